Context: an optimization exercise on an open-source flow, tuned for small area. The choices shown serve that exercise and are no tape-out recipe.
RTL that was checked went through simulation tests only; none was proved equivalent to the original.
Runs are listed by start time; runs that overlapped did not see each other's results, and the first one shown may already differ from the original design.
Some runs may be left out. An edit can pass the tests and still lose a function that they never use.
For runs 4 to 9, only the layout was checked, not whether the RTL still works.
Power and IR drop assume default switching activity.

## flow/run.sh

```bash
#!/bin/bash
# synth_recipe.tcl (not shown) runs the flow's synth.tcl, then flattens the netlist and writes it again
# the make line also repeats each setting of config.mk as NAME=value (left out here)
make -C /OpenROAD-flow-scripts/flow DESIGN_CONFIG=/design/flow/config.mk WORK_HOME=/design/flow/orfs CLKGATE_MAP_FILE= SYNTH_SCRIPT=/design/flow/synth_recipe.tcl finish
```

## flow/constraint.sdc

```tcl
create_clock -name core_clock -period 8.0 [get_ports {clk}]
set_input_delay 1.6000 -clock core_clock [delete_from_list [all_inputs] [get_ports {clk}]]
set_output_delay 1.6000 -clock core_clock [all_outputs]
set_load 0.01 [all_outputs]
```

## flow/design.v

```verilog
package gamePkg;
	typedef logic [10:0] pixelCoord_t;  
	typedef logic signed [31:0] fixedPos_t;
	typedef logic [7:0] rgb_t;
	typedef logic [15:0] lfsr_t;
	typedef struct packed {
		pixelCoord_t x;
		pixelCoord_t y;
	} pixelPos_t;
	typedef struct packed {
		logic hit;
		pixelCoord_t offsetX;  
		pixelCoord_t offsetY;
	} towerHit_t;
	typedef struct packed {
		logic opaque;
		rgb_t color;
	} shapePix_t;
	localparam int SCREEN_W = 640;
	localparam int SCREEN_H = 480;
	localparam int GROUND_Y = 440;  
	localparam int TOWER_W = 28;
	localparam int TOWER_H = 58;
	localparam int BATTLEMENT_H = 6;  
	localparam int CRENEL_BIT = 2;  
	localparam int WINDOW_TOP = 20;
	localparam int WINDOW_BOTTOM = 28;  
	localparam int WINDOW_LEFT = 10;
	localparam int WINDOW_RIGHT = 18;  
	localparam int FIXED_MUL = 64;  
	localparam int FIXED_SHIFT = $clog2(FIXED_MUL);
	localparam int FALL_SPEED = 100;  
	localparam int MAX_TOWERS = 10;
	localparam int TOWERS_WAIT = 100;  
	typedef logic [$clog2(MAX_TOWERS + 1) - 1:0] towerCount_t;
	typedef logic [$clog2(TOWERS_WAIT + 1) - 1:0] frameTimer_t;
	localparam fixedPos_t PARKED_Y = (SCREEN_H + 1) * FIXED_MUL;
	localparam int SPAWN_MARGIN = 64;
	localparam int SPAWN_BITS = $clog2(SCREEN_W - TOWER_W - 2 * SPAWN_MARGIN);
	localparam lfsr_t LFSR_SEED = 16'hACE1;
	localparam lfsr_t LFSR_TAPS = 16'hB400;
	localparam rgb_t SKY_COLOR = 8'h5F;  
	localparam rgb_t GROUND_COLOR = 8'h8C;  
	localparam rgb_t WALL_COLOR = 8'h92;  
	localparam rgb_t WINDOW_COLOR = 8'hFC;  
endpackage
module spawnPosition (
	input logic clk,
	input logic resetN,
	input logic startOfFrame,
	output gamePkg::pixelCoord_t spawnX
);
	gamePkg::lfsr_t lfsr;
	gamePkg::lfsr_t lfsrNext;
	gamePkg::pixelCoord_t column;  
	always_comb begin
		lfsrNext = lfsr >> 1;
		if (lfsr[0]) begin
			lfsrNext = lfsrNext ^ gamePkg::LFSR_TAPS;
		end
	end
	always_ff @(posedge clk or negedge resetN) begin
		if (!resetN) begin
			lfsr <= gamePkg::LFSR_SEED;
		end else if (startOfFrame) begin
			lfsr <= lfsrNext;
		end
	end
	assign column = gamePkg::pixelCoord_t'(lfsr[gamePkg::SPAWN_BITS - 1:0]);
	assign spawnX = column + gamePkg::pixelCoord_t'(gamePkg::SPAWN_MARGIN);
endmodule
module towerField (
	input logic clk,
	input logic resetN,
	input logic startOfFrame,
	input logic pause,
	input gamePkg::pixelPos_t pixel,
	input gamePkg::pixelCoord_t spawnX,
	output gamePkg::towerHit_t hit
);
	gamePkg::fixedPos_t posX [gamePkg::MAX_TOWERS];  
	gamePkg::fixedPos_t posY [gamePkg::MAX_TOWERS];
	gamePkg::towerCount_t towerCount;  
	gamePkg::frameTimer_t addTimer;  
	gamePkg::fixedPos_t fallStep;
	gamePkg::fixedPos_t spawnFixed;
	gamePkg::towerHit_t hitNext;
	assign fallStep = pause ? gamePkg::fixedPos_t'(0)
		: gamePkg::fixedPos_t'(gamePkg::FALL_SPEED);
	assign spawnFixed = gamePkg::fixedPos_t'(spawnX) * gamePkg::FIXED_MUL;
	always_ff @(posedge clk or negedge resetN) begin
		if (!resetN) begin
			towerCount <= gamePkg::towerCount_t'(1);
			addTimer <= gamePkg::frameTimer_t'(gamePkg::TOWERS_WAIT);
		end else if (startOfFrame) begin
			if (addTimer != '0) begin
				addTimer <= addTimer - 1'b1;
			end else begin
				addTimer <= gamePkg::frameTimer_t'(gamePkg::TOWERS_WAIT);
				if (towerCount < gamePkg::MAX_TOWERS) begin
					towerCount <= towerCount + 1'b1;  
				end
			end
		end
	end
	always_ff @(posedge clk or negedge resetN) begin
		if (!resetN) begin
			for (int i = 0; i < gamePkg::MAX_TOWERS; i++) begin
				posX[i] <= '0;
				posY[i] <= gamePkg::PARKED_Y;
			end
		end else if (startOfFrame) begin
			for (int i = 0; i < gamePkg::MAX_TOWERS; i++) begin
				if (i < towerCount) begin
					if (posY[i] > gamePkg::SCREEN_H * gamePkg::FIXED_MUL) begin
						posY[i] <= -gamePkg::TOWER_H * gamePkg::FIXED_MUL;  
						posX[i] <= spawnFixed;
					end else begin
						posY[i] <= posY[i] + fallStep;
					end
				end
			end
		end
	end
	always_comb begin : hitTest
		gamePkg::fixedPos_t px;
		gamePkg::fixedPos_t py;
		gamePkg::fixedPos_t tx;
		gamePkg::fixedPos_t ty;
		px = gamePkg::fixedPos_t'(pixel.x);
		py = gamePkg::fixedPos_t'(pixel.y);
		hitNext = '0;
		for (int i = 0; i < gamePkg::MAX_TOWERS; i++) begin
			tx = posX[i] >>> gamePkg::FIXED_SHIFT;
			ty = posY[i] >>> gamePkg::FIXED_SHIFT;
			if ((i < towerCount)
					&& (px >= tx) && (px < tx + gamePkg::TOWER_W)
					&& (py >= ty) && (py < ty + gamePkg::TOWER_H)) begin
				hitNext.hit = 1'b1;  
				hitNext.offsetX = gamePkg::pixelCoord_t'(px - tx);
				hitNext.offsetY = gamePkg::pixelCoord_t'(py - ty);
			end
		end
	end
	always_ff @(posedge clk or negedge resetN) begin
		if (!resetN) begin
			hit <= '0;
		end else begin
			hit <= hitNext;
		end
	end
endmodule
module towerShape (
	input logic clk,
	input logic resetN,
	input gamePkg::towerHit_t hit,
	output gamePkg::shapePix_t shape
);
	logic inBattlements;
	logic crenelGap;
	logic windowRows;
	logic windowCols;
	logic inWindow;
	gamePkg::shapePix_t shapeNext;
	assign inBattlements = hit.offsetY < gamePkg::BATTLEMENT_H;  
	assign crenelGap = inBattlements && hit.offsetX[gamePkg::CRENEL_BIT];
	assign windowRows = (hit.offsetY >= gamePkg::WINDOW_TOP)
		&& (hit.offsetY < gamePkg::WINDOW_BOTTOM);
	assign windowCols = (hit.offsetX >= gamePkg::WINDOW_LEFT)
		&& (hit.offsetX < gamePkg::WINDOW_RIGHT);
	assign inWindow = windowRows && windowCols;
	always_comb begin
		shapeNext.opaque = hit.hit && !crenelGap;
		if (inWindow) begin
			shapeNext.color = gamePkg::WINDOW_COLOR;
		end else begin
			shapeNext.color = gamePkg::WALL_COLOR;
		end
	end
	always_ff @(posedge clk or negedge resetN) begin
		if (!resetN) begin
			shape <= '0;
		end else begin
			shape <= shapeNext;
		end
	end
endmodule
module pixelMux (
	input logic clk,
	input logic resetN,
	input gamePkg::pixelCoord_t pixelY,
	input gamePkg::shapePix_t shape,
	output gamePkg::rgb_t rgb,
	output logic towerPixel
);
	gamePkg::pixelCoord_t yStage1;  
	gamePkg::pixelCoord_t yStage2;  
	gamePkg::rgb_t background;
	assign background = (yStage2 >= gamePkg::GROUND_Y) ? gamePkg::GROUND_COLOR
		: gamePkg::SKY_COLOR;
	always_ff @(posedge clk or negedge resetN) begin
		if (!resetN) begin
			yStage1 <= '0;
			yStage2 <= '0;
			rgb <= gamePkg::SKY_COLOR;
			towerPixel <= 1'b0;
		end else begin
			yStage1 <= pixelY;
			yStage2 <= yStage1;
			rgb <= shape.opaque ? shape.color : background;
			towerPixel <= shape.opaque;
		end
	end
endmodule
module towerSceneTop (
	input logic clk,
	input logic resetN,
	input logic startOfFrame,
	input logic pause,
	input logic [21:0] pixel,  
	output logic [7:0] rgb,
	output logic towerPixel
);
	gamePkg::pixelCoord_t spawnX;
	gamePkg::towerHit_t hit;
	gamePkg::shapePix_t shape;
	gamePkg::pixelPos_t pixelPos;
	assign pixelPos = pixel;
	spawnPosition u_spawnPosition (
		.clk (clk),
		.resetN (resetN),
		.startOfFrame (startOfFrame),
		.spawnX (spawnX)
	);
	towerField u_towerField (
		.clk (clk),
		.resetN (resetN),
		.startOfFrame (startOfFrame),
		.pause (pause),
		.pixel (pixelPos),
		.spawnX (spawnX),
		.hit (hit)
	);
	towerShape u_towerShape (
		.clk (clk),
		.resetN (resetN),
		.hit (hit),
		.shape (shape)
	);
	pixelMux u_pixelMux (
		.clk (clk),
		.resetN (resetN),
		.pixelY (pixelPos.y),
		.shape (shape),
		.rgb (rgb),
		.towerPixel (towerPixel)
	);
endmodule
```

## flow/config.mk

```make
export PLATFORM = sky130hd
export DESIGN_NAME = towerSceneTop
export DESIGN_NICKNAME = towerSceneTop
export VERILOG_FILES = /design/flow/design.v
export SDC_FILE = /design/flow/constraint.sdc
export NUM_CORES = 4
export LEC_CHECK = 0
export CAP_MARGIN = 20
export CORE_MARGIN = 2
export CORE_UTILIZATION = 40
export SLEW_MARGIN = 20
```

==> flow_summary_export.csv, run 1 <==
group,metric,value,unit
clock_network,cts_resized,0,
cells_and_area,layout-drive-gt1-share,7.79,%
clock_network,cts.clk_slew.worst_paths,60,ps
detailed_routing,postRouteAntennaNets,0,
sta,hold_viol_final,0,
cells_and_area,fin_nets,5543,
pwr,pwr-share-clk,27.8,%
sta,timing.final.ws_setup,1820,ps
floorplanning,die_h,330,um
run_status,outcome,"timing/DRC/antenna clean",
job,max-cap-violations,0,
clock_network,cts_tree,"done",
pwr,peakVddDrop,0.190,mV
detailed_routing,drc,0,
worst_setup_path,startpoint_type,"input port",
cells_and_area,final_util,44.2,%
logic_synthesis,netlist_area,42600,sq um
pwr,power,11100,uW
logic_synthesis,syn_nets,5619,
clock_network,h-tree-depth,2,
logic_synthesis,yosys_most_used_dff,"dfrtp_1",
pwr,p_leak,0.0203,uW
logic_synthesis,synthTopCellsByArea,"dfrtp_1, ha_1, xnor2_1",
sta,setup_viol,0,
floorplanning,initial_core_util,40.4,%
detailed_routing,first_pass_iters,16,
sta,slew_headroom,26.1,%
worst_setup_path,critPathRequiredTime,8580,ps
pwr,p_int,6520,uW
logic_synthesis,yosys_warnings,6,
grt,grt_usage,25.6,%
clock_network,cts_setup_buffers,0,
clock_network,clk_latency,710,ps
logic_synthesis,postSynthAreaPerCell,8.34,sq um
sta,skew,47.1,ps
placement,dp_slack,1260,ps
logic_synthesis,synth_cell_type_count,87,
logic_synthesis,async_reset_ff_share,100,%
placement,gp_congestion,0.973,
detailed_routing,dr.first_iter.drc_count,2980,
worst_setup_path,end_kind,"register",
pwr,p_sw,4610,uW
clock_network,cts.path.max_buffers,3,
sta,finalCritPeriodShare,77.2,%
logic_synthesis,yosys.area.top_type,"dfrtp_1",
sta,min_period,6180,ps
placement,hpwl,106000,um
detailed_routing,post_drt_wl_per_cell,21.6,um
clock_network,ctsHoldBuffers,0,
grt,grt_overflow,0,
grt,antenna_found_initial,2,
sta,worstMarginPinSlew,1110,ps
pwr,seq_power_share,32.9,%
grt,grt_pass1_wl,218000,um
floorplanning,dieArea,109000,sq um
grt,grt_pass1_vias,35786,
floorplanning,core,105000,sq um
logic_synthesis,synth_edf_count,0,
logic_synthesis,syn_inst,5109,
worst_setup_path,critical_path_class,"input port to register",
pwr,power_density,239,nW/um^2
sta,max_freq,162,MHz
pwr,combPwrFrac,39.3,%
detailed_routing,wirelength,140000,um
sta,tns,0,ps
detailed_routing,viasPerCell,5.82,
clock_network,root_buffer,"clkbuf_16",
worst_setup_path,crit_fanout,38,
placement,placedCellCount,6361,
logic_synthesis,synth-seq-cells,476,
hold_path,hp-class,"register to register",
sta,rsz0062_at_grt,"no",
cells_and_area,instances_no_fill,6479,
worst_setup_path,cp.arrival,6760,ps
cells_and_area,syn2layout_area_growth,9.34,%
placement,io_buffers,34,
clock_network,numCtsBuffers,61,
grt,grt_max_degree,144,
pwr,switching_share,41.4,%
floorplanning,io_pins,35,
floorplanning,rows,119,
logic_synthesis,synth_top_area_share,24.0,%
floorplanning,dieWidth,330,um
clock_network,cts.sinks,476,
logic_synthesis,ys_seq_area_share,28.2,%
detailed_routing,vias,37700,
worst_setup_path,ff2ff_setup_slack,2540,ps
sta,maxSlewViolCount,0,
[routing by layer]
layer	track usage (%)	vias to the layer above	part of all wire, %	wire length, um
met5	0	-	0	0
met4	7.03	0	2.8	3880
met3	3.41	174	4.9	6790
met2	40.5	892	45	62900
met1	36.4	18455	47	66500
li1	-	18179	-	-
[flip-flops by register name (all words and copies together) (netlist names)]
| name | count |
|---|---|
| u_pixelMux.rgb | 7 |
| u_towerShape.shape | 4 |
| u_pixelMux.yStage2 | 8 |
| u_towerField.addTimer | 7 |
| u_towerField.posX | 100 |
| u_towerField.posY | 300 |
| u_towerField.towerCount | 4 |
| u_pixelMux.towerPixel | 1 |
| u_towerField.hit | 21 |
| u_spawnPosition.lfsr | 16 |
| u_pixelMux.yStage1 | 8 |
[placed cells by master (no fill, tap or decap), types with 105 or more instances in the layout]
cell,synthesis,layout
a21oi_1,282,282
inv_1,289,287
dfrtp_1,409,409
ha_1,454,454
nor3_1,172,172
nand3_1,198,198
xnor2_1,371,371
nor4_1,105,105
nand2_1,541,538
nand4_1,123,123
o21ai_0,306,305
nor2_1,319,319
xor2_1,179,179
[through the flow]
stage | instance area (sq um) | hold WS [ps]
after floorplan | 42600 | 331
after global placement | 44300 | 334
after detailed placement | 44300 | 336
after CTS | 46600 | 350
after global routing | 46600 | 368
final | 46600 | 347
[synthesized netlist by cell type, types with 123 or more instances]
cell type	number
nand2_1	541
ha_1	454
dfrtp_1	409
xnor2_1	371
nor2_1	319
o21ai_0	306
inv_1	289
a21oi_1	282
clkbuf_1	224
nand3_1	198
xor2_1	179
nor3_1	172
nand4_1	123
[worst max-delay path, stage by stage]
cell	delay, ps
clkdlybuf4s50_1	650
inv_1	630
ha_1	300
nor2b_1	50
o21ai_0	150
nand2b_1	110
a21o_1	200
a2111oi_0	420
nor3_1	170
o22ai_1	570
or4_1	230
buf_4	360
inv_1	360
nor3_1	560
o221a_2	300
a211oi_1	60
[path summary, 6_finish.rpt]
path / start / end / cells after the start
min in group asynchronous: resetN / u_towerField.posY[1][21]$_DFFE_PN0P_ / 1
min reg2reg: u_pixelMux.yStage1[4]$_DFF_PN0_ / u_pixelMux.yStage2[4]$_DFF_PN0_ / 0
max in group asynchronous: resetN / u_towerField.posX[7][8]$_DFFE_PN0P_ / 2
max: pixel[11] / u_towerField.hit[21]$_DFF_PN0_ / 16
max reg2reg: u_towerField.posY[0][7]$_DFFE_PN0P_ / u_towerField.hit[21]$_DFF_PN0_ / 17
min: u_pixelMux.yStage1[4]$_DFF_PN0_ / u_pixelMux.yStage2[4]$_DFF_PN0_ / 0
[area by class of cell]
type / instances / area (sq um)
Tap cell: 1391 / 1740
Multi-Input combinational cell: 4093 / 28600
Fill cell: 10499 / 58900
Sequential cell: 476 / 12000
Timing Repair Buffer: 111 / 898
Clock inverter: 33 / 509
Clock buffer: 83 / 1740
Inverter: 290 / 1090
Antenna cell: 2 / 5.00
[kinds of logic after synthesis]
| group | count (synthesis) | synth area share (%) |
|---|---|---|
| AO/OA/AOI/OAI | 1112 | 16.7 |
| multiplexers | 116 | 3.01 |
| XOR/XNOR | 550 | 11.3 |
| other | 1 | 0.00881 |
| flip-flops | 476 | 28.2 |
| AND/OR/NAND/NOR | 1830 | 21.2 |
| buffers and inverters | 540 | 4.83 |
| adder cells (fa/ha/maj) | 484 | 14.7 |
[power groups by stage]
stage | Clock (uW) | Sequential [uW] | Combinational [uW]
detailed placement | 0 | 3680 | 4320
floorplan | 0 | 3180 | 3350
finish | 3100 | 3660 | 4380
global route | 3260 | 3740 | 4890
CTS | 3170 | 3640 | 4350
global placement | 0 | 3670 | 4300
==> run 2, diff against run 1 <==
==> flow/design.v (replaced) <==
package gamePkg;
	localparam int GROUND_Y = 440;  
	localparam int TOWER_W = 28;
	localparam int TOWER_H = 58;
	localparam int MAX_TOWERS = 10;
	localparam int TOWERS_WAIT = 100;  
	localparam int PARKED_TY = 481;  
	localparam int SPAWN_TY = -58;  
	localparam int SPAWN_MARGIN = 64;
	localparam logic [15:0] LFSR_SEED = 16'hACE1;
	localparam logic [15:0] LFSR_TAPS = 16'hB400;
	localparam logic [7:0] SKY_COLOR = 8'h5F;  
	localparam logic [7:0] GROUND_COLOR = 8'h8C;  
	localparam logic [7:0] WALL_COLOR = 8'h92;  
	localparam logic [7:0] WINDOW_COLOR = 8'hFC;  
endpackage
module spawnPosition (
	input logic clk,
	input logic resetN,
	input logic startOfFrame,
	output logic [8:0] column
);
	logic [15:0] lfsr;
	always_ff @(posedge clk or negedge resetN) begin
		if (!resetN) begin
			lfsr <= gamePkg::LFSR_SEED;
		end else if (startOfFrame) begin
			lfsr <= (lfsr >> 1) ^ (lfsr[0] ? gamePkg::LFSR_TAPS : 16'h0000);
		end
	end
	assign column = lfsr[8:0];
endmodule
module towerField (
	input logic clk,
	input logic resetN,
	input logic startOfFrame,
	input logic pause,
	input logic [10:0] px,
	input logic [10:0] py,
	input logic [8:0] column,
	output logic tower,
	output logic alt
);
	localparam int N = gamePkg::MAX_TOWERS;
	logic [8:0] colReg [N];
	logic signed [9:0] tyReg [N];
	logic [3:0] fracReg [N];
	logic [3:0] spawned;  
	logic fresh;  
	logic [6:0] addTimer;
	logic [3:0] count;
	assign count = spawned + {3'b000, fresh};
	always_ff @(posedge clk or negedge resetN) begin
		if (!resetN) begin
			spawned <= '0;
			fresh <= 1'b1;
			addTimer <= 7'(gamePkg::TOWERS_WAIT);
		end else if (startOfFrame) begin
			spawned <= count;
			fresh <= (addTimer == '0) && (count < 4'(N));
			if (addTimer != '0) begin
				addTimer <= addTimer - 1'b1;
			end else begin
				addTimer <= 7'(gamePkg::TOWERS_WAIT);
			end
		end
	end
	logic valid [N];
	logic hitT [N];
	logic opaqueT [N];
	logic windowT [N];
	genvar i;
	generate
		for (i = 0; i < N; i++) begin : g_tower
			logic respawn;
			logic [11:0] dx;
			logic [11:0] dy;
			assign valid[i] = spawned > 4'(i);
			assign respawn = !valid[i] || (tyReg[i] >= 10'sd480);
			always_ff @(posedge clk) begin
				if (startOfFrame) begin
					if (respawn) begin
						colReg[i] <= column;
						tyReg[i] <= 10'(gamePkg::SPAWN_TY);
						fracReg[i] <= '0;
					end else if (!pause) begin
						{tyReg[i], fracReg[i]} <= {tyReg[i], fracReg[i]} + 14'd25;
					end
				end
			end
			assign dx = {1'b0, px} - 12'd64 - {3'b000, colReg[i]};
			assign dy = {1'b0, py} - {{2{tyReg[i][9]}}, tyReg[i]};
			assign hitT[i] = valid[i] && (dx < 12'(gamePkg::TOWER_W))
				&& (dy < 12'(gamePkg::TOWER_H));
			towerShape u_shape (
				.ox (dx[4:0]),
				.oy (dy[5:0]),
				.opaque (opaqueT[i]),
				.window (windowT[i])
			);
		end
	endgenerate
	logic [10:0] parkedDy;
	logic parkedHit;
	logic parkedOpaque;
	logic parkedWindow;
	assign parkedDy = py - 11'(gamePkg::PARKED_TY);
	assign parkedHit = fresh && (px < 11'(gamePkg::TOWER_W))
		&& (py >= 11'(gamePkg::PARKED_TY)) && (parkedDy < 11'(gamePkg::TOWER_H));
	towerShape u_parkedShape (
		.ox (px[4:0]),
		.oy (parkedDy[5:0]),
		.opaque (parkedOpaque),
		.window (parkedWindow)
	);
	logic towerNext;
	logic altNext;
	always_comb begin
		logic anyHit;
		logic op;
		logic win;
		anyHit = 1'b0;
		op = 1'b0;
		win = 1'b0;
		for (int k = 0; k < N; k++) begin
			if (hitT[k]) begin
				anyHit = 1'b1;
				op = opaqueT[k];
				win = windowT[k];
			end
		end
		if (parkedHit) begin
			anyHit = 1'b1;
			op = parkedOpaque;
			win = parkedWindow;
		end
		towerNext = anyHit && op;
		altNext = towerNext ? win : (py >= 11'(gamePkg::GROUND_Y));
	end
	always_ff @(posedge clk or negedge resetN) begin
		if (!resetN) begin
			tower <= 1'b0;
			alt <= 1'b0;
		end else begin
			tower <= towerNext;
			alt <= altNext;
		end
	end
endmodule
module towerShape (
	input logic [4:0] ox,  
	input logic [5:0] oy,  
	output logic opaque,
	output logic window
);
	assign opaque = !((oy < 6'd6) && ox[2]);
	assign window = (oy >= 6'd20) && (oy < 6'd28) && (ox >= 5'd10) && (ox < 5'd18);
endmodule
module pixelMux (
	input logic clk,
	input logic resetN,
	input logic tower,
	input logic alt,
	output logic [7:0] rgb,
	output logic towerPixel
);
	logic [1:0] stage2;
	logic [1:0] stage3;
	always_ff @(posedge clk or negedge resetN) begin
		if (!resetN) begin
			stage2 <= '0;
			stage3 <= '0;
		end else begin
			stage2 <= {tower, alt};
			stage3 <= stage2;
		end
	end
	always_comb begin
		case (stage3)
			2'b00: rgb = gamePkg::SKY_COLOR;
			2'b01: rgb = gamePkg::GROUND_COLOR;
			2'b10: rgb = gamePkg::WALL_COLOR;
			default: rgb = gamePkg::WINDOW_COLOR;
		endcase
	end
	assign towerPixel = stage3[1];
endmodule
module towerSceneTop (
	input logic clk,
	input logic resetN,
	input logic startOfFrame,
	input logic pause,
	input logic [21:0] pixel,  
	output logic [7:0] rgb,
	output logic towerPixel
);
	logic [8:0] column;
	logic tower;
	logic alt;
	spawnPosition u_spawnPosition (
		.clk (clk),
		.resetN (resetN),
		.startOfFrame (startOfFrame),
		.column (column)
	);
	towerField u_towerField (
		.clk (clk),
		.resetN (resetN),
		.startOfFrame (startOfFrame),
		.pause (pause),
		.px (pixel[21:11]),
		.py (pixel[10:0]),
		.column (column),
		.tower (tower),
		.alt (alt)
	);
	pixelMux u_pixelMux (
		.clk (clk),
		.resetN (resetN),
		.tower (tower),
		.alt (alt),
		.rgb (rgb),
		.towerPixel (towerPixel)
	);
endmodule
==> run 2 against run 1 <==
Compared with the run above: setup slack got worse by 100 ps; sequential share of layout area up 5.4 points; worst hold slack improved by 7.2 ps; cell count fell by 49%; synthesized cell count fell by 52%; core utilization grew 1.1 points; largest power group unchanged.
==> flow_summary_export.csv, run 2 <==
group,metric,value,unit
cells_and_area,final_common_cell,"inv_1",
clock_network,cts.clk_slew.worst_paths,60,ps
logic_synthesis,synth_edf_count,230,
cells_and_area,fin_nets,2789,
cells_and_area,seq_area,7770,sq um
logic_synthesis,ys_seq_area_share,34.8,%
sta,skew,12.3,ps
detailed_routing,dr.first_iter.drc_count,1448,
hold_path,hold_start,"u_pixelMux.stage2[0]$_DFF_PN0_",
grt,grt_pass1_vias,18148,
floorplanning,core,55100,sq um
logic_synthesis,synth_top_area_share,30.9,%
logic_synthesis,synth_top_cells_by_count,"inv_1, edfxtp_1, nor2_1",
hold_path,hp-class,"register to register",
floorplanning,io_pins,35,
floorplanning,die_h,240,um
grt,grt_usage,22.4,%
worst_setup_path,cp.arrival,6700,ps
logic_synthesis,async_reset_ff_share,12.9,%
sta,rsz0062_at_grt,"no",
detailed_routing,drc,0,
cells_and_area,largest_register,"u_towerField.tyReg",
worst_setup_path,crit_fanout,8,
cells_and_area,final_cell_mix,"inv_1, edfxtp_1, nor2_1",
pwr,peakVddDrop,0.143,mV
sta,worstMarginPinSlew,1050,ps
clock_network,cts_resized,0,
cells_and_area,final_util,45.3,%
floorplanning,dieWidth,240,um
placement,gp_congestion,0.883,
logic_synthesis,syn_nets,2706,
clock_network,numCtsBuffers,35,
clock_network,clk_latency,550,ps
clock_network,cts.path.max_buffers,3,
hold_path,hold_end,"u_pixelMux.stage3[0]$_DFF_PN0_",
sta,min_period,6280,ps
worst_setup_path,ff2ff_setup_slack,3480,ps
clock_network,cts.sinks,264,
logic_synthesis,yosysMostFrequentCell,"inv_1",
worst_setup_path,startpoint_type,"input port",
logic_synthesis,postSynthAreaPerCell,9.16,sq um
cells_and_area,layout-drive-gt1-share,6.68,%
run_status,outcome,"timing/DRC/antenna clean",
detailed_routing,viasPerCell,5.73,
pwr,power_density,261,nW/um^2
pwr,p_leak,0.0103,uW
logic_synthesis,yosys_warnings,15,
sta,max_freq,159,MHz
worst_setup_path,end_kind,"register",
cells_and_area,top_regs,"u_towerField.tyReg x100, u_towerField.colReg x90, u_towerField.fracReg x40",
sta,setup_viol,0,
detailed_routing,vias,18885,
clock_network,cts_setup_buffers,0,
detailed_routing,first_pass_iters,7,
clock_network,h-tree-depth,2,
detailed_routing,wirelength,64600,um
cells_and_area,design_area,24900,sq um
sta,hold_viol_final,0,
clock_network,root_buffer,"clkbuf_16",
cells_and_area,multi_input_area,13500,sq um
floorplanning,initial_core_util,40.5,%
sta,slew_headroom,29.6,%
worst_setup_path,worstReg2RegStart,"u_towerField.colReg[1][0]$_DFFE_PP_",
grt,grt_pass1_wl,99900,um
grt,antenna_found_initial,3,
grt,grt_overflow,0,
worst_setup_path,critPathRequiredTime,8420,ps
logic_synthesis,yosys_most_used_dff,"edfxtp_1",
job,max-cap-violations,0,
pwr,power,6500,uW
floorplanning,dieArea,57700,sq um
grt,grt_max_degree,35,
sta,hold_ws,355,ps
placement,placed_cell_area,23800,sq um
worst_setup_path,critical_path_class,"input port to register",
placement,io_buffers,34,
cells_and_area,fillers,5285,
cells_and_area,syn2layout_area_growth,11.7,%
logic_synthesis,synth-seq-cells,264,
clock_network,ctsHoldBuffers,0,
clock_network,cts_tree,"done",
detailed_routing,post_drt_wl_per_cell,19.6,um
logic_synthesis,syn_inst,2438,
cells_and_area,largest_reg_flops,100,
worst_setup_path,reg2reg_to,"u_towerField.alt$_DFF_PN0_",
detailed_routing,postRouteAntennaNets,0,
sta,tns,0,ps
hold_path,whs_path_depth,0,
logic_synthesis,synth_cell_type_count,94,
sta,finalCritPeriodShare,78.5,%
logic_synthesis,synthTopCellsByArea,"edfxtp_1, ha_1, xnor2_1",
cells_and_area,antenna_cells,0,
logic_synthesis,yosys.area.top_type,"edfxtp_1",
placement,hpwl,48200,um
floorplanning,rows,86,
worst_setup_path,reg2regPathDepth,15,
sta,maxSlewViolCount,0,
logic_synthesis,netlist_area,22300,sq um
## run 2: cell types whose count changed in the layout (fill, tap and decap cells not counted), sizes merged, moves of 78 or more
cell,previous run,this run
dfrtp,409,22
nand2,542,159
ha,454,222
edfxtp,0,230
xnor2,371,153
o21ai,309,121
a21oi,282,131
nand3,198,54
xor2,179,63
nor2,319,225
nor3,172,78
nand4,125,39
mux2,96,18
## run 2: cell type report
type,instances,share of cell area [%]
inverter,247,3.72
timing repair buffer,76,2.55
clock buffer,46,3.97
clock inverter,16,0.642
sequential,264,31.2
tap,748,3.75
multi-input combinational,1897,54.2
## run 2: through the flow
stage / instances / setup slack (ps)
2_1_floorplan: 2438 / 2520
3_3_place_gp: 3232 / 1370
3_5_place_dp: 3232 / 1190
4_1_cts: 3294 / 1760
5_1_grt: 3294 / 1430
6_report: 3294 / 1720
## run 2: kinds of logic after synthesis
family | share of synthesized area (%)
muxes | 1.63
buffers and inverters | 4.69
and+or+nand+nor | 18.9
AOI/OAI and AO/OA | 17.2
adders and majority gates | 14.2
DFF | 34.8
xor gates and xnor gates | 8.47
## run 2: how the worst max path moves through the flow
stage	from	to	slack [ps]	cells after the start
2_1_floorplan	pixel[17]	u_towerField.alt$_DFF_PN0_	2520	15
3_3_place_gp	pixel[0]	u_towerField.alt$_DFF_PN0_	1370	17
3_5_place_dp	pixel[0]	u_towerField.alt$_DFF_PN0_	1190	17
4_1_cts	pixel[0]	u_towerField.alt$_DFF_PN0_	1760	17
5_1_grt	pixel[0]	u_towerField.alt$_DFF_PN0_	1430	17
6_report	pixel[0]	u_towerField.alt$_DFF_PN0_	1720	17
## run 2: where the power goes
part           internal (uW)  switching (uW)  total (uW)  leakage [uW]
logic                   1090            1560        2650       0.00729
clock network            967             626        1590      0.000567
registers               1940             309        2250       0.00248
total                   4000            2490        6500        0.0103
## run 2: routing by layer
| layer | track usage, % | part of all wire [%] | wire length [um] | up-vias |
|---|---|---|---|---|
| met3 | 3.63 | 6.0 | 3850 | 145 |
| met5 | 0 | 0.028 | 18 | - |
| met4 | 10.4 | 4.5 | 2890 | 2 |
| li1 | - | - | - | 9096 |
| met2 | 36.2 | 45 | 29000 | 555 |
| met1 | 29.4 | 45 | 28800 | 9087 |
## run 2: worst max-delay path, stage by stage
cell,delay (ps)
clkdlybuf4s50_1,450
inv_1,660
ha_1,280
inv_1,60
fa_1,430
a21o_1,200
a311oi_1,370
nor3b_1,120
nor2_1,110
o2111ai_1,100
or4_1,500
nor4_1,700
nand2_1,100
a311oi_1,560
o311ai_2,170
a21oi_2,180
o221ai_2,100
==> run 3, diff against run 2 <==
--- a/flow/design.v
+++ b/flow/design.v
@@ -42,9 +42,7 @@
 	output logic alt
 );
 	localparam int N = gamePkg::MAX_TOWERS;
-	logic [8:0] colReg [N];
-	logic signed [9:0] tyReg [N];
-	logic [3:0] fracReg [N];
+	localparam logic [9:0] SPAWN_ROW = 10'(gamePkg::SPAWN_TY + 64);
 	logic [3:0] spawned;  
 	logic fresh;  
 	logic [6:0] addTimer;
@@ -57,7 +55,7 @@
 			addTimer <= 7'(gamePkg::TOWERS_WAIT);
 		end else if (startOfFrame) begin
 			spawned <= count;
-			fresh <= (addTimer == '0) && (count < 4'(N));
+			fresh <= (addTimer == '0) && (count != 4'(N));
 			if (addTimer != '0) begin
 				addTimer <= addTimer - 1'b1;
 			end else begin
@@ -65,6 +63,16 @@
 			end
 		end
 	end
+	logic [5:0] xa0;
+	logic [5:0] xa1;
+	assign xa0 = px[10:5] - 6'd2;
+	assign xa1 = px[10:5] - 6'd3;
+	logic [5:0] ya0;
+	assign ya0 = {1'b0, py[10:6]} + 6'd1;
+	logic [4:0] pxN;
+	logic [5:0] pyN;
+	assign pxN = ~px[4:0];
+	assign pyN = ~py[5:0];
 	logic valid [N];
 	logic hitT [N];
 	logic opaqueT [N];
@@ -72,29 +80,65 @@
 	genvar i;
 	generate
 		for (i = 0; i < N; i++) begin : g_tower
+			logic [8:0] col;
+			logic [9:0] row;
+			logic [3:0] frac;
 			logic respawn;
-			logic [11:0] dx;
-			logic [11:0] dy;
+			logic respawnNow;
+			logic fall;
+			logic carry;
+			logic [10:0] inc;  
+			logic [4:0] sx;  
+			logic [5:0] cx;
+			logic [5:0] sy;  
+			logic [6:0] cy;
+			logic hitX;
+			logic hitY;
 			assign valid[i] = spawned > 4'(i);
-			assign respawn = !valid[i] || (tyReg[i] >= 10'sd480);
+			assign respawn = !valid[i] || (row[9] && row[5]);
+			assign respawnNow = startOfFrame && respawn;
+			assign fall = startOfFrame && !pause;
 			always_ff @(posedge clk) begin
-				if (startOfFrame) begin
-					if (respawn) begin
-						colReg[i] <= column;
-						tyReg[i] <= 10'(gamePkg::SPAWN_TY);
-						fracReg[i] <= '0;
-					end else if (!pause) begin
-						{tyReg[i], fracReg[i]} <= {tyReg[i], fracReg[i]} + 14'd25;
-					end
+				if (respawnNow) begin
+					col <= column;
 				end
 			end
-			assign dx = {1'b0, px} - 12'd64 - {3'b000, colReg[i]};
-			assign dy = {1'b0, py} - {{2{tyReg[i][9]}}, tyReg[i]};
-			assign hitT[i] = valid[i] && (dx < 12'(gamePkg::TOWER_W))
-				&& (dy < 12'(gamePkg::TOWER_H));
+			assign carry = frac[3] || (frac[2] && frac[1] && frac[0]);
+			assign inc[0] = fall && !carry;
+			assign inc[1] = fall && (carry || row[0]);
+			for (genvar b = 2; b < 11; b++) begin : g_inc
+				assign inc[b] = inc[b - 1] && row[b - 1];
+			end
+			always_ff @(posedge clk) begin
+				if (respawnNow) begin
+					row <= SPAWN_ROW;
+					frac <= '0;
+				end else begin
+					row <= row ^ inc[9:0];
+					frac[0] <= frac[0] ^ fall;
+					frac[1] <= frac[1] ^ (fall && frac[0]);
+					frac[2] <= frac[2] ^ (fall && frac[0] && frac[1]);
+					frac[3] <= frac[3] ^ (fall && !(frac[0] && frac[1] && frac[2]));
+				end
+			end
+			assign cx[0] = 1'b0;
+			for (genvar b = 0; b < 5; b++) begin : g_ax
+				assign sx[b] = pxN[b] ^ col[b] ^ cx[b];
+				assign cx[b + 1] = (pxN[b] && col[b]) || (cx[b] && (pxN[b] || col[b]));
+			end
+			assign hitX = (cx[5] ? (xa1 == {2'b00, col[8:5]}) : (xa0 == {2'b00, col[8:5]}))
+				&& !(!sx[4] && !sx[3] && !sx[2]);
+			assign cy[0] = 1'b0;
+			for (genvar b = 0; b < 6; b++) begin : g_ay
+				assign sy[b] = pyN[b] ^ row[b] ^ cy[b];
+				assign cy[b + 1] = (pyN[b] && row[b]) || (cy[b] && (pyN[b] || row[b]));
+			end
+			assign hitY = (cy[6] ? (py[10:6] == {1'b0, row[9:6]}) : (ya0 == {2'b00, row[9:6]}))
+				&& !(!sy[5] && !sy[4] && !sy[3] && (!sy[2] || !sy[1]));
+			assign hitT[i] = valid[i] && hitX && hitY;
 			towerShape u_shape (
-				.ox (dx[4:0]),
-				.oy (dy[5:0]),
+				.ox (~sx),
+				.oy (~sy),
 				.opaque (opaqueT[i]),
 				.window (windowT[i])
 			);
@@ -105,8 +149,8 @@
 	logic parkedOpaque;
 	logic parkedWindow;
 	assign parkedDy = py - 11'(gamePkg::PARKED_TY);
-	assign parkedHit = fresh && (px < 11'(gamePkg::TOWER_W))
-		&& (py >= 11'(gamePkg::PARKED_TY)) && (parkedDy < 11'(gamePkg::TOWER_H));
+	assign parkedHit = fresh && (px[10:5] == '0) && !(px[4] && px[3] && px[2])
+		&& (py >= 11'(gamePkg::PARKED_TY)) && (py < 11'(gamePkg::PARKED_TY + gamePkg::TOWER_H));
 	towerShape u_parkedShape (
 		.ox (px[4:0]),
 		.oy (parkedDy[5:0]),
==> run 3 against run 2 <==
Compared with the run above: fmax fell by 7.4%; core utilization increased by 0.17 points; register-to-register slack worse by 790 ps; still clean; sequential cell count unchanged; critical path depth is 1 higher; critical path type unchanged; synthesized area decreased by 25%.
==> flow_summary_export.csv, run 3 <==
group,metric,value,unit
worst_setup_path,crit_fanout,6,
placement,io_buffers,34,
clock_network,cts.path.max_buffers,3,
worst_setup_path,cpMostUsedCell,"fa_1",
grt,grt_overflow,0,
placement,gp_congestion,0.962,
clock_network,cts_tree,"done",
sta,rsz0062_at_grt,"no",
sta,max_freq,147,MHz
pwr,p_int,3300,uW
detailed_routing,first_pass_iters,5,
cells_and_area,syn2layout_area_growth,11.7,%
worst_setup_path,end_kind,"register",
clock_network,root_buffer,"clkbuf_16",
sta,tns,0,ps
floorplanning,initial_core_util,40.7,%
logic_synthesis,postSynthAreaPerCell,10.6,sq um
pwr,power_density,277,nW/um^2
cells_and_area,final_cell_mix,"dfxtp_1, ha_1, inv_1",
sta,slew_headroom,33.1,%
worst_setup_path,startpoint_type,"input port",
grt,grt_usage,21.9,%
floorplanning,rows,74,
detailed_routing,postRouteAntennaNets,0,
pwr,seq_power_share,41.3,%
pwr,pwr-share-clk,27.0,%
detailed_routing,wirelength,47400,um
grt,grt_pass1_vias,11732,
worst_setup_path,critPathRequiredTime,8460,ps
grt,antenna_found_initial,1,
detailed_routing,drc,0,
job,max-cap-violations,0,
logic_synthesis,yosysMostFrequentCell,"dfxtp_1",
logic_synthesis,netlist_area,16700,sq um
pwr,switching_share,36.0,%
sta,worstMarginPinSlew,1000,ps
floorplanning,core,40900,sq um
logic_synthesis,synth_top_area_share,16.8,%
logic_synthesis,synth_cell_type_count,85,
cells_and_area,final_util,45.4,%
sta,skew,12.7,ps
worst_setup_path,critical_path_class,"input port to register",
logic_synthesis,yosys_warnings,9,
grt,grt_max_degree,42,
detailed_routing,viasPerCell,5.58,
logic_synthesis,async_reset_ff_share,12.9,%
sta,finalCritPeriodShare,84.8,%
sta,hold_viol_final,0,
logic_synthesis,synth-seq-cells,264,
logic_synthesis,yosys_most_used_dff,"dfxtp_1",
detailed_routing,dr.first_iter.drc_count,1337,
logic_synthesis,ys_seq_area_share,38.3,%
logic_synthesis,syn_nets,1822,
worst_setup_path,crit_chain,"clkdlybuf4s50_1, inv_1, fa_1, inv_1, fa_1, inv_1, fa_1, fa_1, fa_1, nor2b_1, xnor2_1, or4_1, a2111oi_1, o41ai_1, and3_1, or4_4, a32oi_2, o21ai_1",
cells_and_area,layout-drive-gt1-share,7.77,%
clock_network,clk_latency,580,ps
floorplanning,dieArea,43300,sq um
logic_synthesis,synth_edf_count,90,
placement,hpwl,35000,um
worst_setup_path,cp.arrival,7250,ps
floorplanning,die_h,208,um
clock_network,cts.sinks,264,
clock_network,cts_resized,0,
sta,maxSlewViolCount,0,
floorplanning,io_pins,35,
cells_and_area,antenna_cells,0,
logic_synthesis,syn_inst,1568,
clock_network,h-tree-depth,1,
cells_and_area,largest_register,"u_towerField.g_tower.row",
pwr,p_sw,1850,uW
sta,min_period,6790,ps
run_status,outcome,"timing/DRC/antenna clean",
pwr,p_leak,0.00773,uW
hold_path,hp-class,"register to register",
worst_setup_path,ff2ff_setup_slack,2690,ps
logic_synthesis,synthTopCellsByArea,"dfxtp_1, edfxtp_1, fa_1",
logic_synthesis,yosys.area.top_type,"dfxtp_1",
worst_setup_path,slowest_delay,690,ps
detailed_routing,post_drt_wl_per_cell,22.0,um
worst_setup_path,cp_slowest_cell,"a2111oi_1",
cells_and_area,fillers,3809,
clock_network,ctsHoldBuffers,0,
cells_and_area,final_common_cell,"dfxtp_1",
pwr,combPwrFrac,31.7,%
floorplanning,dieWidth,208,um
grt,grt_pass1_wl,72000,um
pwr,peakVddDrop,0.123,mV
pwr,power,5150,uW
sta,setup_viol,0,
cells_and_area,top_regs,"u_towerField.g_tower.row x100, u_towerField.g_tower.col x90, u_towerField.g_tower.frac x40",
cells_and_area,largest_reg_flops,100,
clock_network,cts.clk_slew.worst_paths,60,ps
cells_and_area,fin_nets,1853,
clock_network,cts_setup_buffers,0,
detailed_routing,vias,12003,
logic_synthesis,synth_top_cells_by_count,"dfxtp_1, ha_1, inv_1",
clock_network,numCtsBuffers,30,
[run 3: cell count changes after synthesis, sizes merged, moves of 74 or more]
cell    change
a21oi      -88
dfxtp     +140
edfxtp    -140
ha         -84
inv       -131
nand2      -96
nor2      -140
o21ai      -74
[run 3: area by class of cell]
| class | count | area (sq um) | area share (%) |
|---|---|---|---|
| clock buffers | 45 | 943 | 5.07 |
| well taps | 532 | 666 | 3.58 |
| inverters | 117 | 439 | 2.36 |
| clock inverters | 9 | 52.6 | 0.283 |
| multi-input cells | 1124 | 9580 | 51.5 |
| flip-flops and latches | 264 | 6370 | 34.3 |
| repair buffers | 62 | 546 | 2.93 |
[run 3: path summary, 6_finish.rpt]
| check | from | to | depth (start not counted) |
|---|---|---|---|
| setup / recovery | pixel[1] | u_towerField.alt$_DFF_PN0_ | 18 |
| hold / removal | u_pixelMux.stage2[0]$_DFF_PN0_ | u_pixelMux.stage3[0]$_DFF_PN0_ | 0 |
| setup reg to reg | u_towerField.g_tower[1].row[0]$_SDFF_PP0_ | u_towerField.alt$_DFF_PN0_ | 17 |
| hold reg to reg | u_pixelMux.stage2[0]$_DFF_PN0_ | u_pixelMux.stage3[0]$_DFF_PN0_ | 0 |
| max in group asynchronous | resetN | u_spawnPosition.lfsr[10]$_DFFE_PN1P_ | 2 |
| min in group asynchronous | resetN | u_towerField.addTimer[3]$_DFFE_PN0P_ | 2 |
[run 3: stage by stage]
step | hold slack (ps) | std cells | instance area, sq um | setup WS [ps]
CTS | 354 | 2153 | 18600 | 1290
floorplan | 331 | 1568 | 16700 | 1730
finish | 352 | 2153 | 18600 | 1210
global placement | 331 | 2099 | 17600 | 814
detailed placement | 341 | 2099 | 17600 | 714
global route | 367 | 2153 | 18600 | 989
[run 3: power by group through the flow]
stage               Clock (uW)  Sequential, uW  Combinational, uW
CTS                       1420            2120               1610
global placement             0            2130               1560
detailed placement           0            2150               1590
floorplan                    0            1980               1160
global route              1470            2160               1810
finish                    1390            2130               1630
[run 3: cells by family (layout without fill, tap and decap cells)]
group / Yosys count / after routing / share of synthesized area, %
XOR/XNOR: 162 / 162 / 8.78
flip-flops: 264 / 264 / 38.3
AO/OA/AOI/OAI: 232 / 232 / 9.82
AND/OR/NAND/NOR: 472 / 472 / 15.7
buffers and inverters: 180 / 233 / 4.31
adder cells (fa/ha/maj): 228 / 228 / 21.2
multiplexers: 30 / 30 / 1.93
[run 3: worst max-delay path: cells and delay by family]
kind	cells	cell delay [ps]
fa+ha+maj	5	1920
xor+xnor	1	70
compound gates	4	1170
buf+inv	4	990
simple gates	4	1490
[run 3: per-layer routing]
metal  vias up  global-route usage (%)  share of wire, %  wire length, um
li1       5540                       -                 -                -
met1      5823                    30.4                44            20900
met2       515                    33.0                43            20200
met3       123                    5.39               9.4             4450
met4         2                    8.34               3.9             1850
met5         -                       0             0.027               13
==> run 4, diff against run 3 <==
--- a/flow/design.v
+++ b/flow/design.v
@@ -63,16 +63,18 @@
 			end
 		end
 	end
-	logic [5:0] xa0;
-	logic [5:0] xa1;
-	assign xa0 = px[10:5] - 6'd2;
-	assign xa1 = px[10:5] - 6'd3;
-	logic [5:0] ya0;
-	assign ya0 = {1'b0, py[10:6]} + 6'd1;
-	logic [4:0] pxN;
-	logic [5:0] pyN;
-	assign pxN = ~px[4:0];
-	assign pyN = ~py[5:0];
+	logic [11:0] xs;
+	logic [11:0] ys;
+	logic xIn;
+	logic yIn;
+	logic [9:0] xsN;
+	logic [9:0] ysN;
+	assign xs = {1'b0, px} - 12'd64;
+	assign ys = {1'b0, py} + 12'd64;
+	assign xIn = xs[11:10] == 2'b00;
+	assign yIn = ys[11:10] == 2'b00;
+	assign xsN = ~xs[9:0];
+	assign ysN = ~ys[9:0];
 	logic valid [N];
 	logic hitT [N];
 	logic opaqueT [N];
@@ -88,10 +90,10 @@
 			logic fall;
 			logic carry;
 			logic [10:0] inc;  
-			logic [4:0] sx;  
-			logic [5:0] cx;
-			logic [5:0] sy;  
-			logic [6:0] cy;
+			logic [9:0] sx;  
+			logic [10:0] cx;
+			logic [9:0] sy;  
+			logic [10:0] cy;
 			logic hitX;
 			logic hitY;
 			assign valid[i] = spawned > 4'(i);
@@ -122,23 +124,24 @@
 				end
 			end
 			assign cx[0] = 1'b0;
-			for (genvar b = 0; b < 5; b++) begin : g_ax
-				assign sx[b] = pxN[b] ^ col[b] ^ cx[b];
-				assign cx[b + 1] = (pxN[b] && col[b]) || (cx[b] && (pxN[b] || col[b]));
-			end
-			assign hitX = (cx[5] ? (xa1 == {2'b00, col[8:5]}) : (xa0 == {2'b00, col[8:5]}))
-				&& !(!sx[4] && !sx[3] && !sx[2]);
+			for (genvar b = 0; b < 9; b++) begin : g_ax
+				assign sx[b] = xsN[b] ^ col[b] ^ cx[b];
+				assign cx[b + 1] = (xsN[b] && col[b]) || (cx[b] && (xsN[b] || col[b]));
+			end
+			assign sx[9] = xsN[9] ^ cx[9];
+			assign cx[10] = xsN[9] && cx[9];
+			assign hitX = xIn && !cx[10] && (sx[9:5] == 5'h1F) && !(!sx[4] && !sx[3] && !sx[2]);
 			assign cy[0] = 1'b0;
-			for (genvar b = 0; b < 6; b++) begin : g_ay
-				assign sy[b] = pyN[b] ^ row[b] ^ cy[b];
-				assign cy[b + 1] = (pyN[b] && row[b]) || (cy[b] && (pyN[b] || row[b]));
-			end
-			assign hitY = (cy[6] ? (py[10:6] == {1'b0, row[9:6]}) : (ya0 == {2'b00, row[9:6]}))
+			for (genvar b = 0; b < 10; b++) begin : g_ay
+				assign sy[b] = ysN[b] ^ row[b] ^ cy[b];
+				assign cy[b + 1] = (ysN[b] && row[b]) || (cy[b] && (ysN[b] || row[b]));
+			end
+			assign hitY = yIn && !cy[10] && (sy[9:6] == 4'hF)
 				&& !(!sy[5] && !sy[4] && !sy[3] && (!sy[2] || !sy[1]));
 			assign hitT[i] = valid[i] && hitX && hitY;
 			towerShape u_shape (
-				.ox (~sx),
-				.oy (~sy),
+				.ox (~sx[4:0]),
+				.oy (~sy[5:0]),
 				.opaque (opaqueT[i]),
 				.window (windowT[i])
 			);
==> flow/flow/run.sh (new file) <==
#!/bin/bash
# Layout flow: the standard synthesis unchanged, then an area re-mapping of its
# combinational cells with ABC (every register cell kept as it is, same instance and
# type), checked equal to the standard netlist by Yosys; then the standard ORFS flow from
# the floorplan on, with buf_1 cells as the port buffers.
# Each tool writes its full output to a log of its own in this folder.
set -euo pipefail
HERE=$PWD
R=$HERE/orfs/results/$FLOW_PLATFORM/towerSceneTop/base
LIB=$FLOW_HOME/platforms/$FLOW_PLATFORM/lib/sky130_fd_sc_hd__tt_025C_1v80.lib

# 1. standard synthesis
bash standard.sh $R/1_2_yosys.v > synth.log 2>&1
cp $R/1_2_yosys.v std_1_2_yosys.v

# 2. re-map the combinational logic for area
DONT=""
for c in $(grep -o 'cell *( *"\?sky130_fd_sc_hd__\(lpflow\|probe\)[a-z0-9_]*' $LIB | grep -o 'sky130_fd_sc_hd__[a-z0-9_]*' | sort -u); do
	DONT="$DONT -dont_use $c"
done
FFS=$(grep -o 'sky130_fd_sc_hd__[a-z0-9_]*' std_1_2_yosys.v | sort -u | grep -E '__(df|edf|sdf|dl)' | tr '\n' ' ')
cp flow/resyn.abc resyn.abc
cat > resyn.ys <<EOS
read_liberty -overwrite -setattr liberty_cell -ignore_miss_func $LIB
read_verilog std_1_2_yosys.v
hierarchy -top $FLOW_TOP
setattr -mod -set blackbox 1 $FFS
flatten
opt_clean
techmap
opt -fast
abc -script $HERE/resyn.abc -liberty $LIB $DONT
opt_clean
setundef -zero
splitnets
opt_clean -purge
hilomap -singleton -hicell sky130_fd_sc_hd__conb_1 HI -locell sky130_fd_sc_hd__conb_1 LO
insbuf -buf sky130_fd_sc_hd__buf_4 A X
opt_clean -purge
tee -o resyn_stat.txt stat -liberty $LIB
write_verilog -noattr -nohex -nodec resyn_1_2_yosys.v
EOS
USE=std
if yosys -s resyn.ys > resyn.log 2>&1; then
	# prove the new netlist equal to the standard one: every register cell cut into ports
	# (paired by instance name), then ABC proves the combinational miter unsatisfiable
	python3 flow/cutff.py std_1_2_yosys.v eq_gold.v
	python3 flow/cutff.py resyn_1_2_yosys.v eq_gate.v
	sed -i 's/\b_\([0-9][0-9]*\)_\b/zz\1_/g' eq_gate.v
	cat > equiv.ys <<EOS
read_liberty -overwrite -ignore_miss_func $LIB
read_verilog eq_gold.v
rename $FLOW_TOP gold
read_verilog eq_gate.v
rename $FLOW_TOP gate
flatten
opt_clean
miter -equiv -flatten gold gate miter
hierarchy -top miter
flatten
opt_clean
setundef -zero
techmap
aigmap
opt_clean
write_aiger miter.aig
EOS
	if yosys -s equiv.ys > equiv.log 2>&1; then
		yosys-abc -c "read miter.aig; print_stats; strash; iprove" > equiv_abc.log 2>&1 || true
		if grep -q '^UNSATISFIABLE' equiv_abc.log; then
			USE=resyn
		fi
	fi
fi
echo "netlist used: $USE" > netlist_used.txt
if [[ $USE == resyn ]]; then
	cp resyn_1_2_yosys.v $R/1_2_yosys.v
	touch $R/1_2_yosys.v
fi

# 3. the rest of the standard flow
export BUFFER_PORTS_ARGS="-buffer_cell sky130_fd_sc_hd__buf_1"
bash standard.sh > layout.log 2>&1
==> flow/flow/cutff.py (new file) <==
# cutff.py IN OUT: turns a flat gate-level netlist into a combinational one by replacing
# every register cell with ports: its Q becomes an input q__<inst>, each other data or
# control pin an output <pin>__<inst>; the clock pin is dropped. Used only to prove
# the re-mapped netlist equal to the standard one.
import re, sys
src = open(sys.argv[1]).read()
m = re.search(r'module\s+(\w+)\s*\((.*?)\);', src, re.S)
top, ports = m.group(1), m.group(2)
body = src[m.end():]
inst_re = re.compile(r'\n\s*(sky130_fd_sc_hd__(?:df|edf|sdf|dl)\w*)\s+(\S+)\s*\((.*?)\);', re.S)
newports = []
decls = []
assigns = []
def pname(pin, inst):
    n = re.sub(r'[^A-Za-z0-9_]', '_', inst)
    return '%s__%s' % (pin, n)
def repl(mm):
    cell, inst, pins = mm.group(1), mm.group(2), mm.group(3)
    for pin, net in re.findall(r'\.(\w+)\s*\(([^()]*)\)', pins):
        net = net.strip()
        if pin in ('CLK', 'CLK_N', 'GATE', 'GATE_N') or net == '':
            continue
        p = pname(pin, inst)
        newports.append(p)
        if pin in ('Q', 'Q_N'):
            decls.append('  input %s;' % p)
            assigns.append('  assign %s = %s ;' % (net, p))
        else:
            decls.append('  output %s;' % p)
            assigns.append('  assign %s = %s ;' % (p, net))
    return '\n'
body = inst_re.sub(repl, body)
body = body.replace('endmodule', '\n'.join(decls + assigns) + '\nendmodule', 1)
out = 'module %s(%s%s);' % (top, ports, ''.join(', ' + p for p in newports)) + body
open(sys.argv[2], 'w').write(src[:m.start()] + out)
==> flow/flow/resyn.abc (new file) <==
&get -n; &st; &deepsyn -T 120; &put; dch -f; amap; topo
==> flow/standard.sh (new file) <==
#!/bin/bash
# synth_recipe.tcl (not shown) runs the flow's synth.tcl, then flattens the netlist and writes it again
# the make line also repeats each setting of config.mk as NAME=value (left out here)
make -C /OpenROAD-flow-scripts/flow DESIGN_CONFIG=/design/flow/config.mk WORK_HOME=/design/flow/orfs CLKGATE_MAP_FILE= SYNTH_SCRIPT=/design/flow/synth_recipe.tcl "${@:-finish}"
removed: flow/run.sh
==> run 4 against run 3 <==
Compared with the run above: non-clock buffer count increased by 9; fmax grew 3.0%; setup slack better by 200 ps; register-to-register slack gained 310 ps; wire length rose by 4.0%; sequential share of layout area grew 4.2 points.
==> flow_summary_export.csv, run 4 <==
group,metric,value,unit
clock_network,numCtsBuffers,30,
pwr,peakVddDrop,0.189,mV
pwr,p_leak,0.00597,uW
floorplanning,die_h,195,um
placement,placed_cell_area,15500,sq um
detailed_routing,postRouteAntennaNets,0,
job,max-cap-violations,0,
worst_setup_path,end_kind,"register",
worst_setup_path,cp.arrival,7100,ps
placement,hpwl,37600,um
worst_setup_path,ff2ff_setup_slack,3000,ps
floorplanning,initial_core_util,40.8,%
clock_network,cts.path.max_buffers,3,
hold_path,hp-class,"register to register",
sta,timing.final.ws_setup,1410,ps
worst_setup_path,critPathRequiredTime,8510,ps
cells_and_area,final_util,46.5,%
hold_path,whs_path_depth,0,
pwr,power_density,341,nW/um^2
worst_setup_path,reg2regPathDepth,19,
sta,tns,0,ps
cells_and_area,design_area,16600,sq um
floorplanning,dieWidth,195,um
clock_network,cts.clk_slew.worst_paths,60,ps
clock_network,root_buffer,"clkbuf_16",
grt,grt_max_degree,41,
logic_synthesis,netlist_area,14500,sq um
floorplanning,dieArea,37900,sq um
detailed_routing,wirelength,49300,um
sta,slew_headroom,35.7,%
clock_network,h-tree-depth,1,
sta,max_freq,152,MHz
placement,gp_congestion,0.992,
cells_and_area,largest_register,"u_towerField.g_tower.row",
grt,grt_usage,25.8,%
sta,worstMarginPinSlew,961,ps
cells_and_area,layout-drive-gt1-share,5.51,%
detailed_routing,post_drt_wl_per_cell,19.8,um
run_status,outcome,"timing/DRC/antenna clean",
clock_network,cts_setup_buffers,0,
sta,hold_viol_final,0,
logic_synthesis,postSynthAreaPerCell,7.63,sq um
detailed_routing,viasPerCell,5.69,
worst_setup_path,critical_path_class,"input port to register",
detailed_routing,m1WireLength,22000,um
logic_synthesis,yosys_warnings,9,
sta,rsz0062_at_grt,"no",
cells_and_area,syn2layout_area_growth,14.1,%
clock_network,clk_latency,590,ps
clock_network,cts_tree,"done",
cells_and_area,fin_nets,2033,
cells_and_area,final_cell_mix,"nor2_1, o21ai_0, clkinv_1",
grt,grt_overflow,0,
logic_synthesis,syn_nets,1931,
clock_network,ctsHoldBuffers,0,
detailed_routing,dr.first_iter.drc_count,1304,
placement,dp_slack,998,ps
sta,skew,11.0,ps
floorplanning,rows,69,
floorplanning,io_pins,35,
sta,min_period,6590,ps
grt,grt_pass1_vias,12782,
cells_and_area,final_common_cell,"nor2_1",
sta,finalCritPeriodShare,82.4,%
cells_and_area,largest_reg_flops,100,
grt,grt_pass1_wl,74800,um
detailed_routing,drc,0,
hold_path,hold_start,"u_pixelMux.stage2[1]$_DFF_PN0_",
logic_synthesis,syn_inst,1905,
clock_network,cts_resized,0,
cells_and_area,top_regs,"u_towerField.g_tower.row x100, u_towerField.g_tower.col x90, u_towerField.g_tower.frac x40",
detailed_routing,wl_met2,21900,um
detailed_routing,first_pass_iters,6,
detailed_routing,route.met3.wl,3100,um
clock_network,cts.sinks,264,
grt,antenna_found_initial,2,
placement,io_buffers,34,
worst_setup_path,reg2reg_to,"u_towerField.alt$_DFF_PN0_",
detailed_routing,vias,14175,
detailed_routing,dr.max_layer_used,"met5",
floorplanning,core,35700,sq um
worst_setup_path,crit_fanout,17,
worst_setup_path,worstReg2RegStart,"u_towerField.spawned[1]$_DFFE_PN0P_",
hold_path,hold_end,"u_pixelMux.stage3[1]$_DFF_PN0_",
sta,setup_viol,0,
worst_setup_path,startpoint_type,"input port",
sta,maxSlewViolCount,0,
==> run 4: changes by cell type in the layout (fill, tap and decap cells not counted), sizes merged, moves of 46 or more <==
cell,previous run,this run
nor2,85,377
o21ai,47,233
xnor2,113,4
clkinv,8,230
a22oi,3,74
fa,90,0
inv,117,2
o22ai,4,54
a21oi,43,124
ha,138,0
nand2,63,216
and2,67,1
xor2,46,0
==> run 4: final cells by class <==
cell class | count | area [sq um]
diodes | 1 | 2.50
well taps | 461 | 577
inverters | 223 | 837
flip-flops and latches | 264 | 6370
fillers | 3518 | 19100
repair buffers | 71 | 407
clock inverters | 11 | 92.6
multi-input cells | 1417 | 7340
clock buffers | 45 | 945
==> run 4: power breakdown <==
group          internal, uW  switching (uW)
sequential             1870             363
combinational           681            1300
clock                   849             592
total                  3400            2260
==> run 4: how the worst max path moves through the flow <==
stage	startpoint	to	slack, ps
floorplan	pixel[6]	u_towerField.alt$_DFF_PN0_	2050
global placement	pixel[6]	u_towerField.alt$_DFF_PN0_	1330
detailed placement	pixel[6]	u_towerField.alt$_DFF_PN0_	1000
CTS	pixel[6]	u_towerField.alt$_DFF_PN0_	1580
global route	pixel[6]	u_towerField.alt$_DFF_PN0_	830
finish	pixel[6]	u_towerField.alt$_DFF_PN0_	1410
==> run 4: per-layer routing <==
layer | global-route usage [%] | vias to the layer above
met3 | 3.66 | 122
met2 | 41.5 | 443
met1 | 34.8 | 6513
met4 | 10.9 | 4
met5 | 0 | -
li1 | - | 7093
==> run 4: critical path, cell delays in order <==
cell and delay (ps):
buf_1 100, buf_4 250, clkinv_1 90, buf_4 180
nor2_1 150, clkinv_1 140, nor2_1 200, clkinv_1 130
o21ai_0 110, buf_4 230, clkinv_1 380, nor2_1 300
a21oi_1 80, a21oi_1 170, o211ai_1 110, a211oi_1 170
o21ai_0 200, nor4_1 560, clkinv_1 220, or2_0 280
o32a_1 300, nor3_1 190, a21oi_1 60, o221ai_1 200
nand3b_1 110, o311ai_0 140, o21ai_0 240, o21bai_1 160
==> run 4: per-stage QoR <==
stage                     hold slack [ps]  std cells  power, uW
final                                 351       2493       5650
after global routing                  369       2492       6030
after CTS                             353       2492       5660
after detailed placement              339       2436       4210
after global placement                334       2436       4150
after floorplan                       331       1905       3530
==> run 5, diff against run 4 <==
--- a/flow/flow/run.sh
+++ b/flow/flow/run.sh
@@ -80,4 +80,5 @@
 
 # 3. the rest of the standard flow
 export BUFFER_PORTS_ARGS="-buffer_cell sky130_fd_sc_hd__buf_1"
+export CTS_ARGS="-sink_clustering_enable -repair_clock_nets -dont_use_dummy_load"
 bash standard.sh > layout.log 2>&1
==> run 5 against run 4 <==
Compared with the run above: setup slack got worse by 64 ps; first-iteration DRC count fell by 6.1%; sequential share of layout area rose by 0.68 points; clock power fell by 18%; total power fell by 4.7%; synthesized cell count did not move; via count fell by 0.34%; fmax fell by 0.96%; clock-buffer cell count fell by 15; synthesized area did not move; highest routed layer unchanged.
==> flow_summary_export.csv, run 5 <==
group,metric,value,unit
logic_synthesis,postSynthAreaPerCell,7.63,sq um
sta,hold_ws,350,ps
pwr,combPwrFrac,36.8,%
clock_network,numCtsBuffers,30,
floorplanning,initial_core_util,40.8,%
worst_setup_path,cpMostUsedCell,"clkinv_1",
detailed_routing,first_pass_iters,6,
grt,grt_pass1_wl,74600,um
sta,slew_headroom,30.0,%
placement,placed_cell_area,15500,sq um
floorplanning,dieArea,37900,sq um
pwr,pwr-share-clk,21.8,%
sta,maxSlewViolCount,0,
clock_network,cts_resized,0,
worst_setup_path,critPathRequiredTime,8490,ps
detailed_routing,drc,0,
cells_and_area,antenna_cells,0,
pwr,p_sw,2190,uW
detailed_routing,wirelength,49200,um
logic_synthesis,yosys_warnings,9,
worst_setup_path,slowest_delay,580,ps
worst_setup_path,critical_path_class,"input port to register",
clock_network,h-tree-depth,1,
clock_network,cts.clk_slew.worst_paths,60,ps
floorplanning,core,35700,sq um
sta,worstMarginPinSlew,1040,ps
grt,grt_usage,25.7,%
worst_setup_path,worstReg2RegStart,"u_towerField.spawned[1]$_DFFE_PN0P_",
pwr,p_leak,0.00582,uW
pwr,seq_power_share,41.4,%
placement,hpwl,37600,um
worst_setup_path,cp_slowest_cell,"nor4_1",
worst_setup_path,cp.arrival,7140,ps
floorplanning,io_pins,35,
sta,rsz0062_at_grt,"no",
cells_and_area,layout-drive-gt1-share,4.49,%
sta,tns,0,ps
clock_network,ctsHoldBuffers,0,
cells_and_area,largest_register,"u_towerField.g_tower.row",
logic_synthesis,syn_nets,1931,
run_status,outcome,"timing/DRC/antenna clean",
sta,skew,34.2,ps
logic_synthesis,syn_inst,1905,
placement,gp_congestion,0.992,
pwr,power_density,331,nW/um^2
worst_setup_path,startpoint,"pixel[6]",
detailed_routing,post_drt_wl_per_cell,19.9,um
worst_setup_path,crit_fanout,17,
clock_network,cts_setup_buffers,0,
floorplanning,die_h,195,um
detailed_routing,viasPerCell,5.73,
placement,io_buffers,34,
cells_and_area,syn2layout_area_growth,12.1,%
detailed_routing,dr.first_iter.drc_count,1224,
worst_setup_path,cp_top_family,"compound AO/OA/AOI/OAI gates",
cells_and_area,final_common_cell,"nor2_1",
hold_path,hp-class,"register to register",
cells_and_area,top_regs,"u_towerField.g_tower.row x100, u_towerField.g_tower.col x90, u_towerField.g_tower.frac x40",
logic_synthesis,netlist_area,14500,sq um
clock_network,cts.path.max_buffers,3,
sta,max_freq,150,MHz
grt,grt_overflow,0,
sta,min_period,6650,ps
floorplanning,rows,69,
cells_and_area,fin_nets,2033,
grt,grt_pass1_vias,12733,
worst_setup_path,end_kind,"register",
grt,antenna_found_initial,2,
pwr,p_int,3200,uW
cells_and_area,final_cell_mix,"nor2_1, o21ai_0, clkinv_1",
clock_network,cts_tree,"done",
cells_and_area,design_area,16300,sq um
worst_setup_path,path_buf_inv,9,
pwr,peakVddDrop,0.176,mV
floorplanning,dieWidth,195,um
hold_path,hold_start,"u_pixelMux.stage2[1]$_DFF_PN0_",
detailed_routing,postRouteAntennaNets,0,
job,max-cap-violations,0,
grt,grt_max_degree,41,
clock_network,cts.sinks,264,
cells_and_area,largest_reg_flops,100,
clock_network,clk_latency,580,ps
clock_network,root_buffer,"clkbuf_16",
pwr,switching_share,40.6,%
sta,setup_viol,0,
sta,hold_viol_final,0,
sta,finalCritPeriodShare,83.2,%
detailed_routing,vias,14127,
worst_setup_path,startpoint_type,"input port",
==> run 5: final cells by class <==
class                   count  area (sq um)
fillers                  3550         19400
repair buffers             71           407
clock buffers              30           751
inverters                 223           837
multi-input cells        1417          7340
well taps                 461           577
flip-flops and latches    264          6370
==> run 5: path summary, 6_finish.rpt <==
kind	to	slack [ps]	depth (start not counted)
setup / recovery	u_towerField.alt$_DFF_PN0_	1350	28
hold / removal	u_pixelMux.stage3[1]$_DFF_PN0_	350	0
setup reg to reg	u_towerField.alt$_DFF_PN0_	2890	19
hold reg to reg	u_pixelMux.stage3[1]$_DFF_PN0_	350	0
max in group asynchronous	u_towerField.addTimer[4]$_DFFE_PN0P_	6280	1
min in group asynchronous	u_spawnPosition.lfsr[1]$_DFFE_PN0P_	1150	1
==> run 5: stage by stage <==
stage	instances	power, uW	util [%]	setup slack [ps]
finish	2466	5390	45.7	1350
global route	2466	5750	45.7	804
CTS	2466	5390	45.7	1550
detailed placement	2436	4210	43.6	998
global placement	2436	4150	43.6	1330
floorplan	1905	3530	-	2050
==> run 5: metal layers <==
| layer | global-route usage (%) | up-vias | wire length (um) |
|---|---|---|---|
| met4 | 10.8 | 4 | 2380 |
| li1 | - | 7055 | - |
| met1 | 34.7 | 6476 | 22100 |
| met3 | 3.63 | 133 | 2920 |
| met5 | 0 | - | 27 |
| met2 | 41.5 | 459 | 21800 |
==> run 5: power groups by stage <==
stage	registers (uW)	logic (uW)	clock network, uW
3_3_place_gp	2240	1920	0
2_1_floorplan	2130	1400	0
5_1_grt	2290	2220	1240
4_1_cts	2230	1970	1200
3_5_place_dp	2250	1960	0
6_report	2230	1980	1180
==> run 6, diff against run 5 <==
--- a/flow/flow/run.sh
+++ b/flow/flow/run.sh
@@ -80,5 +80,5 @@
 
 # 3. the rest of the standard flow
 export BUFFER_PORTS_ARGS="-buffer_cell sky130_fd_sc_hd__buf_1"
-export CTS_ARGS="-sink_clustering_enable -repair_clock_nets -dont_use_dummy_load"
+export CTS_ARGS="-sink_clustering_enable -repair_clock_nets -dont_use_dummy_load -buf_list {sky130_fd_sc_hd__clkbuf_8} -root_buf sky130_fd_sc_hd__clkbuf_16 -sink_clustering_size 12 -sink_clustering_max_diameter 60"
 bash standard.sh > layout.log 2>&1
==> run 6 against run 5 <==
Compared with the run above: clock power fell by 28%; sequential power barely moved; cell count barely moved; worst hold slack improved by 6.1 ps; still clean; design area fell by 1.9%; highest routed layer unchanged; critical path type unchanged.
==> flow_summary_export.csv, run 6 <==
group,metric,value,unit
run_status,outcome,"timing/DRC/antenna clean",
floorplanning,die_h,195,um
clock_network,numCtsBuffers,30,
worst_setup_path,end_kind,"register",
sta,maxSlewViolCount,0,
grt,antenna_found_initial,2,
floorplanning,initial_core_util,40.8,%
clock_network,clk_latency,550,ps
clock_network,h-tree-depth,1,
detailed_routing,wirelength,49200,um
grt,grt_usage,25.7,%
detailed_routing,first_pass_iters,6,
cells_and_area,largest_register,"u_towerField.g_tower.row",
detailed_routing,dr.first_iter.drc_count,1316,
sta,finalCritPeriodShare,83.5,%
job,max-cap-violations,0,
sta,slew_headroom,29.4,%
pwr,power,5050,uW
sta,hold_viol_final,0,
sta,skew,77.1,ps
placement,gp_congestion,0.992,
cells_and_area,syn2layout_area_growth,9.99,%
cells_and_area,top_regs,"u_towerField.g_tower.row x100, u_towerField.g_tower.col x90, u_towerField.g_tower.frac x40",
logic_synthesis,yosys_warnings,9,
clock_network,root_buffer,"clkbuf_16",
worst_setup_path,cpMostUsedCell,"clkinv_1",
sta,setup_viol,0,
cells_and_area,layout-drive-gt1-share,4.49,%
cells_and_area,final_common_cell,"nor2_1",
clock_network,cts_resized,0,
logic_synthesis,netlist_area,14500,sq um
pwr,p_leak,0.00568,uW
placement,io_buffers,34,
hold_path,hp-class,"register to register",
clock_network,cts.path.max_buffers,3,
floorplanning,core,35700,sq um
clock_network,ctsHoldBuffers,0,
cells_and_area,largest_reg_flops,100,
worst_setup_path,slowest_delay,560,ps
pwr,peakVddDrop,0.139,mV
detailed_routing,vias,13975,
logic_synthesis,syn_nets,1931,
cells_and_area,final_cell_mix,"nor2_1, o21ai_0, clkinv_1",
worst_setup_path,critical_path_class,"input port to register",
sta,min_period,6680,ps
clock_network,cts_tree,"done",
sta,rsz0062_at_grt,"no",
worst_setup_path,crit_fanout,17,
logic_synthesis,postSynthAreaPerCell,7.63,sq um
worst_setup_path,startpoint_type,"input port",
grt,grt_pass1_wl,74500,um
clock_network,cts.sinks,264,
grt,grt_pass1_vias,12713,
floorplanning,io_pins,35,
pwr,power_density,316,nW/um^2
sta,worstMarginPinSlew,1050,ps
clock_network,cts.clk_slew.worst_paths,80,ps
logic_synthesis,syn_inst,1905,
floorplanning,rows,69,
worst_setup_path,critPathRequiredTime,8400,ps
floorplanning,dieArea,37900,sq um
sta,max_freq,150,MHz
sta,tns,0,ps
worst_setup_path,cp.arrival,7070,ps
cells_and_area,fin_nets,2033,
detailed_routing,viasPerCell,5.66,
detailed_routing,post_drt_wl_per_cell,19.9,um
detailed_routing,drc,0,
placement,hpwl,37600,um
detailed_routing,postRouteAntennaNets,0,
clock_network,cts_setup_buffers,0,
floorplanning,dieWidth,195,um
grt,grt_max_degree,41,
grt,grt_overflow,0,
worst_setup_path,cp_slowest_cell,"nor4_1",
## run 6: final timing paths
check / from / end / slack, ps / cells after the start
max: pixel[6] / u_towerField.alt$_DFF_PN0_ / 1320 / 28
min: u_pixelMux.stage2[1]$_DFF_PN0_ / u_pixelMux.stage3[1]$_DFF_PN0_ / 360 / 0
max reg2reg: u_towerField.spawned[1]$_DFFE_PN0P_ / u_towerField.alt$_DFF_PN0_ / 2850 / 19
min reg2reg: u_pixelMux.stage2[1]$_DFF_PN0_ / u_pixelMux.stage3[1]$_DFF_PN0_ / 360 / 0
max in group asynchronous: resetN / u_towerField.alt$_DFF_PN0_ / 6210 / 1
min in group asynchronous: resetN / u_spawnPosition.lfsr[1]$_DFFE_PN0P_ / 1170 / 1
## run 6: power by group
group	leakage (uW)	internal, uW	switching [uW]
Clock	0.000231	366	478
Sequential	0.00240	1860	362
Combinational	0.00306	681	1300
Total	0.00568	2910	2140
## run 6: layout make-up
type | instances | area [sq um]
diodes | 1 | 2.50
multi-input cells | 1417 | 7340
clock buffers | 30 | 447
flip-flops and latches | 264 | 6370
inverters | 223 | 837
fillers | 3586 | 19700
well taps | 461 | 577
repair buffers | 71 | 407
## run 6: worst max-delay path: cells and delay by family
kind | cells | cell delay (ps)
AOI/OAI and AO/OA | 12 | 1920
and+or+nand+nor | 7 | 1800
buffers and inverters | 9 | 1740
## run 6: metal layers
metal	part of all wire, %	vias to the layer above	GRT usage [%]
met5	0.018	-	0
met4	4.6	2	10.7
met3	6.1	107	3.73
met2	44	405	41.3
met1	45	6417	34.8
li1	-	7044	-
## run 6: stage by stage
step | cell area (sq um) | utilization, % | worst slack, ps | instances | hold WS, ps
CTS | 16000 | 44.8 | 1460 | 2466 | 358
global route | 16000 | 44.8 | 727 | 2466 | 357
global placement | 15500 | 43.6 | 1330 | 2436 | 334
detailed placement | 15500 | 43.6 | 998 | 2436 | 339
floorplan | 14500 | - | 2050 | 1905 | 331
finish | 16000 | 44.8 | 1320 | 2467 | 356
==> run 7, diff against run 6 <==
--- a/flow/design.v
+++ b/flow/design.v
@@ -42,7 +42,7 @@
 	output logic alt
 );
 	localparam int N = gamePkg::MAX_TOWERS;
-	localparam logic [9:0] SPAWN_ROW = 10'(gamePkg::SPAWN_TY + 64);
+	localparam logic [9:0] SPAWN_ROWN = ~10'(gamePkg::SPAWN_TY + 64);
 	logic [3:0] spawned;  
 	logic fresh;  
 	logic [6:0] addTimer;
@@ -67,14 +67,10 @@
 	logic [11:0] ys;
 	logic xIn;
 	logic yIn;
-	logic [9:0] xsN;
-	logic [9:0] ysN;
 	assign xs = {1'b0, px} - 12'd64;
 	assign ys = {1'b0, py} + 12'd64;
 	assign xIn = xs[11:10] == 2'b00;
 	assign yIn = ys[11:10] == 2'b00;
-	assign xsN = ~xs[9:0];
-	assign ysN = ~ys[9:0];
 	logic valid [N];
 	logic hitT [N];
 	logic opaqueT [N];
@@ -82,8 +78,8 @@
 	genvar i;
 	generate
 		for (i = 0; i < N; i++) begin : g_tower
-			logic [8:0] col;
-			logic [9:0] row;
+			logic [8:0] colN;
+			logic [9:0] rowN;
 			logic [3:0] frac;
 			logic respawn;
 			logic respawnNow;
@@ -97,51 +93,51 @@
 			logic hitX;
 			logic hitY;
 			assign valid[i] = spawned > 4'(i);
-			assign respawn = !valid[i] || (row[9] && row[5]);
+			assign respawn = !valid[i] || !(rowN[9] || rowN[5]);
 			assign respawnNow = startOfFrame && respawn;
 			assign fall = startOfFrame && !pause;
 			always_ff @(posedge clk) begin
 				if (respawnNow) begin
-					col <= column;
+					colN <= ~column;
 				end
 			end
 			assign carry = frac[3] || (frac[2] && frac[1] && frac[0]);
 			assign inc[0] = fall && !carry;
-			assign inc[1] = fall && (carry || row[0]);
+			assign inc[1] = fall && (carry || !rowN[0]);
 			for (genvar b = 2; b < 11; b++) begin : g_inc
-				assign inc[b] = inc[b - 1] && row[b - 1];
+				assign inc[b] = inc[b - 1] && !rowN[b - 1];
 			end
 			always_ff @(posedge clk) begin
 				if (respawnNow) begin
-					row <= SPAWN_ROW;
+					rowN <= SPAWN_ROWN;
 					frac <= '0;
 				end else begin
-					row <= row ^ inc[9:0];
+					rowN <= rowN ^ inc[9:0];
 					frac[0] <= frac[0] ^ fall;
 					frac[1] <= frac[1] ^ (fall && frac[0]);
 					frac[2] <= frac[2] ^ (fall && frac[0] && frac[1]);
 					frac[3] <= frac[3] ^ (fall && !(frac[0] && frac[1] && frac[2]));
 				end
 			end
-			assign cx[0] = 1'b0;
+			assign cx[0] = 1'b1;
 			for (genvar b = 0; b < 9; b++) begin : g_ax
-				assign sx[b] = xsN[b] ^ col[b] ^ cx[b];
-				assign cx[b + 1] = (xsN[b] && col[b]) || (cx[b] && (xsN[b] || col[b]));
-			end
-			assign sx[9] = xsN[9] ^ cx[9];
-			assign cx[10] = xsN[9] && cx[9];
-			assign hitX = xIn && !cx[10] && (sx[9:5] == 5'h1F) && !(!sx[4] && !sx[3] && !sx[2]);
-			assign cy[0] = 1'b0;
+				assign sx[b] = xs[b] ^ colN[b] ^ cx[b];
+				assign cx[b + 1] = (xs[b] && colN[b]) || (cx[b] && (xs[b] || colN[b]));
+			end
+			assign sx[9] = !(xs[9] ^ cx[9]);
+			assign cx[10] = xs[9] || cx[9];
+			assign hitX = xIn && cx[10] && (sx[9:5] == 5'h00) && !(sx[4] && sx[3] && sx[2]);
+			assign cy[0] = 1'b1;
 			for (genvar b = 0; b < 10; b++) begin : g_ay
-				assign sy[b] = ysN[b] ^ row[b] ^ cy[b];
-				assign cy[b + 1] = (ysN[b] && row[b]) || (cy[b] && (ysN[b] || row[b]));
-			end
-			assign hitY = yIn && !cy[10] && (sy[9:6] == 4'hF)
-				&& !(!sy[5] && !sy[4] && !sy[3] && (!sy[2] || !sy[1]));
+				assign sy[b] = ys[b] ^ rowN[b] ^ cy[b];
+				assign cy[b + 1] = (ys[b] && rowN[b]) || (cy[b] && (ys[b] || rowN[b]));
+			end
+			assign hitY = yIn && cy[10] && (sy[9:6] == 4'h0)
+				&& !(sy[5] && sy[4] && sy[3] && (sy[2] || sy[1]));
 			assign hitT[i] = valid[i] && hitX && hitY;
 			towerShape u_shape (
-				.ox (~sx[4:0]),
-				.oy (~sy[5:0]),
+				.ox (sx[4:0]),
+				.oy (sy[5:0]),
 				.opaque (opaqueT[i]),
 				.window (windowT[i])
 			);
==> flow/flow/resyn.abc (replaced) <==
&get -n; &st; &deepsyn -T 60; &put; amap; topo
--- a/flow/config.mk
+++ b/flow/config.mk
@@ -8,4 +8,5 @@
 export CAP_MARGIN = 20
 export CORE_MARGIN = 2
 export CORE_UTILIZATION = 40
+export GPL_TIMING_DRIVEN = 0
 export SLEW_MARGIN = 20
==> run 7 against run 6 <==
Compared with the run above: critical path depth fell by 9; sequential cell count did not move; via count fell by 6.1%; setup slack got worse by 510 ps; register-to-register slack improved by 600 ps; cell count fell by 3.4%; critical path type unchanged.
==> flow_summary_export.csv, run 7 <==
group,metric,value,unit
run_status,outcome,"timing/DRC/antenna clean",
cells_and_area,fillers,3470,
cells_and_area,largest_register,"u_towerField.g_tower.rowN",
logic_synthesis,yosys_warnings,9,
sta,hold_ws,357,ps
sta,setup_viol,0,
clock_network,cts.path.max_buffers,3,
detailed_routing,post_drt_wl_per_cell,16.6,um
grt,grt_pass1_vias,11223,
floorplanning,io_pins,35,
grt,grt_usage,21.4,%
grt,grt_overflow,0,
cells_and_area,syn2layout_area_growth,10.1,%
detailed_routing,first_pass_iters,8,
job,max-cap-violations,0,
clock_network,cts_tree,"done",
grt,antenna_found_initial,1,
placement,hpwl,27500,um
worst_setup_path,critical_path_class,"input port to register",
worst_setup_path,critPathRequiredTime,8400,ps
sta,maxSlewViolCount,0,
cells_and_area,top_regs,"u_towerField.g_tower.rowN x100, u_towerField.g_tower.colN x90, u_towerField.g_tower.frac x40",
worst_setup_path,ff2ff_setup_slack,3450,ps
hold_path,hp-class,"register to register",
cells_and_area,final_util,44.9,%
cells_and_area,design_area,15600,sq um
clock_network,cts_resized,0,
placement,placed_cell_area,15100,sq um
clock_network,cts.clk_slew.worst_paths,80,ps
placement,io_buffers,34,
grt,grt_max_degree,35,
placement,dp_slack,-315,ps
clock_network,clk_latency,520,ps
logic_synthesis,syn_inst,1849,
clock_network,ctsHoldBuffers,0,
detailed_routing,viasPerCell,5.50,
sta,rsz0062_at_grt,"no",
worst_setup_path,startpoint_type,"input port",
cells_and_area,layout-drive-gt1-share,4.41,%
grt,grt_use_met1,30.8,%
pwr,power_density,201,nW/um^2
clock_network,cts.sinks,264,
clock_network,root_buffer,"clkbuf_16",
floorplanning,initial_core_util,40.8,%
sta,timing.final.ws_setup,813,ps
sta,hold_viol_final,0,
worst_setup_path,crit_fanout,19,
sta,worstMarginPinSlew,1160,ps
cells_and_area,largest_reg_flops,100,
cells_and_area,fin_nets,1956,
pwr,power,3130,uW
worst_setup_path,cp.arrival,7590,ps
detailed_routing,postRouteAntennaNets,0,
worst_setup_path,end_kind,"register",
floorplanning,core,34700,sq um
cells_and_area,seq_area,6370,sq um
placement,gp_congestion,0.883,
grt,grt_use_met2,34.1,%
floorplanning,rows,68,
sta,finalCritPeriodShare,89.8,%
pwr,peakVddDrop,0.142,mV
sta,slew_headroom,22.1,%
clock_network,numCtsBuffers,30,
floorplanning,die_h,192,um
sta,max_freq,139,MHz
logic_synthesis,netlist_area,14200,sq um
detailed_routing,vias,13122,
logic_synthesis,postSynthAreaPerCell,7.66,sq um
detailed_routing,wirelength,39500,um
cells_and_area,multi_input_area,7170,sq um
cells_and_area,final_common_cell,"nor2_1",
clock_network,cts_setup_buffers,0,
logic_synthesis,syn_nets,1875,
floorplanning,dieArea,36900,sq um
grt,top_usage_layer,"met2",
pwr,p_leak,0.00575,uW
detailed_routing,dr.first_iter.drc_count,784,
cells_and_area,final_cell_mix,"nor2_1, o21ai_0, a21oi_1",
clock_network,h-tree-depth,1,
floorplanning,dieWidth,192,um
detailed_routing,drc,0,
grt,grt_use_met3,2.41,%
sta,skew,29.4,ps
grt,grt_pass1_wl,60900,um
sta,min_period,7190,ps
[run 7: cell type report]
cell class	count	area share (%)
Multi-Input combinational cell	1409	46.0
Timing Repair inverter	1	0.0321
Antenna cell	1	0.0160
Sequential cell	264	40.8
Tap cell	455	3.65
Inverter	175	4.26
Buffer	1	0.0481
Clock buffer	30	2.86
Timing Repair Buffer	48	2.32
[run 7: path summary, 6_finish.rpt]
path,start,endpoint,cells after the start
setup / recovery,pixel[6],u_towerField.alt$_DFF_PN0_,19
hold / removal,u_pixelMux.stage2[0]$_DFF_PN0_,u_pixelMux.stage3[0]$_DFF_PN0_,0
setup reg to reg,u_towerField.spawned[1]$_DFFE_PN0P_,u_towerField.alt$_DFF_PN0_,14
hold reg to reg,u_pixelMux.stage2[0]$_DFF_PN0_,u_pixelMux.stage3[0]$_DFF_PN0_,0
max in group asynchronous,resetN,u_spawnPosition.lfsr[14]$_DFFE_PN0P_,1
min in group asynchronous,resetN,u_spawnPosition.lfsr[8]$_DFFE_PN0P_,1
[run 7: critical path, cell delays in order]
cell and delay [ps]:
buf_2 430, clkinv_1 430, nor2_1 360, nand2_1 170, o21ai_0 460, clkinvlp_4 610, o21ai_0 330, xor2_1 100
or4_1 400, nor4_1 460, o2111ai_1 350, o31ai_1 370, o221a_1 250, o221ai_1 220, nand3_1 180, o211ai_1 110
o311ai_0 220, nand2_1 200, o21ai_0 310
[run 7: stage by stage]
step | TNS (ps) | std cells
3_5_place_dp | -389 | 2352
4_1_cts | 0 | 2382
2_1_floorplan | 0 | 1849
3_3_place_gp | -45920 | 2338
5_1_grt | 0 | 2383
6_report | 0 | 2384
[run 7: where the power goes]
part           internal (uW)  switching (uW)  leakage (uW)
clock                    368             465      0.000231
sequential              1540            79.7       0.00243
combinational            215             463       0.00309
[run 7: routing by layer]
metal	part of all wire, %	wire length [um]
met2	43	17100
met4	2.7	1080
met1	48	19100
met3	5.6	2220
met5	0	0
==> run 8, diff against run 7 <==
--- a/flow/config.mk
+++ b/flow/config.mk
@@ -5,8 +5,8 @@
 export SDC_FILE = /design/flow/constraint.sdc
 export NUM_CORES = 4
 export LEC_CHECK = 0
-export CAP_MARGIN = 20
+export CAP_MARGIN = 0
 export CORE_MARGIN = 2
 export CORE_UTILIZATION = 40
 export GPL_TIMING_DRIVEN = 0
-export SLEW_MARGIN = 20
+export SLEW_MARGIN = 0
==> run 8 against run 7 <==
Compared with the run above: cell count down 0.34%; critical endpoint unchanged; highest routed layer is now met5; first-iteration DRC count is 3.8% higher; still clean; core utilization is 0.31 points lower; design area down 0.69%; non-clock buffer count fell by 7; largest power group unchanged.
==> flow_summary_export.csv, run 8 <==
group,metric,value,unit
run_status,outcome,"timing/DRC/antenna clean",
cells_and_area,largest_register,"u_towerField.g_tower.rowN",
placement,placed_cell_area,15000,sq um
cells_and_area,final_cell_mix,"nor2_1, o21ai_0, a21oi_1",
clock_network,cts_tree,"done",
pwr,p_int,2120,uW
pwr,p_sw,1010,uW
clock_network,h-tree-depth,1,
pwr,pwr-share-clk,26.8,%
detailed_routing,first_pass_iters,7,
floorplanning,rows,68,
detailed_routing,post_drt_wl_per_cell,16.7,um
sta,skew,41.2,ps
floorplanning,die_h,192,um
grt,grt_overflow,0,
clock_network,numCtsBuffers,30,
worst_setup_path,critical_path_cell_count,19,
sta,hold_viol_final,0,
worst_setup_path,cp.arrival,7550,ps
worst_setup_path,worstReg2RegStart,"u_towerField.spawned[1]$_DFFE_PN0P_",
worst_setup_path,startpoint,"pixel[6]",
sta,maxSlewViolCount,0,
pwr,power_density,202,nW/um^2
worst_setup_path,crit_fanout,19,
sta,worstMarginPinSlew,1410,ps
worst_setup_path,end_kind,"register",
cells_and_area,fin_nets,1949,
clock_network,cts.sinks,264,
detailed_routing,drc,0,
sta,finalCritPeriodShare,89.4,%
detailed_routing,wirelength,39600,um
detailed_routing,postRouteAntennaNets,0,
logic_synthesis,syn_nets,1875,
cells_and_area,antenna_cells,0,
clock_network,root_buffer,"clkbuf_16",
grt,grt_max_degree,35,
worst_setup_path,slowest_delay,570,ps
floorplanning,initial_core_util,40.8,%
cells_and_area,instances_no_fill,2376,
logic_synthesis,netlist_area,14200,sq um
worst_setup_path,path_buf_inv,3,
worst_setup_path,critical_path_class,"input port to register",
cells_and_area,design_area,15500,sq um
cells_and_area,final_util,44.6,%
clock_network,cts.path.max_buffers,3,
cells_and_area,top_regs,"u_towerField.g_tower.rowN x100, u_towerField.g_tower.colN x90, u_towerField.g_tower.frac x40",
logic_synthesis,yosys_warnings,9,
pwr,switching_share,32.3,%
placement,placedCellCount,2345,
worst_setup_path,critPathRequiredTime,8390,ps
grt,top_usage_layer,"met2",
placement,gp_congestion,0.883,
floorplanning,dieWidth,192,um
floorplanning,dieArea,36900,sq um
worst_setup_path,reg2reg_to,"u_towerField.alt$_DFF_PN0_",
detailed_routing,vias,13008,
sta,tns,0,ps
clock_network,cts_setup_buffers,0,
grt,grt_pass1_vias,11236,
cells_and_area,layout-drive-gt1-share,3.96,%
grt,grt_usage,21.5,%
job,max-cap-violations,0,
clock_network,cts.clk_slew.worst_paths,80,ps
grt,antenna_found_initial,1,
pwr,combPwrFrac,21.4,%
worst_setup_path,cp_top_family,"compound AO/OA/AOI/OAI gates",
cells_and_area,largest_reg_flops,100,
sta,min_period,7150,ps
logic_synthesis,postSynthAreaPerCell,7.66,sq um
placement,io_buffers,34,
cells_and_area,syn2layout_area_growth,9.33,%
hold_path,hp-class,"register to register",
sta,slew_headroom,6.25,%
placement,hpwl,27000,um
worst_setup_path,cp_slowest_cell,"clkinvlp_4",
detailed_routing,viasPerCell,5.47,
grt,grt_use_met1,30.9,%
cells_and_area,final_common_cell,"nor2_1",
pwr,peakVddDrop,0.146,mV
worst_setup_path,ff2ff_setup_slack,3430,ps
pwr,p_leak,0.00570,uW
sta,setup_viol,0,
floorplanning,core,34700,sq um
detailed_routing,dr.first_iter.drc_count,814,
sta,max_freq,140,MHz
worst_setup_path,startpoint_type,"input port",
grt,grt_pass1_wl,61400,um
worst_setup_path,crit_chain,"clkbuf_2, clkinv_1, nor2_1, nand2_1, o21ai_0, clkinvlp_4, o21ai_0, xor2_1, or4_1, nor4_1, o2111ai_1, o31ai_1, o221a_1, o221ai_1, nand3_1, o211ai_1, o311ai_0, nand2_1, o21ai_0",
cells_and_area,fillers,3478,
logic_synthesis,syn_inst,1849,
worst_setup_path,cpMostUsedCell,"o21ai_0",
grt,grt_use_met3,2.48,%
floorplanning,io_pins,35,
worst_setup_path,cp-endpoint,"u_towerField.alt$_DFF_PN0_",
grt,grt_use_met2,34.3,%
worst_setup_path,reg2regPathDepth,17,
pwr,seq_power_share,51.8,%
clock_network,clk_latency,520,ps
sta,rsz0062_at_grt,"no",
run 8: how the worst min path moves through the flow:
stage / startpoint / end / slack (ps) / cells past startpoint
CTS: u_pixelMux.stage2[0]$_DFF_PN0_ / u_pixelMux.stage3[0]$_DFF_PN0_ / 360 / 0
floorplan: u_towerField.alt$_DFF_PN0_ / u_pixelMux.stage2[0]$_DFF_PN0_ / 330 / 0
global route: u_pixelMux.stage2[0]$_DFF_PN0_ / u_pixelMux.stage3[0]$_DFF_PN0_ / 360 / 0
finish: u_pixelMux.stage2[0]$_DFF_PN0_ / u_pixelMux.stage3[0]$_DFF_PN0_ / 350 / 0
detailed placement: u_pixelMux.stage2[0]$_DFF_PN0_ / u_pixelMux.stage3[0]$_DFF_PN0_ / 340 / 0
global placement: u_pixelMux.stage2[0]$_DFF_PN0_ / u_pixelMux.stage3[0]$_DFF_PN0_ / 340 / 0
run 8: layout make-up:
cell class	count	area [sq um]	area share (%)
multi-input cells	1409	7170	46.3
flip-flops and latches	264	6370	41.1
inverters	175	664	4.29
well taps	455	569	3.67
clock buffers	30	447	2.88
repair buffers	41	256	1.66
plain buffers	1	7.51	0.0485
repair inverters	1	5.00	0.0323
run 8: routing by layer:
metal  vias up  wire [um]
met5         -         13
met4         2        999
met3        55       2160
met2       281      17200
met1      5884      19300
li1       6786          -
run 8: per-stage QoR:
step	hold slack, ps	worst slack, ps	power [uW]
after floorplan	331	2070	2090
after global placement	340	-1230	2290
after detailed placement	340	-535	2310
after CTS	356	89.4	3160
after global routing	364	219	3310
final	350	846	3130
run 8: timing repair:
action	CTS	global route
endpoints found under the setup margin	1	2
hold buffers	0	0
resized for setup	1	5
cloned	0	1
run 8: power by group through the flow:
| stage | registers, uW | clock network [uW] | logic [uW] |
|---|---|---|---|
| 2_1_floorplan | 1630 | 0 | 456 |
| 3_3_place_gp | 1640 | 0 | 643 |
| 3_5_place_dp | 1650 | 0 | 664 |
| 4_1_cts | 1620 | 871 | 668 |
| 5_1_grt | 1640 | 915 | 759 |
| 6_report | 1620 | 840 | 672 |
==> run 9, diff against run 8 <==
--- a/flow/flow/run.sh
+++ b/flow/flow/run.sh
@@ -80,5 +80,5 @@
 
 # 3. the rest of the standard flow
 export BUFFER_PORTS_ARGS="-buffer_cell sky130_fd_sc_hd__buf_1"
-export CTS_ARGS="-sink_clustering_enable -repair_clock_nets -dont_use_dummy_load -buf_list {sky130_fd_sc_hd__clkbuf_8} -root_buf sky130_fd_sc_hd__clkbuf_16 -sink_clustering_size 12 -sink_clustering_max_diameter 60"
+export CTS_ARGS="-sink_clustering_enable -repair_clock_nets -dont_use_dummy_load -buf_list {sky130_fd_sc_hd__clkbuf_8} -root_buf sky130_fd_sc_hd__clkbuf_8 -sink_buffer_max_cap_derate 1.6"
 bash standard.sh > layout.log 2>&1
==> run 9 against run 8 <==
Compared with the run above: the flow now stops in clock tree synthesis (4_1_cts); synthesized area unchanged; synthesized cell count unchanged.
==> flow_summary_export.csv, run 9 <==
group,metric,value,unit
logic_synthesis,yosys_warnings,9,
floorplanning,die_h,192,um
placement,io_buffers,34,
run_status,outcome,"aborted with a tool error",
floorplanning,rows,68,
logic_synthesis,netlist_area,14200,sq um
logic_synthesis,syn_inst,1849,
logic_synthesis,syn_nets,1875,
floorplanning,io_pins,35,
placement,dp_slack,-535,ps
floorplanning,dieWidth,192,um
floorplanning,initial_core_util,40.8,%
placement,gp_congestion,0.883,
run_status,error_message,"[ERROR CTS-0109] sink_buffer_max_cap_derate needs to be between 0 and 1.0.",
run_status,stop_stage,"clock tree synthesis (4_1_cts)",
logic_synthesis,postSynthAreaPerCell,7.66,sq um
placement,hpwl,27000,um
==> run 9: power groups by stage <==
stage	logic, uW	clock network [uW]	registers [uW]
global placement	643	0	1640
floorplan	456	0	1630
detailed placement	664	0	1650
==> run 9: worst min path at each step <==
stage | end | start | cells past startpoint
2_1_floorplan | u_pixelMux.stage2[0]$_DFF_PN0_ | u_towerField.alt$_DFF_PN0_ | 0
3_3_place_gp | u_pixelMux.stage3[0]$_DFF_PN0_ | u_pixelMux.stage2[0]$_DFF_PN0_ | 0
3_5_place_dp | u_pixelMux.stage3[0]$_DFF_PN0_ | u_pixelMux.stage2[0]$_DFF_PN0_ | 0
==> run 9: through the flow <==
| step | area [sq um] | instances |
|---|---|---|
| detailed placement | 15000 | 2345 |
| floorplan | 14200 | 1849 |
| global placement | 14900 | 2338 |
==> run 10, diff against run 9 <==
--- a/flow/design.v
+++ b/flow/design.v
@@ -42,7 +42,8 @@
 	output logic alt
 );
 	localparam int N = gamePkg::MAX_TOWERS;
-	localparam logic [9:0] SPAWN_ROWN = ~10'(gamePkg::SPAWN_TY + 64);
+	localparam logic [9:0] SPAWN_ROW = 10'(gamePkg::SPAWN_TY + 64);
+	localparam logic [9:0] SPAWN_ROWN = ~SPAWN_ROW;
 	logic [3:0] spawned;  
 	logic fresh;  
 	logic [6:0] addTimer;
--- a/flow/flow/run.sh
+++ b/flow/flow/run.sh
@@ -80,5 +80,5 @@
 
 # 3. the rest of the standard flow
 export BUFFER_PORTS_ARGS="-buffer_cell sky130_fd_sc_hd__buf_1"
-export CTS_ARGS="-sink_clustering_enable -repair_clock_nets -dont_use_dummy_load -buf_list {sky130_fd_sc_hd__clkbuf_8} -root_buf sky130_fd_sc_hd__clkbuf_8 -sink_buffer_max_cap_derate 1.6"
+export CTS_ARGS="-sink_clustering_enable -repair_clock_nets -dont_use_dummy_load -buf_list {sky130_fd_sc_hd__clkbuf_8} -root_buf sky130_fd_sc_hd__clkbuf_8 -sink_clustering_size 16 -sink_clustering_max_diameter 80"
 bash standard.sh > layout.log 2>&1
==> run 10 against run 9 <==
Compared with the run above: now clean on timing, DRC and antenna; synthesized area up 0.28%; synthesized cell count down 1.7%.
==> flow_summary_export.csv, run 10 <==
group,metric,value,unit
clock_network,cts_setup_buffers,0,
placement,gp_congestion,0.871,
worst_setup_path,slowest_delay,610,ps
worst_setup_path,crit_chain,"buf_1, clkinv_1, nand2_1, nor2_1, a21oi_1, clkinvlp_4, nor2_1, a21oi_1, xnor2_1, a2111o_1, a2111oi_0, o2111ai_1, o41ai_1, a41oi_1, nor3_1, a31oi_1, nor2_1, a311oi_1, or4_1, nand3_1, o211ai_1, o211ai_1, a31o_1",
sta,skew,56.1,ps
sta,maxSlewViolCount,0,
grt,grt_pass1_vias,11497,
worst_setup_path,startpoint_type,"input port",
detailed_routing,m1WireLength,18100,um
worst_setup_path,critical_path_class,"input port to register",
clock_network,cts.clk_slew.worst_paths,80,ps
worst_setup_path,cp_slowest_cell,"clkinv_1",
worst_setup_path,cpMostUsedCell,"nor2_1",
placement,hpwl,28300,um
logic_synthesis,syn_inst,1817,
logic_synthesis,yosys_warnings,9,
grt,grt_pass1_wl,62300,um
floorplanning,io_pins,35,
floorplanning,core,35300,sq um
sta,slew_headroom,6.23,%
detailed_routing,dr.first_iter.drc_count,871,
cells_and_area,top_regs,"u_towerField.g_tower.rowN x100, u_towerField.g_tower.colN x90, u_towerField.g_tower.frac x40",
pwr,power_density,268,nW/um^2
cells_and_area,final_cell_mix,"nor2_1, o21ai_0, nand2_1",
floorplanning,die_h,192,um
cells_and_area,final_common_cell,"nor2_1",
detailed_routing,wl_met2,19300,um
worst_setup_path,path_buf_inv,3,
worst_setup_path,critPathRequiredTime,8490,ps
worst_setup_path,ff2ff_setup_slack,3330,ps
job,max-cap-violations,0,
sta,rsz0062_at_grt,"no",
worst_setup_path,cp_top_family,"compound AO/OA/AOI/OAI gates",
clock_network,cts.path.max_buffers,3,
placement,io_buffers,34,
sta,hold_ws,353,ps
cells_and_area,largest_register,"u_towerField.g_tower.rowN",
cells_and_area,largest_reg_flops,100,
floorplanning,dieWidth,192,um
cells_and_area,instances_no_fill,2336,
grt,grt_usage,22.0,%
pwr,peakVddDrop,0.145,mV
floorplanning,dieArea,37000,sq um
clock_network,cts_tree,"done",
sta,finalCritPeriodShare,94.0,%
sta,max_freq,133,MHz
cells_and_area,antenna_cells,0,
logic_synthesis,postSynthAreaPerCell,7.82,sq um
detailed_routing,post_drt_wl_per_cell,17.6,um
detailed_routing,first_pass_iters,5,
detailed_routing,route.met3.wl,2390,um
sta,worstMarginPinSlew,1410,ps
floorplanning,rows,69,
worst_setup_path,cp.arrival,8020,ps
clock_network,numCtsBuffers,21,
cells_and_area,layout-drive-gt1-share,3.20,%
grt,grt_max_degree,35,
detailed_routing,vias,13067,
detailed_routing,postRouteAntennaNets,0,
run_status,outcome,"timing/DRC/antenna clean",
sta,setup_viol,0,
clock_network,clk_latency,580,ps
cells_and_area,fin_nets,1903,
clock_network,root_buffer,"clkbuf_8",
detailed_routing,viasPerCell,5.59,
detailed_routing,dr.max_layer_used,"met4",
worst_setup_path,crit_fanout,15,
grt,grt_overflow,0,
hold_path,hp-class,"register to register",
floorplanning,initial_core_util,40.2,%
sta,hold_viol_final,0,
detailed_routing,wirelength,41000,um
logic_synthesis,syn_nets,1843,
cells_and_area,syn2layout_area_growth,7.85,%
logic_synthesis,netlist_area,14200,sq um
clock_network,h-tree-depth,1,
pwr,p_leak,0.00539,uW
worst_setup_path,end_kind,"register",
placement,placedCellCount,2314,
clock_network,cts.sinks,264,
sta,min_period,7520,ps
cells_and_area,final_util,43.4,%
grt,antenna_found_initial,1,
detailed_routing,drc,0,
-- run 10: worst paths after layout --
check | startpoint | end | cells after the start
setup / recovery | pixel[17] | u_towerField.alt$_DFF_PN0_ | 23
hold / removal | u_pixelMux.stage2[1]$_DFF_PN0_ | u_pixelMux.stage3[1]$_DFF_PN0_ | 0
setup reg to reg | u_towerField.spawned[1]$_DFFE_PN0P_ | u_towerField.alt$_DFF_PN0_ | 21
hold reg to reg | u_pixelMux.stage2[1]$_DFF_PN0_ | u_pixelMux.stage3[1]$_DFF_PN0_ | 0
max in group asynchronous | resetN | u_towerField.addTimer[1]$_DFFE_PN0P_ | 1
min in group asynchronous | resetN | u_towerField.addTimer[3]$_DFFE_PN0P_ | 1
-- run 10: repair_timing --
| item | 4_1_cts | 5_1_grt |
|---|---|---|
| hold buffers | 0 | 0 |
| endpoints found under the setup margin | 2 | 2 |
| pin swaps | 0 | 0 |
| gates resized for setup | 3 | 7 |
-- run 10: where the power goes --
group	internal (uW)	switching [uW]
Combinational	479	960
Clock	236	443
Sequential	1770	219
Total	2490	1620
-- run 10: final cells by class --
type                            count  area [sq um]
Fill cell                        3547         20000
Inverter                          193           737
Clock buffer                       21           289
Sequential cell                   264          6370
Timing Repair Buffer               37           200
Tap cell                          461           577
Buffer                              1          7.51
Multi-Input combinational cell   1359          7140
-- run 10: through the flow --
stage	instance area, sq um	power [uW]	setup TNS, ps	setup slack, ps
after floorplan	14200	3030	0	2140
after global placement	14900	3390	-54330	-1230
after detailed placement	15000	3450	-2210	-1190
after CTS	15300	4120	0	89.3
after global routing	15300	4430	0	37.7
final	15300	4110	0	478
-- run 10: per-layer routing --
layer | GRT usage [%] | vias up
met5 | 0 | -
met4 | 6.87 | 0
met3 | 3.73 | 71
met2 | 38.1 | 280
met1 | 28.0 | 6010
li1 | - | 6706
==> run 11, diff against run 10 <==
--- a/flow/config.mk
+++ b/flow/config.mk
@@ -5,8 +5,8 @@
 export SDC_FILE = /design/flow/constraint.sdc
 export NUM_CORES = 4
 export LEC_CHECK = 0
-export CAP_MARGIN = 0
+export CAP_MARGIN = 20
 export CORE_MARGIN = 2
 export CORE_UTILIZATION = 40
 export GPL_TIMING_DRIVEN = 0
-export SLEW_MARGIN = 0
+export SLEW_MARGIN = 20
==> run 11 against run 10 <==
Compared with the run above: sequential power about the same; total power grew 0.36%; sequential share of layout area is 0.25 points lower; highest routed layer unchanged; worst hold slack lost 1.3 ps; non-clock buffer count up 6; critical endpoint unchanged; design area increased by 0.61%; first-iteration DRC count down 2.1%; setup slack got worse by 31 ps.
==> flow_summary_export.csv, run 11 <==
group,metric,value,unit
sta,maxSlewViolCount,0,
sta,max_freq,132,MHz
cells_and_area,final_cell_mix,"nor2_1, o21ai_0, nand2_1",
floorplanning,rows,69,
detailed_routing,dr.first_iter.drc_count,853,
logic_synthesis,netlist_area,14200,sq um
pwr,peakVddDrop,0.134,mV
logic_synthesis,syn_inst,1817,
placement,io_buffers,34,
worst_setup_path,cpMostUsedCell,"nor2_1",
detailed_routing,postRouteAntennaNets,0,
floorplanning,core,35300,sq um
cells_and_area,design_area,15400,sq um
worst_setup_path,end_kind,"register",
sta,slew_headroom,14.9,%
placement,placed_cell_area,15100,sq um
worst_setup_path,critPathRequiredTime,8500,ps
clock_network,clk_latency,580,ps
job,max-cap-violations,0,
clock_network,cts.sinks,264,
floorplanning,io_pins,35,
sta,worstMarginPinSlew,1260,ps
clock_network,cts_tree,"done",
cells_and_area,layout-drive-gt1-share,3.83,%
cells_and_area,top_regs,"u_towerField.g_tower.rowN x100, u_towerField.g_tower.colN x90, u_towerField.g_tower.frac x40",
clock_network,h-tree-depth,1,
floorplanning,initial_core_util,40.2,%
detailed_routing,wirelength,41100,um
sta,skew,57.5,ps
grt,antenna_found_initial,0,
clock_network,numCtsBuffers,21,
sta,rsz0062_at_grt,"no",
floorplanning,dieWidth,192,um
clock_network,cts.clk_slew.worst_paths,70,ps
placement,gp_congestion,0.871,
grt,grt_pass1_wl,63000,um
placement,hpwl,28500,um
worst_setup_path,crit_chain,"buf_1, clkinv_1, nand2_1, nor2_1, a21oi_1, clkinv_1, nor2_1, a21oi_1, xnor2_1, a2111o_1, a2111oi_0, o2111ai_1, o41ai_1, a41oi_1, nor3_1, a31oi_1, nor2_1, a311oi_1, or4_1, nand3_1, o211ai_1, o211ai_1, a31o_1",
floorplanning,dieArea,37000,sq um
sta,min_period,7550,ps
run_status,outcome,"timing/DRC/antenna clean",
worst_setup_path,cp_top_family,"compound AO/OA/AOI/OAI gates",
logic_synthesis,postSynthAreaPerCell,7.82,sq um
floorplanning,die_h,192,um
cells_and_area,final_common_cell,"nor2_1",
cells_and_area,fillers,3565,
detailed_routing,drc,0,
worst_setup_path,cp.arrival,8050,ps
worst_setup_path,slowest_delay,650,ps
worst_setup_path,cp_slowest_cell,"clkinv_1",
clock_network,root_buffer,"clkbuf_8",
sta,hold_viol_final,0,
sta,setup_viol,0,
detailed_routing,vias,13115,
clock_network,cts_setup_buffers,0,
clock_network,ctsHoldBuffers,0,
grt,grt_overflow,0,
worst_setup_path,startpoint_type,"input port",
cells_and_area,largest_reg_flops,100,
cells_and_area,syn2layout_area_growth,8.52,%
worst_setup_path,path_buf_inv,3,
worst_setup_path,crit_fanout,15,
detailed_routing,first_pass_iters,5,
pwr,p_leak,0.00545,uW
pwr,power_density,267,nW/um^2
detailed_routing,post_drt_wl_per_cell,17.5,um
pwr,power,4120,uW
grt,grt_pass1_vias,11635,
cells_and_area,largest_register,"u_towerField.g_tower.rowN",
worst_setup_path,ff2ff_setup_slack,3340,ps
logic_synthesis,yosys_warnings,9,
worst_setup_path,critical_path_class,"input port to register",
cells_and_area,fin_nets,1909,
detailed_routing,viasPerCell,5.60,
grt,grt_max_degree,35,
hold_path,hp-class,"register to register",
clock_network,cts.path.max_buffers,3,
logic_synthesis,syn_nets,1843,
grt,grt_usage,22.2,%
sta,finalCritPeriodShare,94.4,%
## run 11: layout make-up
| cell class | instances | area [sq um] | share of cell area (%) |
|---|---|---|---|
| antenna | 1 | 2.50 | 0.0162 |
| buffer | 1 | 7.51 | 0.0487 |
| clock buffer | 21 | 289 | 1.87 |
| inverter | 193 | 733 | 4.76 |
| multi-input combinational | 1359 | 7150 | 46.3 |
| sequential | 264 | 6370 | 41.3 |
| tap | 461 | 577 | 3.74 |
| timing repair buffer | 43 | 293 | 1.90 |
## run 11: timing repair
item / CTS / global route
gates resized for setup: 2 / 6
endpoints found under the setup margin: 2 / 2
endpoints found under the hold margin: 0 / 0
## run 11: path summary, 6_finish.rpt
check / cells past startpoint / startpoint / endpoint
min: 0 / u_pixelMux.stage2[1]$_DFF_PN0_ / u_pixelMux.stage3[1]$_DFF_PN0_
max in group asynchronous: 2 / resetN / u_towerField.addTimer[2]$_DFFE_PN1P_
max reg2reg: 27 / u_towerField.g_tower[0].colN[1]$_DFFE_PP_ / u_towerField.alt$_DFF_PN0_
max: 23 / pixel[17] / u_towerField.alt$_DFF_PN0_
min in group asynchronous: 1 / resetN / u_towerField.tower$_DFF_PN0_
min reg2reg: 0 / u_pixelMux.stage2[1]$_DFF_PN0_ / u_pixelMux.stage3[1]$_DFF_PN0_
## run 11: per-layer routing
metal,share of wire [%],vias up,GRT usage (%)
met4,3.6,0,8.60
met1,44,5945,28.6
met3,6.6,86,3.42
met2,46,349,37.5
li1,-,6735,-
met5,0,-,0
## run 11: metrics by stage
| stage | setup TNS (ps) | util, % | std cells | setup slack [ps] | hold WS [ps] |
|---|---|---|---|---|---|
| floorplan | 0 | - | 1817 | 2140 | 331 |
| global placement | -54330 | 42.2 | 2312 | -1230 | 332 |
| detailed placement | -2290 | 42.8 | 2321 | -1220 | 336 |
| CTS | 0 | 43.6 | 2342 | 93.9 | 353 |
| global route | 0 | 43.7 | 2342 | 2.17 | 357 |
| finish | 0 | 43.7 | 2343 | 446 | 352 |
## run 11: power by group
| part | leakage [uW] | switching, uW | internal [uW] |
|---|---|---|---|
| clock | 0.000151 | 439 | 236 |
| sequential | 0.00240 | 220 | 1770 |
| combinational | 0.00289 | 963 | 495 |
==> run 12, diff against run 11 <==
--- a/flow/flow/run.sh
+++ b/flow/flow/run.sh
@@ -80,5 +80,5 @@
 
 # 3. the rest of the standard flow
 export BUFFER_PORTS_ARGS="-buffer_cell sky130_fd_sc_hd__buf_1"
-export CTS_ARGS="-sink_clustering_enable -repair_clock_nets -dont_use_dummy_load -buf_list {sky130_fd_sc_hd__clkbuf_8} -root_buf sky130_fd_sc_hd__clkbuf_8 -sink_clustering_size 16 -sink_clustering_max_diameter 80"
+export CTS_ARGS="-sink_clustering_enable -repair_clock_nets -dont_use_dummy_load -buf_list {sky130_fd_sc_hd__clkbuf_8} -root_buf sky130_fd_sc_hd__clkbuf_16 -sink_clustering_size 12 -sink_clustering_max_diameter 60"
 bash standard.sh > layout.log 2>&1
==> run 12 against run 11 <==
Compared with the run above: fmax is 0.25% higher; total power rose by 4.0%; core utilization up 0.45 points; still clean on timing, DRC and antenna; first-iteration DRC count shrank 0.23%; synthesized cell count did not move; clock skew down 7.1 ps; non-clock buffer count stayed put; clock-buffer cell count grew 9; combinational power barely moved; worst hold slack lost 17 ps; via count about the same.
==> flow_summary_export.csv, run 12 <==
group,metric,value,unit
floorplanning,core,35300,sq um
hold_path,hp-class,"register to register",
worst_setup_path,critical_path_class,"input port to register",
worst_setup_path,slowest_delay,800,ps
grt,grt_overflow,0,
placement,io_buffers,34,
sta,skew,50.4,ps
detailed_routing,first_pass_iters,4,
worst_setup_path,path_buf_inv,3,
clock_network,cts.clk_slew.worst_paths,80,ps
sta,min_period,7530,ps
clock_network,clk_latency,540,ps
worst_setup_path,cp_top_family,"compound AO/OA/AOI/OAI gates",
detailed_routing,dr.first_iter.drc_count,851,
clock_network,cts_tree,"done",
grt,grt_max_degree,35,
cells_and_area,layout-drive-gt1-share,4.34,%
floorplanning,initial_core_util,40.2,%
sta,worstMarginPinSlew,1260,ps
worst_setup_path,end_kind,"register",
sta,rsz0062_at_grt,"no",
pwr,power_density,275,nW/um^2
clock_network,numCtsBuffers,30,
logic_synthesis,postSynthAreaPerCell,7.82,sq um
logic_synthesis,netlist_area,14200,sq um
clock_network,root_buffer,"clkbuf_16",
floorplanning,dieWidth,192,um
clock_network,h-tree-depth,1,
worst_setup_path,startpoint_type,"input port",
pwr,power,4290,uW
detailed_routing,drc,0,
sta,maxSlewViolCount,0,
cells_and_area,fillers,3541,
cells_and_area,largest_reg_flops,100,
grt,antenna_found_initial,0,
sta,hold_ws,334,ps
detailed_routing,wirelength,41300,um
run_status,outcome,"timing/DRC/antenna clean",
floorplanning,rows,69,
floorplanning,io_pins,35,
floorplanning,die_h,192,um
logic_synthesis,yosys_warnings,9,
placement,gp_congestion,0.871,
floorplanning,dieArea,37000,sq um
cells_and_area,final_common_cell,"nor2_1",
placement,placedCellCount,2321,
detailed_routing,postRouteAntennaNets,0,
sta,max_freq,133,MHz
worst_setup_path,crit_fanout,11,
sta,setup_viol,0,
cells_and_area,syn2layout_area_growth,9.63,%
worst_setup_path,cp_slowest_cell,"o22ai_2",
logic_synthesis,syn_nets,1843,
pwr,peakVddDrop,0.172,mV
detailed_routing,vias,13123,
placement,dp_slack,-1220,ps
cells_and_area,final_cell_mix,"nor2_1, o21ai_0, nand2_1",
sta,hold_viol_final,0,
placement,hpwl,28500,um
worst_setup_path,critPathRequiredTime,8410,ps
cells_and_area,top_regs,"u_towerField.g_tower.rowN x100, u_towerField.g_tower.colN x90, u_towerField.g_tower.frac x40",
logic_synthesis,syn_inst,1817,
cells_and_area,instances_no_fill,2351,
sta,finalCritPeriodShare,94.2,%
cells_and_area,largest_register,"u_towerField.g_tower.rowN",
grt,grt_pass1_vias,11645,
clock_network,cts_setup_buffers,0,
clock_network,cts.sinks,264,
sta,tns,0,ps
sta,timing.final.ws_setup,465,ps
cells_and_area,fin_nets,1918,
clock_network,cts.path.max_buffers,3,
job,max-cap-violations,0,
grt,grt_pass1_wl,63100,um
sta,slew_headroom,14.9,%
pwr,p_leak,0.00552,uW
detailed_routing,post_drt_wl_per_cell,17.6,um
cells_and_area,antenna_cells,0,
worst_setup_path,cp.arrival,7950,ps
grt,grt_usage,22.3,%
detailed_routing,viasPerCell,5.58,
[run 12: layer usage]
metal | up-vias | share of wire, % | track usage [%]
met1 | 5962 | 44 | 28.7
met4 | 0 | 2.9 | 7.69
li1 | 6757 | - | -
met3 | 68 | 6.8 | 3.71
met5 | - | 0 | 0
met2 | 336 | 47 | 37.8
[run 12: final timing paths]
check,from,end,slack (ps),cells past startpoint
max,pixel[7],u_towerField.alt$_DFF_PN0_,470,26
min,u_pixelMux.stage2[1]$_DFF_PN0_,u_pixelMux.stage3[1]$_DFF_PN0_,330,0
max reg2reg,u_towerField.g_tower[0].colN[1]$_DFFE_PP_,u_towerField.alt$_DFF_PN0_,3280,27
min reg2reg,u_pixelMux.stage2[1]$_DFF_PN0_,u_pixelMux.stage3[1]$_DFF_PN0_,330,0
max in group asynchronous,resetN,u_towerField.fresh$_DFFE_PN1P_,6710,2
min in group asynchronous,resetN,u_towerField.tower$_DFF_PN0_,870,1
[run 12: stage by stage]
| stage | util (%) | area, sq um |
|---|---|---|
| final | 44.1 | 15600 |
| after CTS | 44.1 | 15600 |
| after global placement | 42.2 | 14900 |
| after floorplan | - | 14200 |
| after detailed placement | 42.8 | 15100 |
| after global routing | 44.1 | 15600 |
[run 12: power breakdown]
group	switching, uW	total, uW	internal [uW]
Sequential	220	1990	1770
Clock	470	837	367
Combinational	964	1460	495
[run 12: cell type report]
cell class | count | area (sq um) | area share, %
buffer | 1 | 7.51 | 0.0482
clock buffer | 30 | 447 | 2.87
inverter | 193 | 737 | 4.73
multi-input combinational | 1359 | 7150 | 45.9
sequential | 264 | 6370 | 40.9
tap | 461 | 577 | 3.70
timing repair buffer | 43 | 293 | 1.88
[run 12: timing repair]
action | 4_1_cts | 5_1_grt
endpoints found under the setup margin | 2 | 2
gates resized for setup | 2 | 7
hold buffers | 0 | 0
==> run 13, diff against run 12 <==
--- a/flow/flow/run.sh
+++ b/flow/flow/run.sh
@@ -80,5 +80,5 @@
 
 # 3. the rest of the standard flow
 export BUFFER_PORTS_ARGS="-buffer_cell sky130_fd_sc_hd__buf_1"
-export CTS_ARGS="-sink_clustering_enable -repair_clock_nets -dont_use_dummy_load -buf_list {sky130_fd_sc_hd__clkbuf_8} -root_buf sky130_fd_sc_hd__clkbuf_16 -sink_clustering_size 12 -sink_clustering_max_diameter 60"
+export CTS_ARGS="-sink_clustering_enable -repair_clock_nets -dont_use_dummy_load -buf_list {sky130_fd_sc_hd__clkbuf_8} -root_buf sky130_fd_sc_hd__clkbuf_8 -sink_clustering_size 16 -sink_clustering_max_diameter 80"
 bash standard.sh > layout.log 2>&1
--- a/flow/config.mk
+++ b/flow/config.mk
@@ -7,6 +7,6 @@
 export LEC_CHECK = 0
 export CAP_MARGIN = 20
 export CORE_MARGIN = 2
-export CORE_UTILIZATION = 40
+export CORE_UTILIZATION = 60
 export GPL_TIMING_DRIVEN = 0
 export SLEW_MARGIN = 20
==> run 13 against run 12 <==
Compared with the run above: clock skew down 11 ps; sequential power about the same; wire length down 5.3%; die area down 33%; cell count down 6.6%; global-route usage up 9.0 points; sequential share of layout area up 1.0 points; sequential cell count unchanged; clock-buffer cell count down 10; critical path type unchanged; critical path depth unchanged; total power down 4.6%; largest power group unchanged.
==> flow_summary_export.csv, run 13 <==
group,metric,value,unit
run_status,outcome,"timing/DRC/antenna clean",
pwr,p_leak,0.00542,uW
grt,antenna_found_initial,0,
worst_setup_path,path_buf_inv,3,
cells_and_area,largest_register,"u_towerField.g_tower.rowN",
worst_setup_path,reg2reg_to,"u_towerField.alt$_DFF_PN0_",
sta,worstMarginPinSlew,1210,ps
cells_and_area,final_cell_mix,"nor2_1, o21ai_0, nand2_1",
sta,rsz0062_at_grt,"no",
detailed_routing,viasPerCell,6.02,
grt,grt_pass1_vias,11373,
sta,tns,0,ps
worst_setup_path,critical_path_cell_count,26,
clock_network,ctsHoldBuffers,0,
detailed_routing,first_pass_iters,7,
detailed_routing,post_drt_wl_per_cell,17.8,um
worst_setup_path,cpMostUsedCell,"nand2_1",
sta,setup_viol,0,
placement,gp_congestion,0.934,
grt,grt_usage,31.3,%
placement,hpwl,27200,um
cells_and_area,final_util,65.1,%
floorplanning,die_h,158,um
pwr,power_density,269,nW/um^2
clock_network,clk_latency,570,ps
clock_network,h-tree-depth,1,
floorplanning,core,23300,sq um
job,max-cap-violations,0,
sta,max_freq,130,MHz
clock_network,numCtsBuffers,20,
logic_synthesis,syn_inst,1817,
logic_synthesis,yosys_warnings,9,
clock_network,cts.path.max_buffers,3,
worst_setup_path,cp_top_family,"simple AND/OR/NAND/NOR gates",
sta,slew_headroom,18.2,%
pwr,peakVddDrop,0.211,mV
logic_synthesis,netlist_area,14200,sq um
detailed_routing,wirelength,39200,um
grt,grt_pass1_wl,59700,um
detailed_routing,vias,13216,
grt,grt_max_degree,35,
grt,grt_overflow,0,
worst_setup_path,crit_fanout,13,
detailed_routing,dr.first_iter.drc_count,991,
worst_setup_path,critical_path_class,"input port to register",
clock_network,cts_setup_buffers,0,
sta,hold_viol_final,0,
worst_setup_path,startpoint_type,"input port",
floorplanning,initial_core_util,60.9,%
worst_setup_path,worstReg2RegStart,"u_towerField.g_tower[0].colN[1]$_DFFE_PP_",
hold_path,hold_end,"u_pixelMux.stage2[1]$_DFF_PN0_",
worst_setup_path,reg2regPathDepth,27,
floorplanning,dieWidth,158,um
worst_setup_path,cp_slowest_cell,"clkdlybuf4s15_1",
worst_setup_path,critPathRequiredTime,8460,ps
cells_and_area,syn2layout_area_growth,6.96,%
cells_and_area,final_common_cell,"nor2_1",
hold_path,hold_start,"u_towerField.tower$_DFF_PN0_",
sta,skew,39.4,ps
cells_and_area,top_regs,"u_towerField.g_tower.rowN x100, u_towerField.g_tower.colN x90, u_towerField.g_tower.frac x40",
placement,io_buffers,34,
clock_network,root_buffer,"clkbuf_8",
worst_setup_path,cp.arrival,8160,ps
worst_setup_path,slowest_delay,680,ps
logic_synthesis,syn_nets,1843,
cells_and_area,largest_reg_flops,100,
clock_network,cts_tree,"done",
sta,finalCritPeriodShare,96.2,%
detailed_routing,drc,0,
sta,maxSlewViolCount,0,
hold_path,whs_path_depth,0,
cells_and_area,fin_nets,1905,
sta,min_period,7690,ps
worst_setup_path,ff2ff_setup_slack,3340,ps
cells_and_area,design_area,15200,sq um
floorplanning,dieArea,24900,sq um
cells_and_area,antenna_cells,0,
worst_setup_path,end_kind,"register",
floorplanning,rows,56,
logic_synthesis,postSynthAreaPerCell,7.82,sq um
hold_path,hp-class,"register to register",
clock_network,cts.clk_slew.worst_paths,100,ps
clock_network,cts.sinks,264,
placement,placed_cell_area,14900,sq um
floorplanning,io_pins,35,
cells_and_area,layout-drive-gt1-share,3.46,%
detailed_routing,postRouteAntennaNets,0,
## run 13: where the power goes
part	switching (uW)	internal (uW)	leakage, uW	total (uW)
Sequential	222	1770	0.00240	1990
Combinational	961	486	0.00288	1450
Clock	427	226	0.000144	652
## run 13: timing repair
item | in CTS | in global routing
pin swaps | 0 | 0
resized for setup | 2 | 5
endpoints found under the setup margin | 2 | 2
## run 13: worst reg2reg max path, stage by stage, from the launching register on
cell and delay (ps):
edfxtp_1 410, nor2_1 100, a21oi_1 60, nand2_1 110
o21ai_0 100, nand2_1 110, o21ai_0 100, nand2_1 110
o21ai_0 110, o21ai_0 270, clkinv_1 100, o22ai_1 250
clkinv_1 100, a21oi_1 140, nor3b_1 370, nand2_1 90
o22ai_1 170, a21oi_1 90, a31oi_1 290, nor2_1 70
a311oi_1 410, or3_1 190, nand3_1 70, nor2b_1 180
nor2_1 120, o21bai_1 140, nand2_1 100, a31o_1 190
## run 13: layer usage
layer  vias up  track usage [%]  part of all wire, %
li1       6724                -                    -
met3        82             4.71                  8.0
met2       439             51.6                   45
met4         0             10.8                  3.5
met1      5971             42.2                   43
met5         -                0                    0
## run 13: worst max-delay path by stage
stage,startpoint,endpoint,slack (ps)
floorplan,pixel[17],u_towerField.alt$_DFF_PN0_,2140
global placement,pixel[6],u_towerField.alt$_DFF_PN0_,-930
detailed placement,pixel[6],u_towerField.alt$_DFF_PN0_,-1010
CTS,pixel[7],u_towerField.alt$_DFF_PN0_,320
global route,pixel[17],u_towerField.alt$_DFF_PN0_,20
finish,pixel[7],u_towerField.alt$_DFF_PN0_,310
## run 13: final cells by class
class / count / area, sq um
sequential: 264 / 6370
inverter: 193 / 733
buffer: 1 / 7.51
multi-input combinational: 1359 / 7140
timing repair buffer: 40 / 268
clock buffer: 20 / 275
tap: 319 / 399
fill: 2073 / 8140
## run 13: stage by stage
step           hold slack, ps  setup WS, ps  total power (uW)  cells
2_1_floorplan             331          2140              3030   1817
3_3_place_gp              334          -926              3370   2170
3_5_place_dp              341         -1010              3440   2176
4_1_cts                   365           317              4090   2196
5_1_grt                   373          16.6              4400   2196
6_report                  362           306              4090   2196
==> run 14, diff against run 13 <==
--- a/flow/config.mk
+++ b/flow/config.mk
@@ -5,8 +5,8 @@
 export SDC_FILE = /design/flow/constraint.sdc
 export NUM_CORES = 4
 export LEC_CHECK = 0
-export CAP_MARGIN = 20
+export CAP_MARGIN = 10
 export CORE_MARGIN = 2
-export CORE_UTILIZATION = 60
+export CORE_UTILIZATION = 40
 export GPL_TIMING_DRIVEN = 0
-export SLEW_MARGIN = 20
+export SLEW_MARGIN = 10
==> run 14 against run 13 <==
Compared with the run above: sequential cell count unchanged; via count fell by 0.72%; sequential share of layout area shrank 0.60 points; first-iteration DRC count is 9.5% lower; still clean; clock skew grew 30 ps; synthesized cell count unchanged; total power rose by 0.84%; critical path depth is the same.
==> flow_summary_export.csv, run 14 <==
group,metric,value,unit
placement,dp_slack,-1180,ps
sta,hold_viol_final,0,
clock_network,cts.sinks,264,
cells_and_area,top_regs,"u_towerField.g_tower.rowN x100, u_towerField.g_tower.colN x90, u_towerField.g_tower.frac x40",
floorplanning,dieArea,37000,sq um
clock_network,cts_tree,"done",
grt,grt_pass1_vias,11571,
cells_and_area,final_util,43.7,%
grt,grt_usage,22.2,%
worst_setup_path,cp_slowest_cell,"clkdlybuf4s15_1",
sta,skew,69.5,ps
placement,hpwl,28500,um
sta,timing.final.ws_setup,479,ps
worst_setup_path,ff2ff_setup_slack,3330,ps
sta,min_period,7520,ps
grt,grt_overflow,0,
logic_synthesis,postSynthAreaPerCell,7.82,sq um
floorplanning,rows,69,
cells_and_area,final_common_cell,"nor2_1",
pwr,p_leak,0.00544,uW
job,max-cap-violations,0,
sta,worstMarginPinSlew,1310,ps
detailed_routing,post_drt_wl_per_cell,17.6,um
floorplanning,core,35300,sq um
clock_network,numCtsBuffers,21,
detailed_routing,drc,0,
cells_and_area,design_area,15400,sq um
clock_network,root_buffer,"clkbuf_8",
floorplanning,initial_core_util,40.2,%
cells_and_area,largest_reg_flops,100,
worst_setup_path,cp.arrival,7970,ps
worst_setup_path,critical_path_class,"input port to register",
detailed_routing,wirelength,41100,um
detailed_routing,first_pass_iters,7,
worst_setup_path,end_kind,"register",
logic_synthesis,netlist_area,14200,sq um
detailed_routing,dr.first_iter.drc_count,897,
clock_network,h-tree-depth,1,
clock_network,cts_setup_buffers,0,
logic_synthesis,syn_nets,1843,
cells_and_area,final_cell_mix,"nor2_1, o21ai_0, nand2_1",
worst_setup_path,startpoint_type,"input port",
sta,maxSlewViolCount,0,
worst_setup_path,cpMostUsedCell,"nor2_1",
detailed_routing,vias,13121,
floorplanning,die_h,192,um
worst_setup_path,crit_fanout,20,
sta,max_freq,133,MHz
grt,grt_pass1_wl,63000,um
run_status,outcome,"timing/DRC/antenna clean",
logic_synthesis,yosys_warnings,9,
placement,io_buffers,34,
sta,setup_viol,0,
pwr,peakVddDrop,0.140,mV
floorplanning,dieWidth,192,um
hold_path,hp-class,"register to register",
clock_network,clk_latency,590,ps
cells_and_area,syn2layout_area_growth,8.51,%
placement,placed_cell_area,15100,sq um
grt,antenna_found_initial,1,
sta,slew_headroom,12.9,%
detailed_routing,postRouteAntennaNets,0,
sta,rsz0062_at_grt,"no",
worst_setup_path,slowest_delay,680,ps
cells_and_area,fin_nets,1909,
grt,grt_max_degree,35,
clock_network,cts.path.max_buffers,3,
sta,finalCritPeriodShare,94.0,%
logic_synthesis,syn_inst,1817,
cells_and_area,largest_register,"u_towerField.g_tower.rowN",
clock_network,cts.clk_slew.worst_paths,70,ps
placement,gp_congestion,0.871,
worst_setup_path,critPathRequiredTime,8450,ps
cells_and_area,layout-drive-gt1-share,3.67,%
detailed_routing,viasPerCell,5.60,
floorplanning,io_pins,35,
pwr,power_density,268,nW/um^2
==> run 14: changes by cell type in the layout (fill, tap and decap cells not counted), moves of 2 or more <==
cell,change
clkinv_2,+2
inv_4,-2
buf_1,+2
buf_8,+3
==> run 14: worst max-delay path, delay by kind of cell <==
family	cells	cell delay [ps]
buf+inv	3	1860
simple gates	11	2190
compound gates	12	2290
==> run 14: what timing repair did <==
action | CTS | global route
endpoints found under the setup margin | 2 | 2
hold buffers | 0 | 0
resized for setup | 2 | 6
cloned | 0 | 0
==> run 14: layout make-up <==
cell class                 count  area (sq um)
antenna                        1          2.50
fill                        3536         19900
buffer                         1          7.51
clock buffer                  21           289
multi-input combinational   1359          7140
inverter                     193           734
tap                          461           577
timing repair buffer          43           297
sequential                   264          6370
==> run 14: path summary, 6_finish.rpt <==
path | depth (start not counted) | start | endpoint
worst min register to register | 0 | u_pixelMux.stage2[1]$_DFF_PN0_ | u_pixelMux.stage3[1]$_DFF_PN0_
worst min-delay path | 0 | u_pixelMux.stage2[1]$_DFF_PN0_ | u_pixelMux.stage3[1]$_DFF_PN0_
worst max-delay path | 26 | pixel[7] | u_towerField.alt$_DFF_PN0_
worst max register to register | 19 | u_towerField.g_tower[1].rowN[7]$_SDFF_PP1_ | u_towerField.alt$_DFF_PN0_
min in group asynchronous | 1 | resetN | u_towerField.addTimer[3]$_DFFE_PN0P_
max in group asynchronous | 1 | resetN | u_pixelMux.stage3[1]$_DFF_PN0_
==> run 14: power breakdown <==
group          leakage, uW  internal [uW]  switching, uW
combinational      0.00288            498            960
sequential         0.00240           1770            221
clock             0.000151            236            441
total              0.00544           2500           1620
==> run 14: routing by layer <==
metal	GRT usage, %	routed length [um]	vias up	share of wire (%)
met4	6.52	1090	0	2.6
li1	-	-	6726	-
met5	0	0	-	0
met2	38.4	19400	282	47
met3	2.76	2370	68	5.8
met1	29.1	18300	6045	44
==> run 14: stage by stage <==
step,total power [uW],setup TNS (ps),std cells,hold slack [ps]
6_report,4130,0,2343,353
5_1_grt,4460,0,2342,358
2_1_floorplan,3030,0,1817,331
3_3_place_gp,3390,-54330,2312,332
3_5_place_dp,3470,-2180,2320,338
4_1_cts,4150,0,2341,355

[port drivers added, routing unchanged]
The results above use ideal ports. As a check the final layouts listed here were re-extracted and re-timed, cells and wires unchanged.
Step 1 (the two cells are an assumption about what drives the block):
set clk [get_ports {clk}]
set_driving_cell -lib_cell sky130_fd_sc_hd__clkbuf_16 $clk
set_driving_cell -lib_cell sky130_fd_sc_hd__buf_2 [delete_from_list [all_inputs] $clk]
Step 2 moves the port delays by t, midway between the first and last clock arrival at a register: inputs arrive t later, outputs are due t later. That takes back most of the time a late clock gives input paths.
Three values: ideal ports, drivers, drivers and shift; two values: the first two.
| run | t, ns | slack for setup (ns) | hold WS [ns] | clock arrival spread, ns |
|---|---|---|---|---|
| run 1 | 0.760 | 1.820 / 1.863 / 1.103 | 0.347 / 0.347 / 0.347 | 0.052 / 0.052 |
| run 2 | 0.606 | 1.718 / 1.755 / 1.149 | 0.355 / 0.355 / 0.355 | 0.014 / 0.014 |
| run 3 | 0.627 | 1.214 / 1.242 / 0.615 | 0.352 / 0.352 / 0.352 | 0.013 / 0.013 |
| run 4 | 0.633 | 1.411 / 1.442 / 0.808 | 0.351 / 0.351 / 0.351 | 0.011 / 0.011 |
| run 5 | 0.620 | 1.347 / 1.378 / 0.758 | 0.350 / 0.350 / 0.350 | 0.035 / 0.034 |
| run 6 | 0.565 | 1.323 / 1.354 / 0.790 | 0.356 / 0.356 / 0.356 | 0.077 / 0.077 |
| run 7 | 0.550 | 0.813 / 0.830 / 0.279 | 0.357 / 0.357 / 0.357 | 0.031 / 0.031 |
| run 8 | 0.548 | 0.846 / 0.841 / 0.293 | 0.350 / 0.350 / 0.350 | 0.043 / 0.043 |
| run 10 | 0.601 | 0.478 / 0.502 / -0.099 | 0.353 / 0.353 / 0.353 | 0.057 / 0.056 |
| run 11 | 0.602 | 0.446 / 0.471 / -0.131 | 0.352 / 0.352 / 0.352 | 0.062 / 0.062 |
| run 12 | 0.560 | 0.465 / 0.493 / -0.067 | 0.334 / 0.334 / 0.334 | 0.059 / 0.058 |
| run 13 | 0.595 | 0.306 / 0.329 / -0.265 | 0.362 / 0.362 / 0.362 | 0.039 / 0.039 |
| run 14 | 0.606 | 0.479 / 0.509 / -0.097 | 0.353 / 0.353 / 0.353 | 0.073 / 0.072 |
With both steps, setup timing fails in 5 of these runs, where it was met with ideal ports. The setup slack of run 1, which loses most, moves by +0.043 ns with the drivers and by -0.717 ns with both steps.
